Source: an optimization exercise on an open RTL-to-GDS flow (aim: small area, a short achievable clock period and few clock cycles per item). Production flows keep margins and buffers that such runs may drop.
Only simulation tests tie the RTL to the original design; equivalence was not proved.
Order is by start time. A run may have started before the one above it ended, and the first run may already hold edits.
Some runs may be left out. An edit can pass the tests and still lose a function that they never use.

===== flow/config.mk =====
export PLATFORM = sky130hd
export DESIGN_NAME = alu_mc
export DESIGN_NICKNAME = alu_mc
export VERILOG_FILES = /design/flow/design.v
export SDC_FILE = /design/flow/constraint.sdc
export NUM_CORES = 4
export LEC_CHECK = 0
export CAP_MARGIN = 20
export CORE_MARGIN = 2
export CORE_UTILIZATION = 40
export SLEW_MARGIN = 20

===== flow/constraint.sdc =====
create_clock -name core_clock -period 10.0 [get_ports {cpu_clk}]
set_input_delay 2.0000 -clock core_clock [delete_from_list [all_inputs] [get_ports {cpu_clk}]]
set_output_delay 2.0000 -clock core_clock [all_outputs]
set_load 0.01 [all_outputs]

===== flow/design.v =====
module alu_mc #(
  parameter int unsigned WIDTH = 32
) (
  input  logic             cpu_clk,
  input  logic             cpu_rst,
  input  logic             in_valid,
  output logic             in_ready,
  input  logic [4:0]       alu_op,
  input  logic [WIDTH-1:0] A,
  input  logic [WIDTH-1:0] B,
  input  logic             flush,
  output logic             out_valid,
  input  logic             out_ready,
  output logic [WIDTH-1:0] res,
  output logic             zero,
  output logic             less
);
  localparam int unsigned SHW = $clog2(WIDTH);
  localparam int unsigned CW  = SHW + 1;
  localparam int unsigned DW  = 2 * WIDTH;
  localparam logic [4:0] OP_ADD    = 5'd0;
  localparam logic [4:0] OP_SUB    = 5'd1;
  localparam logic [4:0] OP_AND    = 5'd2;
  localparam logic [4:0] OP_OR     = 5'd3;
  localparam logic [4:0] OP_XOR    = 5'd4;
  localparam logic [4:0] OP_SLL    = 5'd5;
  localparam logic [4:0] OP_SRL    = 5'd6;
  localparam logic [4:0] OP_SRA    = 5'd7;
  localparam logic [4:0] OP_SLT    = 5'd8;
  localparam logic [4:0] OP_SLTU   = 5'd9;
  localparam logic [4:0] OP_MUL    = 5'd10;
  localparam logic [4:0] OP_MULH   = 5'd11;
  localparam logic [4:0] OP_MULHSU = 5'd12;
  localparam logic [4:0] OP_MULHU  = 5'd13;
  localparam logic [4:0] OP_DIV    = 5'd14;
  localparam logic [4:0] OP_DIVU   = 5'd15;
  localparam logic [4:0] OP_REM    = 5'd16;
  localparam logic [4:0] OP_REMU   = 5'd17;
  typedef enum logic [1:0] {IDLE, BUSY, DONE} state_t;
  state_t           state, state_nxt;
  logic             accept_c, is_long_c, last_c;
  logic             a_neg_c, b_neg_c;
  logic [WIDTH-1:0] a_mag_c, b_mag_c, quick_res_c;
  logic [4:0]       op_q;
  logic [WIDTH-1:0] a_q, b_q, hi_q, lo_q, mc_q;
  logic             a_neg_q, b_neg_q;
  logic [CW-1:0]    cnt_q;
  logic [WIDTH:0]   sum_c, shl_c, diff_c;
  logic [WIDTH-1:0] hi_n_c, lo_n_c, q_c, r_c, long_res_c;
  logic [DW-1:0]    prod_c;
  function automatic logic slt_f(input logic [WIDTH-1:0] a, input logic [WIDTH-1:0] b);
    logic [WIDTH:0] d;
    d = {a[WIDTH-1], a} + {~b[WIDTH-1], ~b} + {{WIDTH{1'b0}}, 1'b1};
    slt_f = d[WIDTH];
  endfunction
  assign in_ready  = (state == IDLE);
  assign out_valid = (state == DONE);
  assign is_long_c = (alu_op >= OP_MUL) && (alu_op <= OP_REMU);
  assign last_c    = (cnt_q == CW'(WIDTH - 1));
  always_ff @(posedge cpu_clk) begin
    if (cpu_rst) state <= IDLE;
    else         state <= state_nxt;
  end
  always_comb begin
    state_nxt = state;
    accept_c  = 1'b0;
    case (state)
      IDLE: if (in_valid && !flush) begin
        accept_c  = 1'b1;
        state_nxt = is_long_c ? BUSY : DONE;
      end
      BUSY: if (last_c) state_nxt = DONE;
      DONE: if (out_ready) state_nxt = IDLE;
      default: state_nxt = IDLE;
    endcase
    if (flush) state_nxt = IDLE;
  end
  always_comb begin
    a_neg_c = A[WIDTH-1] && (alu_op == OP_MULH || alu_op == OP_MULHSU ||
                             alu_op == OP_DIV  || alu_op == OP_REM);
    b_neg_c = B[WIDTH-1] && (alu_op == OP_MULH || alu_op == OP_DIV || alu_op == OP_REM);
    a_mag_c = a_neg_c ? (~A + WIDTH'(1)) : A;
    b_mag_c = b_neg_c ? (~B + WIDTH'(1)) : B;
  end
  always_comb begin
    quick_res_c = '0;
    case (alu_op)
      OP_ADD:  quick_res_c = A + B;
      OP_SUB:  quick_res_c = A + ~B + WIDTH'(1);
      OP_AND:  quick_res_c = A & B;
      OP_OR:   quick_res_c = A | B;
      OP_XOR:  quick_res_c = A ^ B;
      OP_SLL:  quick_res_c = A << B[SHW-1:0];
      OP_SRL:  quick_res_c = A >> B[SHW-1:0];
      OP_SRA:  quick_res_c = WIDTH'($signed(A) >>> B[SHW-1:0]);
      OP_SLT:  quick_res_c = WIDTH'(slt_f(A, B));
      OP_SLTU: quick_res_c = WIDTH'(A < B);
      default: quick_res_c = '0;
    endcase
  end
  always_comb begin
    sum_c  = {1'b0, hi_q} + (lo_q[0] ? {1'b0, mc_q} : '0);
    shl_c  = {hi_q, lo_q[WIDTH-1]};
    diff_c = shl_c - {1'b0, mc_q};
    if (op_q >= OP_DIV) begin
      hi_n_c = diff_c[WIDTH] ? shl_c[WIDTH-1:0] : diff_c[WIDTH-1:0];
      lo_n_c = {lo_q[WIDTH-2:0], ~diff_c[WIDTH]};
    end else begin
      hi_n_c = sum_c[WIDTH:1];
      lo_n_c = {sum_c[0], lo_q[WIDTH-1:1]};
    end
    prod_c = {hi_n_c, lo_n_c};
    if (a_neg_q ^ b_neg_q) prod_c = ~prod_c + DW'(1);
    q_c = (a_neg_q ^ b_neg_q) ? (~lo_n_c + WIDTH'(1)) : lo_n_c;
    r_c = a_neg_q ? (~hi_n_c + WIDTH'(1)) : hi_n_c;
    long_res_c = '0;
    case (op_q)
      OP_MUL:                      long_res_c = prod_c[WIDTH-1:0];
      OP_MULH, OP_MULHSU, OP_MULHU: long_res_c = prod_c[DW-1:WIDTH];
      OP_DIV, OP_DIVU:             long_res_c = (b_q == '0) ? '1 : q_c;
      OP_REM, OP_REMU:             long_res_c = (b_q == '0) ? a_q : r_c;
      default:                     long_res_c = '0;
    endcase
  end
  always_ff @(posedge cpu_clk) begin
    if (cpu_rst) begin
      op_q    <= '0;
      a_q     <= '0;
      b_q     <= '0;
      hi_q    <= '0;
      lo_q    <= '0;
      mc_q    <= '0;
      a_neg_q <= 1'b0;
      b_neg_q <= 1'b0;
      cnt_q   <= '0;
      res     <= '0;
      zero    <= 1'b1;
      less    <= 1'b0;
    end else if (accept_c) begin
      op_q    <= alu_op;
      a_q     <= A;
      b_q     <= B;
      a_neg_q <= a_neg_c;
      b_neg_q <= b_neg_c;
      cnt_q   <= '0;
      hi_q    <= '0;
      if (alu_op >= OP_DIV) begin
        lo_q <= a_mag_c;
        mc_q <= b_mag_c;
      end else begin
        lo_q <= b_mag_c;
        mc_q <= a_mag_c;
      end
      if (!is_long_c) begin
        res  <= quick_res_c;
        zero <= (quick_res_c == '0);
        less <= slt_f(A, B);
      end
    end else if (state == BUSY && !flush) begin
      hi_q  <= hi_n_c;
      lo_q  <= lo_n_c;
      cnt_q <= cnt_q + CW'(1);
      if (last_c) begin
        res  <= long_res_c;
        zero <= (long_res_c == '0);
        less <= slt_f(a_q, b_q);
      end
    end
  end
endmodule

===== flow/run.sh =====
#!/bin/bash
# synth_recipe.tcl (not shown) runs the flow's synth.tcl, then flattens the netlist and writes it again
# the make line also repeats each setting of config.mk as NAME=value (left out here)
make -C /OpenROAD-flow-scripts/flow DESIGN_CONFIG=/design/flow/config.mk WORK_HOME=/design/flow/orfs CLKGATE_MAP_FILE= SYNTH_SCRIPT=/design/flow/synth_recipe.tcl finish

==> impl_results.md, run 1 <==
* Status: finished clean
* GRT Util Overall at 0.343
* Vias in the first global route at 28,500
* Final Hold Vio Count at 0
* Mapped Avg Cell Area at roughly 7 um2
* Most frequent cells after synthesis: 542 x nand2_1, 427 x nor2_1, 416 x a21oi_1, 227 x clkbuf_1, 209 x dfxtp_1
* Final min period at 7.82 ns
* DR WL/cell at 26.1 um
* R2r startpoint: lo_q[31]$_SDFFE_PP0P_
* Max Slew Vio Count at 0
* Area Overhead vs Synth at 9.65%
* Bufs and invs on worst path at 2
* Share of layout cells above drive strength 1 at 0.0736
* Met2 track demand over resource at 0.547
* Max-slew headroom at 0.213
* First-pass GRT wire length at 187,000 um
* Gr busiest metal: met2
* Mapped cell area at about 28,000 um2
* Filler cells at 7,323
* Maxcap violations at 0
* Row Count at 96
* Largest net degree at the start of global routing at 169
* CP max FO at 25
* GPL Wtd Cong at around 1.0
* Synth area leaders: dfxtp_1 15%, ha_1 8.9%, a21oi_1 7.5%
* 1st-iter DRT viols at 3,505
* Final worst slack at 2.18 ns
* Period Utilization, post-route at 0.782
* Top-count cell post-synth: nand2_1
* Min-delay worst type: flip-flop to flip-flop
* Unique cell type count in the Yosys netlist at between 100 and 150
* Post-synthesis sequential area ratio at 0.151
* # clock sinks at 209
* Initial antenna violation count at 1
* Syn Inst Count at 3,974
* M3 GR Usage at 0.0361
* EDFF count, synth at 0
* Max Buffers Root-to-Sink at 3
* Setup WS pre-CTS at 1.79 ns
* Hold Crit Start: res[5]$_SDFFE_PP0P_
* Reg2Reg Setup Slack at 2.67 ns
* Port Buf Inserts at 109
* # H-tree levels at 1
* Half-perimeter wire length after placement at 97,300 um
* Clk root buf: clkbuf_16
* Final Skew at just over 0.04 ns
* Residual DRC count at 0
* Final setup fails at 0
* Crit path cell chain: buf_2 -> clkinv_1 -> ha_1 -> o21bai_1 -> a211o_1 -> a21boi_0 -> o21ai_0 -> a2111oi_0 -> nor3_1 -> o41ai_1 -> nor4_1 -> nor4_1 -> nor2_1 -> a31oi_1 -> nand3_1 -> or4_1 -> o21ai_0 -> o32ai_1 -> nor2_1
* Vias per cell at 6.45
* CTS clk-pin slew, worst paths at 0.06 ns
* Drt pass-1 iters at 6
* Initial Utilization at 0.404
* Post-CTS Resized at 0
* M1 GR Usage at 0.461
* #FFs+latches synth at 209
* CP startpoint: B[1]
* Area leader, netlist: dfxtp_1
* Die X at 267 um
* CTS buffer count at 25
* Worst-margin pin slew at 1.17 ns
* Max Clock Freq at between 100 and 150 MHz
* Clk latency of the worst-skew pair at approximately 0.57 ns
* Worst path required time at 10.51 ns
* Antenna viol nets, final at 0
* Final WL at between 100,000 and 150,000 um
* Critical path arrival at 8.32 ns
* Post-synth top area share at 0.151
* Ys flop type: dfxtp_1
* Crit path largest cell delay at 0.94 ns
* Die ar. at between 70,000 and 80,000 um2
* Syn nets at 4,249
* CTS tree: built
* Die Y at 267 um
* Setup crit start kind: input pin
* Slowest library cell on the worst path: a2111oi_0
* NumNets Final at approximately 4,200
* Setup Fix Bufs, Post-CTS at 0
* Gr ovfl total at 0
* Ys Warns at 1
* Setup TNS at 0 ns
* RSZ-0062 raised after global routing: no
* Hold Buf Count CTS at 0
* Vias at 31,200
* Worst path top cell family by delay: compound AO/OA/AOI/OAI gates
* Async SR Flop Fraction at 0
* CP endpoint kind: flip-flop
* Core box area at 68,700 um2
* Critical path class: input pin to flip-flop
* IO Count at 110
-- registers in the layout, summed over array words and instances, names as in the netlist, 5 cells and up --
signal  flops
a_q        32
b_q        32
cnt_q       6
hi_q       32
lo_q       32
mc_q       32
op_q        5
res        32
-- cell type report --
class / count / area [um2] / share of cell area
Sequential cell: 209 / 4180 / 0.137
Timing Repair Buffer: 189 / 1680 / 0.0553
Inverter: 185 / 694 / 0.0228
Clock inverter: 8 / 175 / 0.00575
Antenna cell: 1 / 2.50 / 0.0000822
Multi-Input combinational cell: 3286 / 21800 / 0.718
Tap cell: 931 / 1160 / 0.0383
Clock buffer: 36 / 697 / 0.0229
-- worst register-to-register path: stages (launching register included) --
cell and delay, ns:
dfxtp_1 0.32, inv_1 0.25, ha_1 0.21, inv_1 0.05, fa_1 0.43, a211oi_1 0.45
o211ai_2 0.21, nand3_1 0.16, o211ai_2 0.21, a31oi_4 0.22, buf_4 0.27, nor3_2 0.12
a21oi_1 0.28, ha_1 0.26, and4_1 0.36, nand4_1 0.45, nor2_1 0.32, nand2_1 0.18
nor4_1 0.51, o21ai_0 0.23, o21bai_1 0.20, a32o_1 0.31, nor4b_1 0.39, nor4bb_1 0.54
a31oi_1 0.17, nor2_1 0.16
-- cells in the final DEF, fill, tap and decap left out, types with 93 or more instances in the layout --
cell type,n
ha_1,197
nand3_1,93
clkdlybuf4s50_1,103
o21ai_0,190
xnor2_1,102
inv_1,182
dfxtp_1,209
nor2_1,424
nand2_1,541
a21oi_1,415
-- stage by stage --
stage | cell area [um2] | cells | util | hold slack, ns
floorplan | 27800 | 3974 | - | 0.432
global placement | 29600 | 4800 | 0.430 | 0.444
detailed placement | 29600 | 4800 | 0.430 | 0.446
CTS | 30400 | 4844 | 0.443 | 0.455
global route | 30400 | 4844 | 0.443 | 0.478
finish | 30400 | 4845 | 0.443 | 0.450
-- kinds of logic after synthesis --
family                   after synthesis  share of synthesized area
AND/OR/NAND/NOR                     1517                      0.253
AO/OA/AOI/OAI                       1249                      0.296
buffers and inverters                479                     0.0671
flip-flops                           209                      0.151
adder cells (fa/ha/maj)              201                     0.0916
multiplexers                         168                     0.0933
XOR/XNOR                             151                     0.0476
-- per-layer routing --
metal / vias to the layer above / routed length [um]
li1: 14400 / -
met1: 14800 / 52500
met2: 1713 / 56100
met3: 301 / 10300
met4: 0 / 7420
met5: - / 0
-- path summary, 6_finish.rpt --
check,endpoint,cells past startpoint
worst max-delay path,zero$_SDFFE_PP1P_,19
worst min-delay path,res[5]$_SDFFE_PP0P_,2
worst max register to register,zero$_SDFFE_PP1P_,25
worst min register to register,res[5]$_SDFFE_PP0P_,2
Testbench counts, summed over its fixed seeds: cycles 56,864, items 3,200.
Power of run 1 is not shown: the default activity estimate is doubtful for this run.
==> run 2, diff against run 1 <==
==> flow/design.v (replaced) <==
module alu_mc (
  input  logic        cpu_clk,
  input  logic        cpu_rst,
  input  logic        in_valid,
  output logic        in_ready,
  input  logic [4:0]  alu_op,
  input  logic [31:0] A,
  input  logic [31:0] B,
  input  logic        flush,
  output logic        out_valid,
  input  logic        out_ready,
  output logic [31:0] res,
  output logic        zero,
  output logic        less
);
  localparam logic [2:0] S_IDLE = 3'd0, S_MUL = 3'd1, S_DPREP = 3'd2, S_DIV = 3'd3, S_DPOST = 3'd4;
  logic [2:0]  st;
  logic        ov;
  logic [31:0] res_q;
  logic        less_q, lessp_q;
  logic [31:0] x_q;            
  logic [32:0] y_q;            
  logic [31:0] h_q, l_q;       
  logic [4:0]  cnt_q;
  logic        first_q;
  logic        xs_q, ys_q, mhi_q;         
  logic        rem_q, qneg_q, rneg_q, bz_q;  
  logic is_mul, is_div, res_free, acc, fin;
  assign is_mul   = (alu_op >= 5'd10) && (alu_op <= 5'd13);
  assign is_div   = (alu_op >= 5'd14) && (alu_op <= 5'd17);
  assign res_free = !ov || out_ready;
  assign in_ready = (st == S_IDLE) && res_free;
  assign acc      = in_valid && in_ready && !flush;
  assign res       = res_q;
  assign zero      = (res_q == 32'd0);
  assign less      = less_q;
  assign out_valid = ov;
  logic [31:0] sum_c;
  logic [32:0] dif_c;
  logic        sltu_c, slt_c;
  logic [31:0] shin_c, shr_c, sh_c, alu_c;
  logic        shl_c;
  logic [63:0] fun_c;
  assign sum_c  = A + B;
  assign dif_c  = {1'b0, A} - {1'b0, B};
  assign sltu_c = dif_c[32];
  assign slt_c  = (A[31] ^ B[31]) ? A[31] : dif_c[31];
  always_comb begin
    shl_c = (alu_op == 5'd5);
    for (int i = 0; i < 32; i++) shin_c[i] = shl_c ? A[31-i] : A[i];
    fun_c = {{32{(alu_op == 5'd7) & A[31]}}, shin_c} >> B[4:0];
    shr_c = fun_c[31:0];
    for (int i = 0; i < 32; i++) sh_c[i] = shl_c ? shr_c[31-i] : shr_c[i];
  end
  always_comb begin
    case (alu_op)
      5'd0:    alu_c = sum_c;
      5'd1:    alu_c = dif_c[31:0];
      5'd2:    alu_c = A & B;
      5'd3:    alu_c = A | B;
      5'd4:    alu_c = A ^ B;
      5'd5, 5'd6, 5'd7: alu_c = sh_c;
      5'd8:    alu_c = {31'd0, slt_c};
      5'd9:    alu_c = {31'd0, sltu_c};
      default: alu_c = 32'd0;
    endcase
  end
  logic        dsa_c, dsb_c, ysgn_c;
  logic [31:0] xin_c, yin_c;
  logic [1:0]  j0_c;
  always_comb begin
    dsa_c  = (alu_op == 5'd14) || (alu_op == 5'd16);
    dsb_c  = dsa_c;
    xin_c  = (dsa_c && A[31]) ? (~A + 32'd1) : A;
    yin_c  = (dsb_c && B[31]) ? (~B + 32'd1) : B;
    ysgn_c = (alu_op == 5'd10) || (alu_op == 5'd11);
    if (ysgn_c) begin
      if      (&B[31:7]  || ~|B[31:7])  j0_c = 2'd0;
      else if (&B[31:15] || ~|B[31:15]) j0_c = 2'd1;
      else if (&B[31:23] || ~|B[31:23]) j0_c = 2'd2;
      else                              j0_c = 2'd3;
    end else begin
      if      (~|B[31:8])  j0_c = 2'd0;
      else if (~|B[31:16]) j0_c = 2'd1;
      else if (~|B[31:24]) j0_c = 2'd2;
      else                 j0_c = 2'd3;
    end
  end
  logic [7:0]  chunk_c;
  logic        csgn_c;
  logic [41:0] pp_c;
  logic [63:0] macc_c;
  always_comb begin
    case (cnt_q[1:0])
      2'd0: chunk_c = y_q[7:0];
      2'd1: chunk_c = y_q[15:8];
      2'd2: chunk_c = y_q[23:16];
      default: chunk_c = y_q[31:24];
    endcase
    csgn_c = first_q && ys_q && chunk_c[7];
    pp_c   = 42'($signed({xs_q & x_q[31], x_q}) * $signed({csgn_c, chunk_c}));
    macc_c = {h_q[23:0], l_q, 8'd0} + {{22{pp_c[41]}}, pp_c};
  end
  logic [5:0]  za_c, zb_c;
  logic [6:0]  nq_c;
  logic [4:0]  it_c;
  logic [32:0] dal_c;
  logic        dnone_c;
  always_comb begin
    za_c = 6'd32;
    for (int i = 0; i < 32; i++) if (x_q[i]) za_c = 6'(31 - i);
    zb_c = 6'd32;
    for (int i = 0; i < 32; i++) if (y_q[i]) zb_c = 6'(31 - i);
    nq_c    = {1'b0, zb_c} - {1'b0, za_c} + 7'd1;    
    dnone_c = nq_c[6] || (nq_c == 7'd0) || (zb_c == 6'd32);
    it_c    = 5'((nq_c[5:0] - 6'd1) >> 1);             
    dal_c   = {1'b0, y_q[31:0], 1'b0} << {it_c, 1'b0};
  end
  logic [33:0] t1_c, t2_c;
  logic [31:0] r1_c, r2_c;
  logic        q1_c, q2_c;
  always_comb begin
    t1_c = {2'b0, h_q} - {1'b0, y_q};
    q1_c = !t1_c[33];
    r1_c = q1_c ? t1_c[31:0] : h_q;
    t2_c = {2'b0, r1_c} - {2'b0, y_q[32:1]};
    q2_c = !t2_c[33];
    r2_c = q2_c ? t2_c[31:0] : r1_c;
  end
  logic [31:0] dv_c, dres_c;
  logic        dng_c;
  always_comb begin
    dv_c   = rem_q ? h_q : l_q;
    dng_c  = rem_q ? rneg_q : qneg_q;
    dres_c = dng_c ? (~dv_c + 32'd1) : dv_c;
    if (bz_q && !rem_q) dres_c = 32'hFFFF_FFFF;
  end
  always_ff @(posedge cpu_clk) begin
    if (cpu_rst || flush) begin
      st <= S_IDLE;
      ov <= 1'b0;
    end else begin
      if (ov && out_ready) ov <= 1'b0;
      case (st)
        S_IDLE: if (acc) begin
          if (is_mul)      st <= S_MUL;
          else if (is_div) st <= S_DPREP;
          else             ov <= 1'b1;
        end
        S_MUL: if (cnt_q[1:0] == 2'd0 && res_free) begin
          st <= S_IDLE;
          ov <= 1'b1;
        end
        S_DPREP: st <= dnone_c ? S_DPOST : S_DIV;
        S_DIV:   if (cnt_q == 5'd0) st <= S_DPOST;
        S_DPOST: if (res_free) begin
          st <= S_IDLE;
          ov <= 1'b1;
        end
        default: st <= S_IDLE;
      endcase
    end
  end
  always_ff @(posedge cpu_clk) begin
    if (st == S_IDLE) begin
      if (acc) begin
        x_q     <= xin_c;
        y_q     <= {1'b0, yin_c};
        h_q     <= 32'd0;
        l_q     <= 32'd0;
        cnt_q   <= {3'd0, j0_c};
        first_q <= 1'b1;
        xs_q    <= (alu_op != 5'd13);
        ys_q    <= ysgn_c;
        mhi_q   <= (alu_op != 5'd10);
        rem_q   <= (alu_op >= 5'd16);
        qneg_q  <= dsa_c && (A[31] ^ B[31]);
        rneg_q  <= dsa_c && A[31];
        lessp_q <= slt_c;
        if (!is_mul && !is_div) begin
          res_q  <= alu_c;
          less_q <= slt_c;
        end
      end
    end else if (st == S_MUL) begin
      if (cnt_q[1:0] != 2'd0 || res_free) begin
        {h_q, l_q} <= macc_c;
        cnt_q      <= cnt_q - 5'd1;
        first_q    <= 1'b0;
      end
      if (cnt_q[1:0] == 2'd0 && res_free) begin
        res_q  <= mhi_q ? macc_c[63:32] : macc_c[31:0];
        less_q <= lessp_q;
      end
    end else if (st == S_DPREP) begin
      h_q   <= x_q;
      l_q   <= 32'd0;
      y_q   <= dal_c;
      cnt_q <= it_c;
      bz_q  <= (zb_c == 6'd32);
    end else if (st == S_DIV) begin
      h_q   <= r2_c;
      l_q   <= {l_q[29:0], q1_c, q2_c};
      y_q   <= {2'b0, y_q[32:2]};
      cnt_q <= cnt_q - 5'd1;
    end else if (st == S_DPOST) begin
      if (res_free) begin
        res_q  <= dres_c;
        less_q <= lessp_q;
      end
    end
  end
endmodule
==> impl_results.md, run 2 <==
* EDFF count, synth at 176 (+176)
* Initial antenna violation count at 5 (+4)
* Ys Warns at 1 (unchanged)
* Final Hold Vio Count at 0 (unchanged)
* First-pass GRT wire length at 231,000 um (+23%)
* Post-synthesis sequential area ratio at 0.146 (-0.00483)
* Worst-margin pin slew at 1.27 ns (+0.105 ns)
* DR WL/cell at 28.1 um (+7.9%)
* NumNets Final at 5,144 (+23%)
* Syn nets at 5,129 (+21%)
* Largest net degree at the start of global routing at 70 (-59%)
* Post-route cell area at 40,900 um2 (+34%)
* Mapped Avg Cell Area at 8.21 um2 (+17%)
* Crit path largest cell delay at 0.58 ns (-0.36 ns)
* Worst path required time at 10.27 ns (-0.24 ns)
* #FFs+latches synth at 180 (-14%)
* Most frequent cells after synthesis: 389 x a21oi_1, 373 x nand2_1, 342 x inv_1, 335 x nor2_1, 327 x ha_1
* Unique cell type count in the Yosys netlist at 101 (-5.6%)
* IO Count at 110 (unchanged)
* Residual DRC count at 0 (unchanged)
* Vias at 36,700 (+17%)
* Top-count cell post-synth: a21oi_1
* Slowest library cell on the worst path: fa_1
* Port Buf Inserts at 109 (unchanged)
* DP Area at 39,500 um2 (+34%)
* CP endpoint kind: flip-flop
* # clock sinks at 180 (-14%)
* Critical path arrival at 10.06 ns (+1.74 ns)
* Antenna viol nets, final at 0 (unchanged)
* Crit path top cell by count: fa_1
* Drt pass-1 iters at 8 (+2)
* Final Skew at 0.0298 ns (-0.0109 ns)
* Maxcap violations at 0 (unchanged)
* Max Buffers Root-to-Sink at 2 (-1)
* Clk latency of the worst-skew pair at 0.52 ns (-0.05 ns)
* Max Clock Freq at 102 MHz (-20%)
* Commonest cells after routing, fill and taps aside: 377 x a21oi_1, 371 x nand2_1, 340 x inv_1
* CP max FO at 15 (-40%)
* N_diodes at 0 (-1)
* Syn Inst Count at 4,483 (+13%)
* Vias in the first global route at 34,600 (+21%)
* Setup crit start kind: flip-flop
* Area Overhead vs Synth at 11.2%
* Most common cell after layout, fill and taps aside: a21oi_1
* Mapped cell area at 36,800 um2 (+32%)
* Initial Utilization at 0.403 (-0.00162)
* CTS clk-pin slew, worst paths at 0.11 ns (+0.05 ns)
* Largest register FFs at 33
* Max-slew headroom at 0.148 (-0.0653)
* Min-delay worst type: flip-flop to flip-flop
* Area leader, netlist: edfxtp_1
* Die Y at 307 um (+15%)
* Synth area leaders: edfxtp_1 14%, fa_1 13%, ha_1 11%
* Period Utilization, post-route at 0.979 (+0.198)
* Die ar. at 94,400 um2 (+32%)
* Row Count at 111 (+16%)
* Share of layout cells above drive strength 1 at 0.0878 (+0.0142)
* Core box area at 91,400 um2 (+33%)
* Status: finished clean
* GRT Util Overall at 0.330 (-0.0139)
* Post-synth top area share at 0.144 (-0.00701)
* CTS tree: built
* 1st-iter DRT viols at 4,666 (+33%)
* Hold Buf Count CTS at 0 (unchanged)
* Final setup fails at 0 (unchanged)
* Critical path class: flip-flop to flip-flop
* RSZ-0062 raised after global routing: yes
* GPL Wtd Cong at 1.05 (+1.9%)
* # H-tree levels at 4 (+3)
* Ys flop type: edfxtp_1
* Max Slew Vio Count at 0 (unchanged)
* Gr ovfl total at 0 (unchanged)
* Final WL at 160,000 um (+27%)
* Final min period at 9.79 ns (+1.98 ns)
* Half-perimeter wire length after placement at 127,000 um (+30%)
* CTS buffer count at 17 (-32%)
* Clk root buf: clkbuf_16
* Vias per cell at 6.44 (-0.11%)
* Die X at 307 um (+15%)
* Biggest register: y_q
* Async SR Flop Fraction at 0 (unchanged)
-- run 2: cell types whose count changed in the layout (fill, tap and decap cells not counted), moves of 64 or more --
| cell | delta |
|---|---|
| edfxtp_1 | +176 |
| fa_1 | +239 |
| inv_1 | +158 |
| nand2_1 | -170 |
| and2_1 | +114 |
| xnor2_1 | +79 |
| o21ai_0 | +64 |
| nor2_1 | -97 |
| dfxtp_1 | -206 |
| ha_1 | +118 |
-- run 2: logic make-up after synthesis --
family / share of synthesized area
AO/OA/AOI/OAI: 0.245
XOR/XNOR: 0.0635
adder cells (fa/ha/maj): 0.245
buffers and inverters: 0.0650
flip-flops: 0.146
multiplexers: 0.0648
AND/OR/NAND/NOR: 0.172
-- run 2: layer usage --
layer,share of wire,vias to the layer above,GRT usage,wire (um)
met4,0.067,8,0.185,10800
li1,-,16300,-,-
met5,0.00034,-,0,55
met3,0.11,438,0.0762,17300
met1,0.40,17800,0.436,63600
met2,0.43,2167,0.494,68500
-- run 2: timing repair --
action / 4_1_cts / 5_1_grt
pin swaps: 3 / 45
setup buffers: 5 / 18
endpoints found under the setup margin: 18 / 53
gates cloned: 0 / 3
resized for setup: 8 / 84
-- run 2: final timing paths --
| kind | from | to | slack, ns | cells after the start |
|---|---|---|---|---|
| setup reg to reg | cnt_q[1]$_DFFE_PP_ | res_q[26]$_DFFE_PP_ | 0.21 | 33 |
| setup / recovery | cnt_q[1]$_DFFE_PP_ | res_q[26]$_DFFE_PP_ | 0.21 | 33 |
| hold / removal | lessp_q$_DFFE_PP_ | less_q$_DFFE_PP_ | 0.58 | 2 |
| hold reg to reg | lessp_q$_DFFE_PP_ | less_q$_DFFE_PP_ | 0.58 | 2 |
-- run 2: critical path, delay by kind of cell, from the launching register on --
| family | cells | cell delay [ns] |
|---|---|---|
| AOI/OAI and AO/OA | 17 | 4.44 |
| adders and majority gates | 8 | 2.99 |
| and+or+nand+nor | 4 | 1.00 |
| DFF | 1 | 0.44 |
| buffers and inverters | 2 | 0.36 |
| muxes | 1 | 0.18 |
| xor gates and xnor gates | 1 | 0.15 |
-- run 2: metrics by stage --
step / utilization / TNS [ns] / hold WS [ns] / setup slack, ns / std cells
4_1_cts: 0.440 / 0 / 0.578 / 0.00480 / 5676
3_3_place_gp: 0.432 / -1.79 / 0.539 / -0.272 / 5639
5_1_grt: 0.448 / -0.720 / 0.651 / -0.142 / 5697
6_report: 0.448 / 0 / 0.582 / 0.209 / 5697
3_5_place_dp: 0.432 / -4.11 / 0.558 / -0.445 / 5639
2_1_floorplan: - / 0 / 0.491 / 0.126 / 4483
-- run 2: cell type report --
type,count,area [um2]
clock buffer,17,425
inverter,345,1290
tap,1186,1480
fill,9020,50500
clock inverter,15,224
timing repair buffer,264,2440
sequential,180,5370
multi-input combinational,3690,29700
Testbench counts for the RTL of run 2, summed over its fixed seeds: cycles 9,606, items 3,200.
Power of run 2 is not shown: the default activity estimate is doubtful for this run.
==> run 3, diff against run 2 <==
==> flow/design.v (replaced) <==
module alu_mc (
  input  logic        cpu_clk,
  input  logic        cpu_rst,
  input  logic        in_valid,
  output logic        in_ready,
  input  logic [4:0]  alu_op,
  input  logic [31:0] A,
  input  logic [31:0] B,
  input  logic        flush,
  output logic        out_valid,
  input  logic        out_ready,
  output logic [31:0] res,
  output logic        zero,
  output logic        less
);
  localparam logic [2:0] S_IDLE = 3'd0, S_MUL = 3'd1, S_DPREP = 3'd2, S_DIV = 3'd3, S_DPOST = 3'd4;
  logic [2:0]  st;
  logic        ov;
  logic        less_q;
  logic [31:0] x_q;            
  logic [31:0] y_q;            
  logic [31:0] h_q, l_q;       
  logic [4:0]  cnt_q;
  logic [4:0]  c_q;            
  logic        xs_q;           
  logic        mhi_q;          
  logic        rem_q, qneg_q, rneg_q;        
  logic is_mul, is_div, res_free, acc;
  assign is_mul   = (alu_op >= 5'd10) && (alu_op <= 5'd13);
  assign is_div   = (alu_op >= 5'd14) && (alu_op <= 5'd17);
  assign res_free = !ov || out_ready;
  assign in_ready = (st == S_IDLE) && res_free;
  assign acc      = in_valid && in_ready && !flush;
  assign res       = l_q;
  assign zero      = (l_q == 32'd0);
  assign less      = less_q;
  assign out_valid = ov;
  logic [31:0] sum_c;
  logic [32:0] dif_c;
  logic        sltu_c, slt_c;
  logic [31:0] shin_c, shr_c, sh_c, alu_c;
  logic        shl_c;
  logic [63:0] fun_c;
  assign sum_c  = A + B;
  assign dif_c  = {1'b0, A} - {1'b0, B};
  assign sltu_c = dif_c[32];
  assign slt_c  = (A[31] ^ B[31]) ? A[31] : dif_c[31];
  always_comb begin
    shl_c = (alu_op == 5'd5);
    for (int i = 0; i < 32; i++) shin_c[i] = shl_c ? A[31-i] : A[i];
    fun_c = {{32{(alu_op == 5'd7) & A[31]}}, shin_c} >> B[4:0];
    shr_c = fun_c[31:0];
    for (int i = 0; i < 32; i++) sh_c[i] = shl_c ? shr_c[31-i] : shr_c[i];
  end
  always_comb begin
    case (alu_op)
      5'd0:    alu_c = sum_c;
      5'd1:    alu_c = dif_c[31:0];
      5'd2:    alu_c = A & B;
      5'd3:    alu_c = A | B;
      5'd4:    alu_c = A ^ B;
      5'd5, 5'd6, 5'd7: alu_c = sh_c;
      5'd8:    alu_c = {31'd0, slt_c};
      5'd9:    alu_c = {31'd0, sltu_c};
      default: alu_c = 32'd0;
    endcase
  end
  function automatic logic [2:0] top_nib(input logic [31:0] v, input logic sgn);
    top_nib = 3'd7;
    for (int j = 6; j >= 0; j--) begin
      if (sgn) begin
        if (((v ^ {32{v[31]}}) >> (4*j+3)) == 32'd0) top_nib = 3'(j);
      end else begin
        if ((v >> (4*j+4)) == 32'd0) top_nib = 3'(j);
      end
    end
  endfunction
  logic        dsa_c, sa_c, sb_c, swap_c, mxs_c, mys_c, hinit_c;
  logic [2:0]  ja_c, jb_c, j0_c;
  logic [4:0]  c0_c;
  logic [31:0] mx_c, my_c, xin_c, yin_c;
  always_comb begin
    dsa_c  = (alu_op == 5'd14) || (alu_op == 5'd16);
    sa_c   = (alu_op != 5'd13);
    sb_c   = (alu_op == 5'd10) || (alu_op == 5'd11);
    ja_c   = top_nib(A, sa_c);
    jb_c   = top_nib(B, sb_c);
    swap_c = (ja_c < jb_c);
    mx_c   = swap_c ? B : A;
    my_c   = swap_c ? A : B;
    mxs_c  = swap_c ? sb_c : sa_c;
    mys_c  = swap_c ? sa_c : sb_c;
    j0_c   = swap_c ? ja_c : jb_c;
    c0_c   = {my_c[{j0_c, 2'b00} +: 4], (j0_c == 3'd0) ? 1'b0 : my_c[{j0_c, 2'b00} - 5'd1]};
    hinit_c = !mys_c && my_c[{j0_c, 2'b11}];
    if (is_div) begin
      xin_c = (dsa_c && A[31]) ? (~A + 32'd1) : A;
      yin_c = (dsa_c && B[31]) ? (~B + 32'd1) : B;
    end else begin
      xin_c = mx_c;
      yin_c = my_c;
    end
  end
  logic [4:0]  c_c, cn_c;
  logic [2:0]  jn_c;
  logic [33:0] xe_c;
  logic [33:0] r0_c, r1_c;
  logic [37:0] lsum_c;
  logic [27:0] hup_c;
  logic [63:0] macc_c;
  always_comb begin
    c_c      = c_q;
    jn_c     = cnt_q[2:0] - 3'd1;
    cn_c     = {y_q[{jn_c, 2'b00} +: 4], (jn_c == 3'd0) ? 1'b0 : y_q[{jn_c, 2'b00} - 5'd1]};
    xe_c     = {{2{xs_q & x_q[31]}}, x_q};
    for (int b = 0; b < 34; b++) begin
      r0_c[b] = (((c_c[1] ^ c_c[0]) & xe_c[b]) |
                 (((c_c[2] & ~c_c[1] & ~c_c[0]) | (~c_c[2] & c_c[1] & c_c[0])) &
                  (b == 0 ? 1'b0 : xe_c[b-1]))) ^ c_c[2];
      r1_c[b] = (((c_c[3] ^ c_c[2]) & xe_c[b]) |
                 (((c_c[4] & ~c_c[3] & ~c_c[2]) | (~c_c[4] & c_c[3] & c_c[2])) &
                  (b == 0 ? 1'b0 : xe_c[b-1]))) ^ c_c[4];
    end
    lsum_c = {2'b0, l_q, 4'd0}
           + {4'd0, ~r0_c[33], r0_c[32:0]}
           + {2'd0, ~r1_c[33], r1_c[32:0], 2'd0}
           + {33'd0, c_c[4], 1'b0, c_c[2]}
           + (38'd3 << 33);
    hup_c  = lsum_c[37] ? (h_q[27:0] + 28'd1) : lsum_c[36] ? h_q[27:0] : (h_q[27:0] - 28'd1);
    macc_c = {hup_c, lsum_c[35:0]};
  end
  logic [5:0]  za_c, zb_c;
  logic [6:0]  nq_c;
  logic [4:0]  it_c;
  logic [31:0] dal_c;
  logic        dnone_c;
  always_comb begin
    za_c = 6'd32;
    for (int i = 0; i < 32; i++) if (x_q[i]) za_c = 6'(31 - i);
    zb_c = 6'd32;
    for (int i = 0; i < 32; i++) if (y_q[i]) zb_c = 6'(31 - i);
    nq_c    = {1'b0, zb_c} - {1'b0, za_c} + 7'd1;    
    dnone_c = nq_c[6] || (nq_c == 7'd0) || (zb_c == 6'd32);
    it_c    = 5'((nq_c[5:0] - 6'd1) >> 1);             
    dal_c   = y_q << {it_c, 1'b0};
  end
  logic [33:0] t1_c, t2_c;
  logic [31:0] d1_c, d2_c, ln_c;
  logic        q1_c, q2_c;
  always_comb begin
    t1_c = {2'b0, h_q} - {1'b0, y_q, 1'b0};
    q1_c = !t1_c[33];
    d1_c = q1_c ? t1_c[31:0] : h_q;
    t2_c = {2'b0, d1_c} - {2'b0, y_q};
    q2_c = !t2_c[33];
    d2_c = q2_c ? t2_c[31:0] : d1_c;
    ln_c = {l_q[29:0], q1_c, q2_c};
  end
  logic [31:0] dv_c, dres_c;
  logic        dng_c, dlast_c;
  always_comb begin
    dlast_c = (cnt_q == 5'd0);
    if (st == S_DIV) dv_c = rem_q ? d2_c : ln_c;
    else             dv_c = rem_q ? h_q : l_q;
    dng_c  = (st == S_DPOST) && (rem_q ? rneg_q : qneg_q);
    dres_c = dng_c ? (~dv_c + 32'd1) : dv_c;
    if (st == S_DPREP && zb_c == 6'd32 && !rem_q) dres_c = 32'hFFFF_FFFF;
  end
  logic dfin_c, mfin_c;
  assign mfin_c = (st == S_MUL) && (cnt_q[2:0] == 3'd0);
  assign dfin_c = ((st == S_DPOST) ||
                               (st == S_DPREP && dnone_c) ||
                               (st == S_DIV && dlast_c && !(rem_q ? rneg_q : qneg_q)));
  always_ff @(posedge cpu_clk) begin
    if (cpu_rst || flush) begin
      st <= S_IDLE;
      ov <= 1'b0;
    end else begin
      if (ov && out_ready) ov <= 1'b0;
      if (mfin_c || dfin_c) begin
        st <= S_IDLE;
        ov <= 1'b1;
      end else begin
        case (st)
          S_IDLE: if (acc) begin
            if (is_mul)      st <= S_MUL;
            else if (is_div) st <= S_DPREP;
            else             ov <= 1'b1;
          end
          S_DPREP: if (!dnone_c) st <= S_DIV;
          S_DIV:   if (dlast_c) st <= S_DPOST;
          default: ;
        endcase
      end
    end
  end
  always_ff @(posedge cpu_clk) begin
    if (st == S_IDLE) begin
      if (acc) begin
        x_q     <= xin_c;
        y_q     <= yin_c;
        h_q     <= is_div ? A : {32{hinit_c & mxs_c & mx_c[31]}};
        l_q     <= (is_mul && hinit_c) ? mx_c : (is_mul || is_div) ? 32'd0 : alu_c;
        cnt_q   <= {2'd0, j0_c};
        c_q     <= c0_c;
        xs_q    <= mxs_c;
        mhi_q   <= (alu_op != 5'd10);
        rem_q   <= (alu_op >= 5'd16);
        qneg_q  <= dsa_c && (A[31] ^ B[31]);
        rneg_q  <= dsa_c && A[31];
        less_q  <= slt_c;
      end
    end else if (st == S_MUL) begin
      {h_q, l_q} <= macc_c;
      cnt_q      <= cnt_q - 5'd1;
      c_q        <= cn_c;
    end else if (st == S_DPREP) begin
      if (!dnone_c) begin
        h_q   <= x_q;
        y_q   <= dal_c;
        cnt_q <= it_c;
      end
    end else if (st == S_DIV) begin
      h_q   <= d2_c;
      l_q   <= ln_c;
      y_q   <= {2'b0, y_q[31:2]};
      cnt_q <= cnt_q - 5'd1;
    end
    if (mfin_c) l_q <= mhi_q ? macc_c[63:32] : macc_c[31:0];
    if (dfin_c) l_q <= dres_c;
  end
endmodule
--- a/flow/config.mk
+++ b/flow/config.mk
@@ -10,2 +10,3 @@
 export CORE_UTILIZATION = 40
+export SETUP_SLACK_MARGIN = 3
 export SLEW_MARGIN = 20
==> impl_results.md, run 3 <==
* IO Count at 110 (unchanged)
* Hold Buf Count CTS at 0 (unchanged)
* Gr ovfl total at 0 (unchanged)
* Final setup fails at 0 (unchanged)
* Final Skew at 0.0279 ns (-0.00197 ns)
* Area Overhead vs Synth at 16.7%
* Die X at 297 um (-3.5%)
* Row Count at 107 (-3.6%)
* Maxcap violations at 0 (unchanged)
* Initial antenna violation count at 11 (+6)
* #FFs+latches synth at 148 (-18%)
* Antenna viol nets, final at 0 (unchanged)
* Max-slew headroom at 0.142 (-0.00631)
* EDFF count, synth at 144 (-18%)
* Crit path largest cell delay at 0.57 ns (about the same)
* Share of layout cells above drive strength 1 at 0.147 (+0.0593)
* Syn nets at 5,229 (+1.9%)
* Vias in the first global route at 38,200 (+10%)
* Final min period at 7.08 ns (-2.71 ns)
* Residual DRC count at 0 (unchanged)
* Vias at 43,300 (+18%)
* Initial Utilization at 0.403 (+0.000430)
* RSZ-0062 raised after global routing: yes
* Core box area at 85,000 um2 (-7.0%)
* Final Hold Vio Count at 0 (unchanged)
* Critical path arrival at 7.34 ns (-2.72 ns)
* Async SR Flop Fraction at 0 (unchanged)
* First-pass GRT wire length at 289,000 um (+25%)
* Die Y at 297 um (-3.5%)
* Drt pass-1 iters at 9 (+1)
* Worst-margin pin slew at 1.28 ns (+0.00941 ns)
* Period Utilization, post-route at 0.708 (-0.271)
* Crit path cell chain: clkdlybuf4s50_1 -> buf_4 -> ha_1 -> fa_1 -> a211oi_1 -> o21ai_0 -> a21o_1 -> o21ai_1 -> a21boi_0 -> o22ai_1 -> or3_1 -> a21oi_1 -> nor4_1 -> o21ai_0 -> buf_4 -> a22oi_1 -> nor3b_2
* GRT Util Overall at 0.459 (+0.129)
* GPL Wtd Cong at 1.10 (+4.5%)
* Most common cell after layout, fill and taps aside: a21oi_1
* M3 GR Usage at 0.112 (+0.0357)
* Status: finished clean
* NumNets Final at 5,280 (+2.6%)
* Largest net degree at the start of global routing at 68 (-2.9%)
* Ys Warns at 1 (unchanged)
* Unique cell type count in the Yosys netlist at 103 (+2.0%)
* Syn Inst Count at 4,859 (+8.4%)
* # H-tree levels at 4 (unchanged)
* Max Slew Vio Count at 0 (unchanged)
* Mapped Avg Cell Area at 7.05 um2 (-14%)
* CTS buffer count at 17 (unchanged)
* Clk root buf: clkbuf_16
* Die ar. at 88,000 um2 (-6.8%)
* Worst path required time at 10.26 ns (about the same)
* Gr busiest metal: met2
* Clk latency of the worst-skew pair at 0.52 ns (about the same)
* Mapped cell area at 34,300 um2 (-6.9%)
* CP max FO at 26 (+11)
* CTS clk-pin slew, worst paths at 0.08 ns (-0.03 ns)
* Final WL at 210,000 um (+31%)
* CP endpoint kind: flip-flop
* Post-synthesis sequential area ratio at 0.129 (-0.0173)
* Post-synth top area share at 0.126 (-0.0174)
* Vias per cell at 7.13 (+11%)
* 1st-iter DRT viols at 6,239 (+34%)
* Slowest library cell on the worst path: nor4_1
* CTS tree: built
* Max Buffers Root-to-Sink at 2 (unchanged)
* Most frequent cells after synthesis: 522 x a21oi_1, 490 x nand2_1, 444 x nor2_1, 358 x o21ai_0, 324 x clkbuf_1
* Critical path class: input pin to flip-flop
* # clock sinks at 148 (-18%)
* Half-perimeter wire length after placement at 161,000 um (+27%)
* DP Area at 36,900 um2 (-6.6%)
* Ys flop type: edfxtp_1
* Met2 track demand over resource at 0.690 (+0.195)
* Min-delay worst type: flip-flop to flip-flop
* Area leader, netlist: edfxtp_1
* Commonest cells after routing, fill and taps aside: 504 x a21oi_1, 483 x nand2_1, 431 x nor2_1
* DR WL/cell at 34.6 um (+23%)
* Setup TNS at 0 ns (unchanged)
* M1 GR Usage at 0.580 (+0.144)
* Port Buf Inserts at 109 (unchanged)
* Top-count cell post-synth: a21oi_1
* Setup crit start kind: input pin
* Post-route cell area at 40,000 um2 (-2.3%)
* Synth area leaders: edfxtp_1 13%, ha_1 9.5%, a21oi_1 7.6%
* Max Clock Freq at 141 MHz (+38%)
run 3: worst max-delay path: cells and delay by family:
family	cells	cell delay (ns)
AO/OA/AOI/OAI	9	2.74
AND/OR/NAND/NOR	3	0.86
buffers and inverters	3	0.91
adder cells (fa/ha/maj)	2	0.79
run 3: worst paths after layout:
path,end,slack (ns),startpoint,cells after the start
worst min-delay path,st[2]$_SDFFE_PP0P_,0.52,st[2]$_SDFFE_PP0P_,2
worst min register to register,st[2]$_SDFFE_PP0P_,0.52,st[2]$_SDFFE_PP0P_,2
worst max register to register,l_q[28]$_DFFE_PP_,3.00,y_q[0]$_DFFE_PP_,27
worst max-delay path,l_q[28]$_DFFE_PP_,2.92,B[0],17
run 3: cell type report:
type                       instances  area [um2]
tap                             1144        1430
timing repair buffer             417        3560
clock buffer                      17         425
fill                            8743       45000
clock inverter                    15         169
multi-input combinational       4025       28800
sequential                       148        4400
antenna                            3        7.51
inverter                         301        1170
run 3: cells by family after synthesis:
logic type | count (synthesis) | share of synthesized area
AOI/OAI and AO/OA | 1880 | 0.362
xor gates and xnor gates | 136 | 0.0348
adders and majority gates | 298 | 0.117
buffers and inverters | 691 | 0.0768
DFF | 148 | 0.129
muxes | 191 | 0.0769
and+or+nand+nor | 1515 | 0.204
run 3: timing repair:
item                                    CTS  global route
gates cloned                              3             4
pin swaps                                28            69
endpoints found under the setup margin   81           101
resized for setup                       171           235
setup buffers                            39            79
run 3: through the flow:
stage                     worst slack (ns)  std cells  hold WS, ns  utilization
after detailed placement              1.09       5910        0.505        0.434
after global placement                1.15       5910        0.501        0.434
after floorplan                       3.01       4859        0.653            -
after global routing                  2.73       6067        0.530        0.470
final                                 2.92       6070        0.519        0.470
after CTS                             2.96       5984        0.516        0.452
run 3: metal layers:
| metal | wire [um] | part of all wire |
|---|---|---|
| met5 | 97 | 0.00046 |
| met2 | 87900 | 0.42 |
| met1 | 78400 | 0.37 |
| met3 | 25600 | 0.12 |
| met4 | 18200 | 0.086 |
Testbench counts for the RTL of run 3, summed over its fixed seeds: cycles 10,423, items 3,200.
Power of run 3 is not shown: the default activity estimate is doubtful for this run.
==> run 4, diff against run 3 <==
==> flow/design.v (replaced) <==
module alu_mc (
  input  logic        cpu_clk,
  input  logic        cpu_rst,
  input  logic        in_valid,
  output logic        in_ready,
  input  logic [4:0]  alu_op,
  input  logic [31:0] A,
  input  logic [31:0] B,
  input  logic        flush,
  output logic        out_valid,
  input  logic        out_ready,
  output logic [31:0] res,
  output logic        zero,
  output logic        less
);
  localparam logic [2:0] S_IDLE = 3'd0, S_SGL = 3'd1, S_MUL = 3'd2, S_DPREP = 3'd3,
                         S_DPREP2 = 3'd4, S_DIV = 3'd5, S_DPOST = 3'd6;
  logic [2:0]  st;
  logic        ov;
  logic        fin_ok_q;       
  logic [31:0] res_q;
  logic        less_q, lessx_q;
  logic [4:0]  op_q;
  logic [35:0] x_q;            
  logic [33:0] y_q;            
  logic [31:0] h_q, l_q;       
  logic [4:0]  cnt_q;
  logic [5:0]  bd_q;           
  logic        xs_q;           
  logic        swap_q;         
  logic        mhi_q;          
  logic [5:0]  za_q, zb_q;     
  logic        dsa_q, rem_q, qneg_q, rneg_q;    
  assign res       = res_q;
  assign zero      = (res_q == 32'd0);
  assign less      = less_q;
  assign out_valid = ov;
  function automatic logic [3:0] top_nib(input logic [31:0] v, input logic sgn);
    logic s;
    s = sgn & v[31];
    top_nib = 4'd8;
    for (int j = 7; j >= 0; j--)
      if (((v ^ {32{s}}) >> (4*j+3)) == 32'd0) top_nib = 4'(j);
  endfunction
  function automatic logic [4:0] nib_at(input logic [31:0] v, input logic sgn, input logic [3:0] j);
    logic [39:0] e;
    e = {{7{sgn & v[31]}}, v, 1'b0};
    nib_at = e[{j, 2'b00} +: 5];
  endfunction
  function automatic logic [5:0] booth(input logic [4:0] c);
    booth[0] = c[1] ^ c[0];
    booth[1] = (c[2] & ~c[1] & ~c[0]) | (~c[2] & c[1] & c[0]);
    booth[2] = c[2];
    booth[3] = c[3] ^ c[2];
    booth[4] = (c[4] & ~c[3] & ~c[2]) | (~c[4] & c[3] & c[2]);
    booth[5] = c[4];
  endfunction
  function automatic logic [5:0] lzc32(input logic [31:0] v);
    logic [15:0] v1; logic [15:0] c1;
    logic [7:0]  v2; logic [15:0] c2;
    logic [3:0]  v3; logic [11:0] c3;
    logic [1:0]  v4; logic [7:0]  c4;
    for (int p = 0; p < 16; p++) begin
      v1[p] = v[2*p+1] | v[2*p];
      c1[p] = ~v[2*p+1];
    end
    for (int p = 0; p < 8; p++) begin
      v2[p] = v1[2*p+1] | v1[2*p];
      c2[2*p +: 2] = v1[2*p+1] ? {1'b0, c1[2*p+1]} : {1'b1, c1[2*p]};
    end
    for (int p = 0; p < 4; p++) begin
      v3[p] = v2[2*p+1] | v2[2*p];
      c3[3*p +: 3] = v2[2*p+1] ? {1'b0, c2[2*(2*p+1) +: 2]} : {1'b1, c2[2*(2*p) +: 2]};
    end
    for (int p = 0; p < 2; p++) begin
      v4[p] = v3[2*p+1] | v3[2*p];
      c4[4*p +: 4] = v3[2*p+1] ? {1'b0, c3[3*(2*p+1) +: 3]} : {1'b1, c3[3*(2*p) +: 3]};
    end
    if (!(v4[1] | v4[0])) lzc32 = 6'd32;
    else lzc32 = v4[1] ? {2'b00, c4[7:4]} : {2'b01, c4[3:0]};
  endfunction
  logic is_mul, is_div, res_free, acc;
  assign is_mul   = (alu_op >= 5'd10) && (alu_op <= 5'd13);
  assign is_div   = (alu_op >= 5'd14) && (alu_op <= 5'd17);
  assign res_free = !ov || out_ready;
  logic        sa_c, sb_c, dsa_c, swap_c;
  logic [3:0]  ja_c, jb_c;
  logic [4:0]  ca_c, cb_c;
  always_comb begin
    sa_c   = (alu_op != 5'd13);
    sb_c   = (alu_op == 5'd10) || (alu_op == 5'd11);
    dsa_c  = (alu_op == 5'd14) || (alu_op == 5'd16);
    ja_c   = top_nib(A, sa_c);
    jb_c   = top_nib(B, sb_c);
    ca_c   = nib_at(A, sa_c, ja_c);
    cb_c   = nib_at(B, sb_c, jb_c);
    swap_c = is_mul && (ja_c < jb_c);
  end
  logic [31:0] xa_c, ya_c, sum_c, sh_c, shin_c, shr_c, alu_c;
  logic [32:0] dif_c;
  logic        shl_c, slt_c;
  logic [63:0] fun_c;
  always_comb begin
    xa_c  = x_q[31:0];
    ya_c  = y_q[31:0];
    sum_c = xa_c + ya_c;
    dif_c = {1'b0, xa_c} - {1'b0, ya_c};
    slt_c = (xa_c[31] ^ ya_c[31]) ? xa_c[31] : dif_c[31];
    shl_c = (op_q == 5'd5);
    for (int i = 0; i < 32; i++) shin_c[i] = shl_c ? xa_c[31-i] : xa_c[i];
    fun_c = {{32{(op_q == 5'd7) & xa_c[31]}}, shin_c} >> ya_c[4:0];
    shr_c = fun_c[31:0];
    for (int i = 0; i < 32; i++) sh_c[i] = shl_c ? shr_c[31-i] : shr_c[i];
    case (op_q)
      5'd0:    alu_c = sum_c;
      5'd1:    alu_c = dif_c[31:0];
      5'd2:    alu_c = xa_c & ya_c;
      5'd3:    alu_c = xa_c | ya_c;
      5'd4:    alu_c = xa_c ^ ya_c;
      5'd5, 5'd6, 5'd7: alu_c = sh_c;
      5'd8:    alu_c = {31'd0, slt_c};
      5'd9:    alu_c = {31'd0, dif_c[32]};
      default: alu_c = 32'd0;
    endcase
  end
  logic [4:0]  cn_c;
  logic [31:0] mc_c, mp_c;
  logic [33:0] xe_c, r0_c, r1_c;
  logic [37:0] lsum_c;
  logic [27:0] hup_c;
  logic [63:0] macc_c;
  always_comb begin
    mc_c = swap_q ? ya_c : xa_c;
    mp_c = swap_q ? xa_c : ya_c;
    cn_c = nib_at(mp_c, 1'b0, cnt_q[3:0] - 4'd1);
    xe_c = {{2{xs_q & mc_c[31]}}, mc_c};
    for (int b = 0; b < 34; b++) begin
      r0_c[b] = ((bd_q[0] & xe_c[b]) | (bd_q[1] & (b == 0 ? 1'b0 : xe_c[b-1]))) ^ bd_q[2];
      r1_c[b] = ((bd_q[3] & xe_c[b]) | (bd_q[4] & (b == 0 ? 1'b0 : xe_c[b-1]))) ^ bd_q[5];
    end
    lsum_c = {2'b0, l_q, 4'd0}
           + {4'd0, ~r0_c[33], r0_c[32:0]}
           + {2'd0, ~r1_c[33], r1_c[32:0], 2'd0}
           + {33'd0, bd_q[5], 1'b0, bd_q[2]}
           + (38'd3 << 33);
    hup_c  = lsum_c[37] ? (h_q[27:0] + 28'd1) : lsum_c[36] ? h_q[27:0] : (h_q[27:0] - 28'd1);
    macc_c = {hup_c, lsum_c[35:0]};
  end
  logic        an_c, bn_c, bz_c, dnone_c;
  logic [31:0] ma_c, mb_c, mv_c;
  logic [7:0]  nq_c;
  logic [3:0]  it_c;
  logic [33:0] dal_c;
  logic        mneg_c;
  always_comb begin
    an_c   = dsa_q & xa_c[31];
    bn_c   = dsa_q & ya_c[31];
    bz_c   = (ya_c == 32'd0);
    mv_c   = (st == S_DPOST) ? (rem_q ? h_q : l_q) : xa_c;
    mneg_c = (st == S_DPOST) ? (rem_q ? rneg_q : qneg_q) : an_c;
    ma_c   = mneg_c ? (~mv_c + 32'd1) : mv_c;
    mb_c   = bn_c ? (~ya_c + 32'd1) : ya_c;
    nq_c    = {2'b0, zb_q} - {2'b0, za_q} + {7'd0, an_c};
    dnone_c = nq_c[7] || bz_c;
    it_c    = (nq_c[6:0] > 7'd31) ? 4'd15 : nq_c[4:1];    
    dal_c   = {2'b0, mb_c} << {it_c, 1'b0};
  end
  logic [36:0] s1_c, s2_c, s3_c;
  logic [31:0] d2_c, ln_c;
  logic        q1_c, q2_c;
  always_comb begin
    s1_c = {5'b0, h_q} - {3'b0, y_q};
    s2_c = {5'b0, h_q} - {2'b0, y_q, 1'b0};
    s3_c = {5'b0, h_q} - {1'b0, x_q};
    if (!s3_c[36])      begin d2_c = s3_c[31:0]; q1_c = 1'b1; q2_c = 1'b1; end
    else if (!s2_c[36]) begin d2_c = s2_c[31:0]; q1_c = 1'b1; q2_c = 1'b0; end
    else if (!s1_c[36]) begin d2_c = s1_c[31:0]; q1_c = 1'b0; q2_c = 1'b1; end
    else                begin d2_c = h_q;        q1_c = 1'b0; q2_c = 1'b0; end
    ln_c = {l_q[29:0], q1_c, q2_c};
  end
  logic [31:0] divres_c;
  logic        dneg_c;
  always_comb begin
    dneg_c = rem_q ? rneg_q : qneg_q;
    if (st == S_DIV)
      divres_c = rem_q ? d2_c : ln_c;
    else if (st == S_DPREP)
      divres_c = rem_q ? xa_c : (bz_c ? 32'hFFFF_FFFF : 32'd0);
    else
      divres_c = ma_c;
  end
  logic sgo_c, mfin_c, dfin_c, dlast_c, fin_c, xfree_c;
  logic [2:0] st_n;
  logic [4:0] cnt_n;
  assign dlast_c  = (cnt_q == 5'd0);
  assign sgo_c    = (st == S_SGL) && res_free;
  assign mfin_c   = (st == S_MUL) && (cnt_q[3:0] == 4'd0) && res_free;
  assign dfin_c   = res_free && ((st == S_DPOST) ||
                                 (st == S_DPREP && dnone_c) ||
                                 (st == S_DIV && dlast_c && !dneg_c));
  assign fin_c    = sgo_c || mfin_c || dfin_c;
  assign xfree_c  = (st == S_IDLE) || (res_free && fin_ok_q);
  assign in_ready = xfree_c;
  assign acc      = in_valid && xfree_c && !flush;
  always_comb begin
    st_n = st;
    if (acc)
      st_n = is_mul ? S_MUL : is_div ? S_DPREP : S_SGL;
    else if (fin_c)
      st_n = S_IDLE;
    else case (st)
      S_DPREP:  if (!dnone_c) st_n = S_DPREP2;
      S_DPREP2: st_n = S_DIV;
      S_DIV:    if (dlast_c) st_n = S_DPOST;
      default: ;
    endcase
  end
  always_ff @(posedge cpu_clk) begin
    if (cpu_rst || flush) begin
      st       <= S_IDLE;
      ov       <= 1'b0;
      fin_ok_q <= 1'b0;
    end else begin
      if (ov && out_ready) ov <= 1'b0;
      if (fin_c) ov <= 1'b1;
      st <= st_n;
      cnt_n = acc ? {1'b0, (swap_c ? ja_c : jb_c)} :
              (st == S_MUL && !mfin_c && cnt_q[3:0] != 4'd0) ? cnt_q - 5'd1 :
              (st == S_DIV) ? cnt_q - 5'd1 :
              (st == S_DPREP) ? {1'b0, it_c} : cnt_q;
      case (st_n)
        S_SGL:   fin_ok_q <= 1'b1;
        S_MUL:   fin_ok_q <= (cnt_n[3:0] == 4'd0);
        S_DPOST: fin_ok_q <= 1'b1;
        S_DIV:   fin_ok_q <= (cnt_n == 5'd0) &&
                             !(acc ? 1'b0 : dneg_c);
        default: fin_ok_q <= 1'b0;
      endcase
    end
  end
  always_ff @(posedge cpu_clk) begin
    if (acc) begin
      op_q    <= alu_op;
      x_q     <= {4'd0, A};
      y_q     <= {2'd0, B};
      swap_q  <= swap_c;
      h_q     <= 32'd0;
      l_q     <= 32'd0;
      cnt_q   <= {1'b0, (swap_c ? ja_c : jb_c)};
      bd_q    <= booth(swap_c ? ca_c : cb_c);
      xs_q    <= swap_c ? sb_c : sa_c;
      mhi_q   <= (alu_op != 5'd10);
      za_q    <= lzc32((dsa_c & A[31]) ? ~A : A);
      zb_q    <= lzc32((dsa_c & B[31]) ? ~B : B);
      dsa_q   <= dsa_c;
      rem_q   <= (alu_op >= 5'd16);
      qneg_q  <= dsa_c && (A[31] ^ B[31]);
      rneg_q  <= dsa_c && A[31];
    end else if (st == S_MUL) begin
      if (cnt_q[3:0] != 4'd0 || res_free) begin
        {h_q, l_q} <= macc_c;
        cnt_q      <= cnt_q - 5'd1;
        bd_q       <= booth(cn_c);
      end
    end else if (st == S_DPREP) begin
      lessx_q <= slt_c;
      if (!dnone_c) begin
        h_q    <= ma_c;
        y_q    <= dal_c;
        cnt_q  <= {1'b0, it_c};
      end
    end else if (st == S_DPREP2) begin
      x_q   <= {2'b0, y_q} + {1'b0, y_q, 1'b0};
    end else if (st == S_DIV) begin
      h_q   <= d2_c;
      l_q   <= ln_c;
      y_q   <= {2'b0, y_q[33:2]};
      x_q   <= {2'b0, x_q[35:2]};
      cnt_q <= cnt_q - 5'd1;
    end
    if (fin_c) begin
      if (st == S_SGL || st == S_DPREP || st == S_MUL) less_q <= slt_c;
      else                                              less_q <= lessx_q;
      if (st == S_SGL)      res_q <= alu_c;
      else if (st == S_MUL) res_q <= mhi_q ? macc_c[63:32] : macc_c[31:0];
      else                  res_q <= divres_c;
    end
  end
endmodule
--- a/flow/config.mk
+++ b/flow/config.mk
@@ -10,3 +10,3 @@
 export CORE_UTILIZATION = 40
-export SETUP_SLACK_MARGIN = 3
+export SETUP_SLACK_MARGIN = 4.5
 export SLEW_MARGIN = 20
==> impl_results.md, run 4 <==
* DR WL/cell at 35.6 um (+2.7%)
* CP Depth at 23 (+6)
* Max Slew Vio Count at 0 (unchanged)
* Synth area leaders: ha_1 11%, edfxtp_1 10%, a21oi_1 6.8%
* Die X at 314 um (+5.8%)
* Share of layout cells above drive strength 1 at 0.144 (-0.00326)
* R2r startpoint: y_q[2]$_DFFE_PP_
* Post-route cell area at 45,800 um2 (+15%)
* # H-tree levels at 2 (-2)
* Hold Buf Count CTS at 0 (unchanged)
* Mapped Avg Cell Area at 7.28 um2 (+3.2%)
* Commonest cells after routing, fill and taps aside: 507 x a21oi_1, 480 x nand2_1, 428 x nor2_1
* Final Skew at 0.0375 ns (+0.00967 ns)
* Vias in the first global route at 41,400 (+8.6%)
* Mapped cell area at 38,400 um2 (+12%)
* Period Utilization, post-route at 0.568 (-0.140)
* Final min period at 5.68 ns (-1.40 ns)
* Max Buffers Root-to-Sink at 3 (+1)
* Ys Warns at 1 (unchanged)
* CTS tree: built
* First-pass GRT wire length at 325,000 um (+13%)
* Syn Inst Count at 5,278 (+8.6%)
* Bufs and invs on worst path at 5 (+2)
* Reg2Reg Setup Slack at 4.32 ns (+1.32 ns)
* Residual DRC count at 0 (unchanged)
* Worst R2R Path Depth at 23 (-15%)
* Drt pass-1 iters at 6 (-3)
* Largest register FFs at 36
* Max Clock Freq at 176 MHz (+25%)
* Row Count at 113 (+5.6%)
* Clk root buf: clkbuf_16
* Biggest register: x_q
* Final WL at 238,000 um (+13%)
* Gr ovfl total at 0 (unchanged)
* Post-synthesis sequential area ratio at 0.143 (+0.0143)
* Critical path arrival at 5.96 ns (-1.38 ns)
* GPL Wtd Cong at 1.09 (-0.36%)
* Max-slew headroom at 0.118 (-0.0240)
* Worst-margin pin slew at 1.32 ns (+0.0358 ns)
* Core box area at 95,000 um2 (+12%)
* Setup TNS at 0 ns (unchanged)
* CP startpoint: y_q[2]$_DFFE_PP_
* Largest net degree at the start of global routing at 81 (+19%)
* Die ar. at 98,500 um2 (+12%)
* CP endpoint kind: flip-flop
* Largest regs: x_q: 36 flops, y_q: 34 flops
* GRT Util Overall at 0.462 (+0.00305)
* Ys flop type: edfxtp_1
* Initial antenna violation count at 19 (+8)
* RSZ-0062 raised after global routing: yes
* Final setup fails at 0 (unchanged)
* Vias per cell at 6.96 (-2.4%)
* Slowest library cell on the worst path: edfxtp_1
* Initial Utilization at 0.404 (+0.00126)
* Setup crit start kind: flip-flop
* Clk latency of the worst-skew pair at 0.60 ns (+0.08 ns)
* 1st-iter DRT viols at 6,686 (+7.2%)
* Status: finished clean
* # clock sinks at 208 (+41%)
* Worst path required time at 10.28 ns (+0.02 ns)
* Top-count cell post-synth: a21oi_1
* EDFF count, synth at 132 (-8.3%)
* Crit path cell chain: buf_6 -> nand2_1 -> o21ai_4 -> a22oi_2 -> xor2_1 -> fa_1 -> inv_1 -> ha_4 -> ha_4 -> o21ai_1 -> o211ai_1 -> nand3_2 -> a311o_1 -> and2_4 -> a311oi_4 -> buf_12 -> nor4_4 -> buf_4 -> buf_4 -> a22oi_2 -> xnor2_2 -> a211oi_2 -> o32ai_2
* NumNets Final at 5,850 (+11%)
* Antenna viol nets, final at 0 (unchanged)
* Crit path largest cell delay at 0.56 ns (about the same)
* Area Overhead vs Synth at 19.2%
* Most common cell after layout, fill and taps aside: a21oi_1
* DP Area at 41,300 um2 (+12%)
* IO Count at 110 (unchanged)
* Final Hold Vio Count at 0 (unchanged)
* Area leader, netlist: ha_1
* Min-delay worst type: flip-flop to flip-flop
* CP max FO at 17 (-35%)
* R2r endpoint: res_q[9]$_DFFE_PP_
* Die Y at 314 um (+5.8%)
* Async SR Flop Fraction at 0 (unchanged)
* Filler cells at 9,604 (+9.8%)
* Half-perimeter wire length after placement at 180,000 um (+12%)
* CTS clk-pin slew, worst paths at 0.05 ns (-0.03 ns)
* CP endpoint: res_q[9]$_DFFE_PP_
* Worst path top cell family by delay: compound AO/OA/AOI/OAI gates
* Syn nets at 5,738 (+9.7%)
* Maxcap violations at 0 (unchanged)
* Critical path class: flip-flop to flip-flop
* Post-synth top area share at 0.113 (-0.0132)
* Vias at 46,600 (+7.6%)
* Port Buf Inserts at 109 (unchanged)
* CTS buffer count at 35 (+18)
* Most frequent cells after synthesis: 519 x a21oi_1, 497 x nand2_1, 450 x nor2_1, 400 x o21ai_0, 347 x ha_1
* Unique cell type count in the Yosys netlist at 97 (-5.8%)
* #FFs+latches synth at 208 (+41%)
[run 4: cell types whose count changed after synthesis, sizes merged, moves of 24 or more]
cell	previous run	this run
ha	259	347
xor2	49	134
xnor2	87	171
dfxtp	4	76
a21o	63	115
mux2i	118	167
o21ai	366	412
a221oi	84	51
and3	39	67
inv	296	271
o31ai	46	22
[run 4: worst min-delay path by stage]
| stage | start | end | slack, ns | cells after the start |
|---|---|---|---|---|
| final | l_q[10]$_SDFFE_PP0P_ | l_q[10]$_SDFFE_PP0P_ | 0.48 | 2 |
| after global routing | l_q[10]$_SDFFE_PP0P_ | l_q[10]$_SDFFE_PP0P_ | 0.49 | 2 |
| after CTS | l_q[10]$_SDFFE_PP0P_ | l_q[10]$_SDFFE_PP0P_ | 0.47 | 2 |
| after detailed placement | l_q[10]$_SDFFE_PP0P_ | l_q[10]$_SDFFE_PP0P_ | 0.47 | 2 |
| after global placement | l_q[10]$_SDFFE_PP0P_ | l_q[10]$_SDFFE_PP0P_ | 0.46 | 2 |
| after floorplan | l_q[10]$_SDFFE_PP0P_ | l_q[10]$_SDFFE_PP0P_ | 0.45 | 2 |
[run 4: per-layer routing]
layer | GRT usage | part of all wire | up-vias
li1 | - | - | 19900
met1 | 0.628 | 0.40 | 22600
met2 | 0.630 | 0.39 | 3411
met3 | 0.144 | 0.14 | 664
met4 | 0.284 | 0.075 | 10
met5 | 0 | 0.00027 | -
[run 4: cells by family (layout without fill, tap and decap cells)]
logic type / count (synthesis) / count (layout) / synth area share
buf+inv: 635 / 774 / 0.0630
mux: 231 / 231 / 0.0755
xor+xnor: 305 / 305 / 0.0696
other cells: 0 / 12 / 0
simple gates: 1612 / 1612 / 0.197
compound gates: 1901 / 1901 / 0.319
flops: 208 / 208 / 0.143
fa+ha+maj: 386 / 386 / 0.133
[run 4: area by class of cell]
class                           count  area (um2)  area share
Multi-Input combinational cell   4435       32300       0.705
Sequential cell                   208        5490       0.120
Timing Repair Buffer              435        4030      0.0880
Tap cell                         1265        1580      0.0346
Inverter                          274        1150      0.0251
Clock buffer                       42         965      0.0211
Clock inverter                     22         272     0.00593
Antenna cell                       12        30.0    0.000656
Timing Repair inverter              1        5.00    0.000109
[run 4: timing repair]
item,in CTS,in global routing
cloned,3,6
pin swaps,18,76
endpoints found under the hold margin,0,0
resized for setup,207,242
setup endpoints to repair,100,111
setup buffers,67,69
[run 4: through the flow]
| step | hold slack [ns] | utilization | setup WS (ns) | cells |
|---|---|---|---|---|
| 6_report | 0.476 | 0.482 | 4.32 | 6694 |
| 5_1_grt | 0.494 | 0.482 | 4.25 | 6684 |
| 4_1_cts | 0.473 | 0.463 | 4.48 | 6606 |
| 3_5_place_dp | 0.468 | 0.434 | 2.84 | 6472 |
| 3_3_place_gp | 0.464 | 0.434 | 2.94 | 6472 |
| 2_1_floorplan | 0.446 | - | 4.41 | 5278 |
[run 4: worst min-delay path: cells and delay by family (launching register included)]
kind,cells,cell delay (ns)
flops,1,0.32
simple gates,1,0.06
compound gates,1,0.05
Testbench counts for the RTL of run 4, summed over its fixed seeds: cycles 9,671, items 3,200.
Power of run 4 is not shown: the default activity estimate is doubtful for this run.
==> run 5, diff against run 4 <==
--- a/flow/design.v
+++ b/flow/design.v
@@ -19,4 +19,2 @@
   logic        ov;
-  logic        fin_ok_q;       
-  logic [31:0] res_q;
   logic        less_q, lessx_q;
@@ -27,31 +25,52 @@
   logic [4:0]  cnt_q;
-  logic [5:0]  bd_q;           
+  logic [8:0]  bd_q;           
   logic        xs_q;           
   logic        swap_q;         
+  logic        first_q;        
+  logic [1:0]  pc_q;           
+  logic        seed_q;         
   logic        mhi_q;          
-  logic [5:0]  za_q, zb_q;     
+  logic [7:0]  nq_q;           
+  logic        dnone_q, bz_q;  
   logic        dsa_q, rem_q, qneg_q, rneg_q;    
-  assign res       = res_q;
-  assign zero      = (res_q == 32'd0);
+  logic        rhi_q;          
+  logic [31:0] res_c;
+  assign res_c     = rhi_q ? hres_c : l_q;
+  assign res       = res_c;
+  assign zero      = rhi_q ? ((h_q[5:0] == 6'd0) &&
+                              ((pc_q == 2'd1) ? (h_q[31:6] == 26'd0) :
+                               (pc_q == 2'd0) ? (h_q[31:6] == 26'd1) : (h_q[31:6] == '1)))
+                           : (l_q == 32'd0);
   assign less      = less_q;
   assign out_valid = ov;
-  function automatic logic [3:0] top_nib(input logic [31:0] v, input logic sgn);
-    logic s;
-    s = sgn & v[31];
-    top_nib = 4'd8;
-    for (int j = 7; j >= 0; j--)
-      if (((v ^ {32{s}}) >> (4*j+3)) == 32'd0) top_nib = 4'(j);
+  function automatic logic [4:0] need_chk(input logic [31:0] v, input logic sgn);
+    for (int j = 0; j < 5; j++)
+      need_chk[j] = sgn ? (((v ^ {32{v[31]}}) >> (6*j+5)) != 32'd0) : ((v >> (6*j+6)) != 32'd0);
   endfunction
-  function automatic logic [4:0] nib_at(input logic [31:0] v, input logic sgn, input logic [3:0] j);
-    logic [39:0] e;
-    e = {{7{sgn & v[31]}}, v, 1'b0};
-    nib_at = e[{j, 2'b00} +: 5];
+  function automatic logic [2:0] therm_idx(input logic [4:0] t);
+    therm_idx = 3'd0;
+    for (int j = 0; j < 5; j++) if (t[j]) therm_idx = 3'(j + 1);
   endfunction
-  function automatic logic [5:0] booth(input logic [4:0] c);
-    booth[0] = c[1] ^ c[0];
-    booth[1] = (c[2] & ~c[1] & ~c[0]) | (~c[2] & c[1] & c[0]);
-    booth[2] = c[2];
-    booth[3] = c[3] ^ c[2];
-    booth[4] = (c[4] & ~c[3] & ~c[2]) | (~c[4] & c[3] & c[2]);
-    booth[5] = c[4];
+  function automatic logic [6:0] chk_top(input logic [31:0] v, input logic sgn, input logic [4:0] t);
+    logic [41:0] e;
+    logic        oh;
+    e = {{9{sgn & v[31]}}, v, 1'b0};
+    chk_top = 7'd0;
+    for (int j = 0; j < 6; j++) begin
+      oh = ((j == 0) ? 1'b1 : t[j-1]) & ((j == 5) ? 1'b1 : !t[j]);
+      chk_top = chk_top | ({7{oh}} & e[6*j +: 7]);
+    end
+  endfunction
+  function automatic logic [6:0] chk_at(input logic [31:0] v, input logic [2:0] j);
+    logic [32:0] e;
+    e = {v, 1'b0};
+    chk_at = 7'd0;
+    for (int k = 0; k < 5; k++) if (j == 3'(k)) chk_at = e[6*k +: 7];
+  endfunction
+  function automatic logic [8:0] booth(input logic [6:0] c);
+    for (int m = 0; m < 3; m++) begin
+      booth[3*m]   = c[2*m+1] ^ c[2*m];
+      booth[3*m+1] = (c[2*m+2] & ~c[2*m+1] & ~c[2*m]) | (~c[2*m+2] & c[2*m+1] & c[2*m]);
+      booth[3*m+2] = c[2*m+2];
+    end
   endfunction
@@ -85,5 +104,8 @@
   assign res_free = !ov || out_ready;
-  logic        sa_c, sb_c, dsa_c, swap_c;
-  logic [3:0]  ja_c, jb_c;
-  logic [4:0]  ca_c, cb_c;
+  logic        sa_c, sb_c, dsa_c, swap_c, dnone_in_c, bz_in_c;
+  logic [7:0]  nq_in_c;
+  logic [5:0]  lza_c, lzb_c;
+  logic [2:0]  ja_c, jb_c;
+  logic [4:0]  ta_c, tb_c;
+  logic [6:0]  ca_c, cb_c;
   always_comb begin
@@ -92,7 +114,15 @@
     dsa_c  = (alu_op == 5'd14) || (alu_op == 5'd16);
-    ja_c   = top_nib(A, sa_c);
-    jb_c   = top_nib(B, sb_c);
-    ca_c   = nib_at(A, sa_c, ja_c);
-    cb_c   = nib_at(B, sb_c, jb_c);
-    swap_c = is_mul && (ja_c < jb_c);
+    ta_c   = need_chk(A, sa_c);
+    tb_c   = need_chk(B, sb_c);
+    ja_c   = therm_idx(ta_c);
+    jb_c   = therm_idx(tb_c);
+    ca_c   = chk_top(A, sa_c, ta_c);
+    cb_c   = chk_top(B, sb_c, tb_c);
+    swap_c = is_mul && |(tb_c & ~ta_c);       
+    lza_c      = lzc32(A ^ {32{A[31]}});
+    lzb_c      = lzc32(B ^ {32{B[31]}});
+    nq_in_c    = {2'b0, (dsa_c || !B[31]) ? lzb_c : 6'd0} - {2'b0, (dsa_c || !A[31]) ? lza_c : 6'd0}
+               + {7'd0, dsa_c & A[31]};
+    bz_in_c    = (B == 32'd0);
+    dnone_in_c = nq_in_c[7] || bz_in_c;
   end
@@ -125,12 +155,13 @@
   end
-  logic [4:0]  cn_c;
+  logic [6:0]  cn_c;
   logic [31:0] mc_c, mp_c;
-  logic [33:0] xe_c, r0_c, r1_c;
-  logic [37:0] lsum_c;
-  logic [27:0] hup_c;
+  logic [33:0] xe_c, r0_c, r1_c, r2_c;
+  logic [39:0] lsum_c;
+  logic [25:0] hs_c;
+  logic [31:0] hres_c;
   logic [63:0] macc_c;
   always_comb begin
-    mc_c = swap_q ? ya_c : xa_c;
-    mp_c = swap_q ? xa_c : ya_c;
-    cn_c = nib_at(mp_c, 1'b0, cnt_q[3:0] - 4'd1);
+    mc_c = xa_c;
+    mp_c = ya_c;
+    cn_c = chk_at(mp_c, cnt_q[2:0] - 3'd1);
     xe_c = {{2{xs_q & mc_c[31]}}, mc_c};
@@ -139,14 +170,17 @@
       r1_c[b] = ((bd_q[3] & xe_c[b]) | (bd_q[4] & (b == 0 ? 1'b0 : xe_c[b-1]))) ^ bd_q[5];
+      r2_c[b] = ((bd_q[6] & xe_c[b]) | (bd_q[7] & (b == 0 ? 1'b0 : xe_c[b-1]))) ^ bd_q[8];
     end
-    lsum_c = {2'b0, l_q, 4'd0}
-           + {4'd0, ~r0_c[33], r0_c[32:0]}
-           + {2'd0, ~r1_c[33], r1_c[32:0], 2'd0}
-           + {33'd0, bd_q[5], 1'b0, bd_q[2]}
-           + (38'd3 << 33);
-    hup_c  = lsum_c[37] ? (h_q[27:0] + 28'd1) : lsum_c[36] ? h_q[27:0] : (h_q[27:0] - 28'd1);
-    macc_c = {hup_c, lsum_c[35:0]};
+    lsum_c = {2'b0, (first_q ? (seed_q ? mc_c : 32'd0) : l_q), 6'd0}
+           + {6'd0, ~r0_c[33], r0_c[32:0]}
+           + {4'd0, ~r1_c[33], r1_c[32:0], 2'd0}
+           + {2'd0, ~r2_c[33], r2_c[32:0], 4'd0}
+           + {35'd0, bd_q[8], 1'b0, bd_q[5], 1'b0, bd_q[2]}
+           + (40'd11 << 33);
+    hres_c = {(pc_q == 2'd2) ? (h_q[31:6] + 26'd1) :
+              (pc_q == 2'd0) ? (h_q[31:6] - 26'd1) : h_q[31:6], h_q[5:0]};
+    hs_c   = first_q ? {26{seed_q & xs_q & mc_c[31]}} : hres_c[25:0];
+    macc_c = {hs_c, lsum_c[37:0]};
   end
-  logic        an_c, bn_c, bz_c, dnone_c;
+  logic        an_c, bn_c, dnone_c;
   logic [31:0] ma_c, mb_c, mv_c;
-  logic [7:0]  nq_c;
   logic [3:0]  it_c;
@@ -157,3 +191,2 @@
     bn_c   = dsa_q & ya_c[31];
-    bz_c   = (ya_c == 32'd0);
     mv_c   = (st == S_DPOST) ? (rem_q ? h_q : l_q) : xa_c;
@@ -162,5 +195,4 @@
     mb_c   = bn_c ? (~ya_c + 32'd1) : ya_c;
-    nq_c    = {2'b0, zb_q} - {2'b0, za_q} + {7'd0, an_c};
-    dnone_c = nq_c[7] || bz_c;
-    it_c    = (nq_c[6:0] > 7'd31) ? 4'd15 : nq_c[4:1];    
+    dnone_c = dnone_q;
+    it_c    = (nq_q[6:0] > 7'd31) ? 4'd15 : nq_q[4:1];    
     dal_c   = {2'b0, mb_c} << {it_c, 1'b0};
@@ -187,3 +219,3 @@
     else if (st == S_DPREP)
-      divres_c = rem_q ? xa_c : (bz_c ? 32'hFFFF_FFFF : 32'd0);
+      divres_c = rem_q ? xa_c : (bz_q ? 32'hFFFF_FFFF : 32'd0);
     else
@@ -194,5 +226,6 @@
   logic [4:0] cnt_n;
+  logic       ov_n, fok_n;
   assign dlast_c  = (cnt_q == 5'd0);
   assign sgo_c    = (st == S_SGL) && res_free;
-  assign mfin_c   = (st == S_MUL) && (cnt_q[3:0] == 4'd0) && res_free;
+  assign mfin_c   = (st == S_MUL) && (cnt_q[2:0] == 3'd0) && res_free;
   assign dfin_c   = res_free && ((st == S_DPOST) ||
@@ -201,3 +234,4 @@
   assign fin_c    = sgo_c || mfin_c || dfin_c;
-  assign xfree_c  = (st == S_IDLE) || (res_free && fin_ok_q);
+  logic rdy_a_q, rdy_b_q;    
+  assign xfree_c  = rdy_a_q || (rdy_b_q && out_ready);
   assign in_ready = xfree_c;
@@ -211,3 +245,3 @@
     else case (st)
-      S_DPREP:  if (!dnone_c) st_n = S_DPREP2;
+      S_DPREP:  if (!dnone_c && res_free) st_n = S_DPREP2;
       S_DPREP2: st_n = S_DIV;
@@ -221,19 +255,24 @@
       ov       <= 1'b0;
-      fin_ok_q <= 1'b0;
+      rhi_q    <= 1'b0;
+      rdy_a_q  <= 1'b1;
+      rdy_b_q  <= 1'b0;
     end else begin
-      if (ov && out_ready) ov <= 1'b0;
-      if (fin_c) ov <= 1'b1;
+      if (fin_c) rhi_q <= mfin_c && mhi_q;
+      ov_n = fin_c ? 1'b1 : (ov && out_ready) ? 1'b0 : ov;
+      ov <= ov_n;
       st <= st_n;
-      cnt_n = acc ? {1'b0, (swap_c ? ja_c : jb_c)} :
-              (st == S_MUL && !mfin_c && cnt_q[3:0] != 4'd0) ? cnt_q - 5'd1 :
+      cnt_n = acc ? {2'b0, (swap_c ? ja_c : jb_c)} :
+              (st == S_MUL && res_free && cnt_q[2:0] != 3'd0) ? cnt_q - 5'd1 :
               (st == S_DIV) ? cnt_q - 5'd1 :
-              (st == S_DPREP) ? {1'b0, it_c} : cnt_q;
+              (st == S_DPREP && res_free) ? {1'b0, it_c} : cnt_q;
       case (st_n)
-        S_SGL:   fin_ok_q <= 1'b1;
-        S_MUL:   fin_ok_q <= (cnt_n[3:0] == 4'd0);
-        S_DPOST: fin_ok_q <= 1'b1;
-        S_DIV:   fin_ok_q <= (cnt_n == 5'd0) &&
-                             !(acc ? 1'b0 : dneg_c);
-        default: fin_ok_q <= 1'b0;
+        S_SGL:   fok_n = 1'b1;
+        S_MUL:   fok_n = acc ? !(ta_c[0] && tb_c[0]) : (cnt_n[2:0] == 3'd0);
+        S_DPOST: fok_n = 1'b1;
+        S_DPREP: fok_n = acc ? dnone_in_c : dnone_q;
+        S_DIV:   fok_n = (cnt_n == 5'd0) && !(acc ? 1'b0 : dneg_c);
+        default: fok_n = 1'b0;
       endcase
+      rdy_a_q <= (st_n == S_IDLE) || (fok_n && !ov_n);
+      rdy_b_q <= fok_n && ov_n;
     end
@@ -243,8 +282,8 @@
       op_q    <= alu_op;
-      x_q     <= {4'd0, A};
-      y_q     <= {2'd0, B};
+      x_q     <= {4'd0, swap_c ? B : A};
+      y_q     <= {2'd0, swap_c ? A : B};
       swap_q  <= swap_c;
-      h_q     <= 32'd0;
-      l_q     <= 32'd0;
-      cnt_q   <= {1'b0, (swap_c ? ja_c : jb_c)};
+      seed_q  <= !(swap_c ? sa_c : sb_c) && (swap_c ? ca_c[6] : cb_c[6]);
+      first_q <= 1'b1;
+      cnt_q   <= {2'b0, (swap_c ? ja_c : jb_c)};
       bd_q    <= booth(swap_c ? ca_c : cb_c);
@@ -252,4 +291,5 @@
       mhi_q   <= (alu_op != 5'd10);
-      za_q    <= lzc32((dsa_c & A[31]) ? ~A : A);
-      zb_q    <= lzc32((dsa_c & B[31]) ? ~B : B);
+      nq_q    <= nq_in_c;
+      dnone_q <= dnone_in_c;
+      bz_q    <= bz_in_c;
       dsa_q   <= dsa_c;
@@ -259,6 +299,7 @@
     end else if (st == S_MUL) begin
-      if (cnt_q[3:0] != 4'd0 || res_free) begin
-        {h_q, l_q} <= macc_c;
+      if (res_free) begin
         cnt_q      <= cnt_q - 5'd1;
         bd_q       <= booth(cn_c);
+        seed_q     <= 1'b0;
+        first_q    <= 1'b0;
       end
@@ -266,4 +307,5 @@
       lessx_q <= slt_c;
-      if (!dnone_c) begin
+      if (!dnone_c && res_free) begin
         h_q    <= ma_c;
+        l_q    <= 32'd0;
         y_q    <= dal_c;
@@ -280,8 +322,12 @@
     end
+    if (st == S_MUL && res_free) begin
+      {h_q, l_q} <= macc_c;
+      pc_q       <= lsum_c[39:38];
+    end
     if (fin_c) begin
-      if (st == S_SGL || st == S_DPREP || st == S_MUL) less_q <= slt_c;
-      else                                              less_q <= lessx_q;
-      if (st == S_SGL)      res_q <= alu_c;
-      else if (st == S_MUL) res_q <= mhi_q ? macc_c[63:32] : macc_c[31:0];
-      else                  res_q <= divres_c;
+      if (st == S_SGL || st == S_DPREP) less_q <= slt_c;
+      else if (st == S_MUL)             less_q <= swap_q ? (!slt_c && (xa_c != ya_c)) : slt_c;
+      else                              less_q <= lessx_q;
+      if (st == S_SGL)      l_q <= alu_c;
+      else if (st != S_MUL) l_q <= divres_c;
     end
--- a/flow/config.mk
+++ b/flow/config.mk
@@ -9,3 +9,4 @@
 export CORE_MARGIN = 2
-export CORE_UTILIZATION = 40
+export CORE_UTILIZATION = 45
+export PLACE_DENSITY = 0.65
 export SETUP_SLACK_MARGIN = 4.5
==> impl_results.md, run 5 <==
* Status: finished clean
* Area leader, netlist: ha_1
* Post-route cell area at 43,800 um2 (-4.4%)
* Critical path arrival at 5.93 ns (-0.03 ns)
* Final Hold Vio Count at 0 (unchanged)
* Core box area at 86,900 um2 (-8.5%)
* Hold Buf Count CTS at 0 (unchanged)
* Post-synth top area share at 0.114 (+0.000492)
* Most common cell after layout, fill and taps aside: a21oi_1
* CP endpoint kind: flip-flop
* NumNets Final at 5,870 (+0.34%)
* DP Area at 41,800 um2 (+1.2%)
* GPL Wtd Cong at 1.08 (-0.86%)
* Die Y at 301 um (-4.3%)
* Final min period at 5.59 ns (-0.0925 ns)
* Async SR Flop Fraction at 0 (unchanged)
* Max Slew Vio Count at 0 (unchanged)
* Share of layout cells above drive strength 1 at 0.102 (-0.0419)
* Syn Inst Count at 5,402 (+2.3%)
* Biggest register: x_q
* Final WL at 215,000 um (-9.7%)
* Critical path class: flip-flop to flip-flop
* IO Count at 110 (unchanged)
* Setup TNS at 0 ns (unchanged)
* Commonest cells after routing, fill and taps aside: 534 x a21oi_1, 479 x nor2_1, 457 x nand2_1
* CP max FO at 45 (+28)
* Vias per cell at 7.18 (+3.2%)
* GRT Util Overall at 0.459 (-0.00292)
* Largest register FFs at 36 (unchanged)
* RSZ-0062 raised after global routing: yes
* Initial antenna violation count at 17 (-2)
* Mapped cell area at 39,600 um2 (+3.0%)
* CTS tree: built
* Crit path largest cell delay at 0.69 ns (+0.13 ns)
* Worst path required time at 10.34 ns (+0.06 ns)
* First-pass GRT wire length at 304,000 um (-6.6%)
* Die X at 301 um (-4.3%)
* Max Buffers Root-to-Sink at 2 (-1)
* Post-synthesis sequential area ratio at 0.125 (-0.0178)
* Area Overhead vs Synth at 10.7%
* Gr ovfl total at 0 (unchanged)
* Slowest library cell on the worst path: or4_1
* Vias at 47,100 (+1.0%)
* #FFs+latches synth at 181 (-13%)
* Mapped Avg Cell Area at 7.32 um2 (+0.65%)
* Max Clock Freq at 179 MHz (+1.7%)
* Final Skew at 0.0288 ns (-0.00871 ns)
* Setup crit start kind: flip-flop
* Ys Warns at 1 (unchanged)
* # H-tree levels at 4 (+2)
* Vias in the first global route at 42,900 (+3.6%)
* Half-perimeter wire length after placement at 161,000 um (-11%)
* EDFF count, synth at 132 (unchanged)
* Port Buf Inserts at 109 (unchanged)
* Initial Utilization at 0.455 (+0.0511)
* Worst-margin pin slew at 1.38 ns (+0.0683 ns)
* Crit path cell chain: buf_4 -> nand3b_1 -> buf_4 -> nand4_1 -> a222oi_1 -> buf_4 -> nand4_1 -> nor2_1 -> a21oi_1 -> xor2_1 -> o221ai_2 -> or4_1 -> o22ai_2 -> a21oi_1
* Top-count cell post-synth: a21oi_1
* Die ar. at 90,300 um2 (-8.3%)
* Largest regs: x_q: 36 flops, y_q: 34 flops
* Largest net degree at the start of global routing at 72 (-11%)
* 1st-iter DRT viols at 7,099 (+6.2%)
* Crit path top cell by count: buf_4
* CTS buffer count at 17 (-51%)
* Final setup fails at 0 (unchanged)
* Ys flop type: edfxtp_1
* Unique cell type count in the Yosys netlist at 93 (-4.1%)
* Period Utilization, post-route at 0.559 (-0.00925)
* Residual DRC count at 0 (unchanged)
* DR WL/cell at 32.8 um (-7.7%)
* Maxcap violations at 0 (unchanged)
* Clk root buf: clkbuf_16
* CTS clk-pin slew, worst paths at 0.10 ns (+0.05 ns)
* Row Count at 108 (-4.4%)
* # clock sinks at 181 (-13%)
* Min-delay worst type: flip-flop to flip-flop
* Max-slew headroom at 0.0719 (-0.0458)
* Drt pass-1 iters at 10 (+4)
* Antenna viol nets, final at 0 (unchanged)
* Synth area leaders: ha_1 11%, edfxtp_1 10%, a21oi_1 6.8%
* Clk latency of the worst-skew pair at 0.49 ns (-0.11 ns)
* Syn nets at 5,905 (+2.9%)
* Most frequent cells after synthesis: 541 x a21oi_1, 494 x nor2_1, 463 x nand2_1, 372 x o21ai_0, 359 x ha_1
==> run 5: cell types whose count changed in the layout (fill, tap and decap cells not counted), sizes merged, moves of 25 or more <==
cell           previous run  this run
fa                       39        70
nor2                    450       494
o211ai                   84        59
a21o                    115        80
clkinvlp                 37         3
o21ai                   412       381
a22oi                   104       154
buf                     321       250
nand2                   497       463
clkdlybuf4s50            79        43
dfxtp                    76        49
xor2                    134       108
xnor2                   171       247
==> run 5: metal layers <==
layer | vias up | GRT usage | wire, um
li1 | 20100 | - | -
met1 | 22200 | 0.547 | 76700
met2 | 3674 | 0.684 | 89300
met3 | 1085 | 0.137 | 26500
met4 | 12 | 0.369 | 22600
met5 | - | 0.00317 | 76
==> run 5: worst paths after layout <==
kind / from / to / slack [ns] / depth (start not counted)
setup reg to reg: st[0]$_SDFF_PP0_ / l_q[25]$_DFF_P_ / 4.41 / 14
setup / recovery: st[0]$_SDFF_PP0_ / l_q[25]$_DFF_P_ / 4.41 / 14
hold / removal: cnt_q[3]$_SDFFE_PP0P_ / cnt_q[3]$_SDFFE_PP0P_ / 0.53 / 2
hold reg to reg: cnt_q[3]$_SDFFE_PP0P_ / cnt_q[3]$_SDFFE_PP0P_ / 0.53 / 2
==> run 5: final cells by class <==
| cell class | count | area [um2] |
|---|---|---|
| antenna | 19 | 47.5 |
| timing repair buffer | 351 | 2930 |
| tap | 1155 | 1450 |
| multi-input combinational | 4584 | 32900 |
| sequential | 181 | 4950 |
| clock inverter | 15 | 238 |
| inverter | 232 | 892 |
| clock buffer | 17 | 425 |
| fill | 8718 | 43100 |
==> run 5: logic make-up after synthesis <==
kind of cell,synth area share
AO/OA/AOI/OAI,0.317
flip-flops,0.125
XOR/XNOR,0.0786
adder cells (fa/ha/maj),0.149
buffers and inverters,0.0617
AND/OR/NAND/NOR,0.194
multiplexers,0.0747
==> run 5: critical path, delay by kind of cell, from the launching register on <==
family / cells / cell delay [ns]
DFF: 1 / 0.31
buffers and inverters: 3 / 1.11
AOI/OAI and AO/OA: 5 / 1.48
and+or+nand+nor: 5 / 1.91
xor gates and xnor gates: 1 / 0.58
==> run 5: repair_timing <==
item | CTS | global route
setup buffers | 48 | 47
gates cloned | 1 | 0
endpoints found under the setup margin | 125 | 56
pin swaps | 8 | 19
gates resized for setup | 143 | 156
==> run 5: per-stage QoR <==
step                      std cells  hold slack [ns]  setup WS (ns)   util
after floorplan                5402            0.462           4.50      -
after global placement         6404            0.511           2.78  0.480
after detailed placement       6405            0.519           2.65  0.481
after CTS                      6486            0.534           4.44  0.495
after global routing           6536            0.563           4.36  0.503
final                          6554            0.535           4.41  0.504
Testbench counts for the RTL of run 5, summed over its fixed seeds: cycles 8,150, items 3,200.
Power of run 5 is not shown: the default activity estimate is doubtful for this run.

static timing again, ports no longer ideal:
Ports are ideal in the flow. The routed layouts listed here were re-timed in OpenROAD.
Step 1: set_driving_cell puts a clkbuf_16 on cpu_clk and a buf_2 on each other input, an assumption about the parent block.
Step 2, shift: input delay + t, output delay - t, t = (earliest + latest rising clock arrival at the registers) / 2. This alone moves slack from input paths to output paths.
Slacks: ideal ports / drivers / drivers and shift; pairs: ideal ports / drivers.
run	shift t [ns]	setup WS [ns]	hold slack, ns	latest minus earliest clock arrival (ns)	slew at the worst register clock pin (ns)
run 1	0.621	2.184 / 2.230 / 1.610	0.450 / 0.450 / 0.450	0.041 / 0.041	0.06 / 0.06
run 2	0.571	0.209 / 0.209 / 0.209	0.582 / 0.582 / 0.582	0.030 / 0.030	0.11 / 0.11
run 3	0.575	2.920 / 2.968 / 2.393	0.519 / 0.519 / 0.519	0.028 / 0.028	0.08 / 0.08
run 4	0.655	4.316 / 4.316 / 4.043	0.476 / 0.476 / 0.476	0.038 / 0.038	0.07 / 0.07
run 5	0.542	4.409 / 4.409 / 4.055	0.535 / 0.535 / 0.535	0.029 / 0.029	0.11 / 0.11
After both steps setup and hold are still met in every run listed. The setup slack of run 1, which loses most, moves by +0.046 ns with the drivers and by -0.574 ns with both steps.
